Context: an optimization exercise on an open-source flow, tuned for small area, a short achievable clock period and few clock cycles per item. The choices shown serve that exercise and are no tape-out recipe. At most, simulation tests tie the RTL to the original design; equivalence was not proved. Order is by start time. A run may have started before the one above it ended, and the first run may already hold edits. The series may have gaps, and a smaller design here may also do less where the tests do not look. For run 5, only the layout was checked, not whether the RTL still works. No activity file was given, so power comes from the tool's default toggle rates.

<file path="config.mk">
export PLATFORM = sky130hd
export DESIGN_NAME = execute_stage_md
export DESIGN_NICKNAME = execute_stage_md
export VERILOG_FILES = /design/flow/design.v
export SDC_FILE = /design/flow/constraint.sdc
export NUM_CORES = 4
export LEC_CHECK = 0
export CAP_MARGIN = 20
export CORE_MARGIN = 2
export CORE_UTILIZATION = 40
export SLEW_MARGIN = 20
</file>
<file path="constraint.sdc">
create_clock -name core_clock -period 8.0 [get_ports {clk}]
set_input_delay 1.6000 -clock core_clock [delete_from_list [all_inputs] [get_ports {clk}]]
set_output_delay 1.6000 -clock core_clock [all_outputs]
set_load 0.01 [all_outputs]
</file>
<file path="design.v">
package rv_core_pkg;
  typedef enum logic [3:0] {
    ALU_ADD  = 4'd0,
    ALU_SUB  = 4'd1,
    ALU_AND  = 4'd2,
    ALU_OR   = 4'd3,
    ALU_XOR  = 4'd4,
    ALU_SLT  = 4'd5,
    ALU_SLTU = 4'd6,
    ALU_SLL  = 4'd7,
    ALU_SRL  = 4'd8,
    ALU_SRA  = 4'd9
  } alu_op_e;
  typedef enum logic [1:0] {MD_IDLE, MD_BUSY, MD_DONE} md_state_e;
  localparam logic [2:0] F3_MUL = 3'd0, F3_MULH = 3'd1, F3_MULHSU = 3'd2, F3_MULHU = 3'd3;
  localparam logic [2:0] F3_DIV = 3'd4, F3_DIVU = 3'd5, F3_REM = 3'd6, F3_REMU = 3'd7;
  localparam logic [2:0] BR_EQ = 3'd0, BR_NE = 3'd1, BR_LT = 3'd4, BR_GE = 3'd5, BR_LTU = 3'd6, BR_GEU = 3'd7;
  localparam logic [1:0] FWD_REG = 2'd0, FWD_W = 2'd1, FWD_M = 2'd2, FWD_ZERO = 2'd3;
endpackage
module md_unit #(
  parameter int XLEN = 32
) (
  input  logic            clk,
  input  logic            rst,
  input  logic            valid,
  input  logic            flush,
  input  logic            stall,
  input  logic [2:0]      op,
  input  logic [XLEN-1:0] a,
  input  logic [XLEN-1:0] b,
  output logic            busy,
  output logic            done,
  output logic [XLEN-1:0] result
);
  localparam int CW = $clog2(XLEN) + 1;
  rv_core_pkg::md_state_e state, state_n;
  logic [CW-1:0] cnt;
  logic [XLEN-1:0] hi, lo, opd, am, bm;
  logic [2:0] op_q;
  logic an, bn, an_q, bn_q, start;
  logic [XLEN:0] sum, r_sh;
  logic [2*XLEN-1:0] prod;
  always_ff @(posedge clk)
    if (rst) state <= rv_core_pkg::MD_IDLE;
    else state <= state_n;
  always_comb
    state_n = flush ? rv_core_pkg::MD_IDLE :
              state == rv_core_pkg::MD_IDLE ? (valid ? rv_core_pkg::MD_BUSY : rv_core_pkg::MD_IDLE) :
              state == rv_core_pkg::MD_BUSY ? (cnt == CW'(1) ? rv_core_pkg::MD_DONE : rv_core_pkg::MD_BUSY) :
              stall ? rv_core_pkg::MD_DONE : rv_core_pkg::MD_IDLE;
  always_comb begin
    start = state == rv_core_pkg::MD_IDLE && valid && !flush;
    busy  = start || state == rv_core_pkg::MD_BUSY;
    done  = state == rv_core_pkg::MD_DONE;
  end
  assign an = (op == rv_core_pkg::F3_MULH || op == rv_core_pkg::F3_MULHSU || op == rv_core_pkg::F3_DIV || op == rv_core_pkg::F3_REM) && a[XLEN-1];
  assign bn = (op == rv_core_pkg::F3_MULH || op == rv_core_pkg::F3_DIV || op == rv_core_pkg::F3_REM) && b[XLEN-1];
  assign am = an ? -a : a;
  assign bm = bn ? -b : b;
  assign sum  = {1'b0, hi} + (lo[0] ? {1'b0, opd} : '0);
  assign r_sh = {hi, lo[XLEN-1]};
  always_ff @(posedge clk)
    if (rst) begin
      cnt  <= '0;
      hi   <= '0;
      lo   <= '0;
      opd  <= '0;
      op_q <= '0;
      an_q <= 1'b0;
      bn_q <= 1'b0;
    end else if (start) begin
      cnt  <= CW'(XLEN);
      hi   <= '0;
      lo   <= op[2] ? am : bm;
      opd  <= op[2] ? bm : am;
      op_q <= op;
      an_q <= an;
      bn_q <= bn;
    end else if (state == rv_core_pkg::MD_BUSY && !flush) begin
      cnt <= cnt - CW'(1);
      if (op_q[2]) begin
        hi <= r_sh >= {1'b0, opd} ? XLEN'(r_sh - {1'b0, opd}) : r_sh[XLEN-1:0];
        lo <= {lo[XLEN-2:0], r_sh >= {1'b0, opd}};
      end else
        {hi, lo} <= {sum, lo[XLEN-1:1]};
    end
  assign prod = (an_q ^ bn_q) ? -{hi, lo} : {hi, lo};
  assign result = !op_q[2] ? (op_q == rv_core_pkg::F3_MUL ? prod[XLEN-1:0] : prod[2*XLEN-1:XLEN]) :
                  !op_q[1] ? (opd == '0 ? '1 : (an_q ^ bn_q) ? -lo : lo) :
                  an_q ? -hi : hi;
endmodule
module execute_stage_md #(
  parameter int XLEN = 32,
  parameter int RD_W = 5
) (
  input  logic            clk,
  input  logic            rst,
  input  logic [XLEN-1:0] rd1_e,
  input  logic [XLEN-1:0] rd2_e,
  input  logic [XLEN-1:0] imm_e,
  input  logic [XLEN-1:0] pc_e,
  input  logic [XLEN-1:0] pc_plus4_e,
  input  logic [XLEN-1:0] result_w,
  input  logic [1:0]      forward_a_e,
  input  logic [1:0]      forward_b_e,
  input  logic [RD_W-1:0] rd_e,
  input  logic            reg_write_e,
  input  logic            mem_write_e,
  input  logic            branch_e,
  input  logic            jump_e,
  input  logic            jalr_e,
  input  logic            alu_src_e,
  input  logic            md_valid_e,
  input  logic [1:0]      result_src_e,
  input  logic [2:0]      funct3_e,
  input  logic [3:0]      alu_control_e,
  input  logic            stall_m,
  input  logic            flush_e,
  output logic            ex_busy,
  output logic            pc_src_e,
  output logic [XLEN-1:0] pc_target_e,
  output logic            reg_write_m,
  output logic            mem_write_m,
  output logic [1:0]      result_src_m,
  output logic [2:0]      funct3_m,
  output logic [XLEN-1:0] alu_result_m,
  output logic [XLEN-1:0] write_data_m,
  output logic [XLEN-1:0] pc_plus4_m,
  output logic [RD_W-1:0] rd_m
);
  localparam int SW = $clog2(XLEN);
  logic [XLEN-1:0] src_a, src_b_fwd, src_b, alu_result, md_result, jalr_sum;
  logic cond, md_done, bubble;
  assign src_a = forward_a_e == rv_core_pkg::FWD_REG ? rd1_e : forward_a_e == rv_core_pkg::FWD_W ? result_w :
                 forward_a_e == rv_core_pkg::FWD_M ? alu_result_m : '0;
  assign src_b_fwd = forward_b_e == rv_core_pkg::FWD_REG ? rd2_e : forward_b_e == rv_core_pkg::FWD_W ? result_w :
                     forward_b_e == rv_core_pkg::FWD_M ? alu_result_m : '0;
  assign src_b = alu_src_e ? imm_e : src_b_fwd;
  always_comb
    case (alu_control_e)
      rv_core_pkg::ALU_ADD:  alu_result = src_a + src_b;
      rv_core_pkg::ALU_SUB:  alu_result = src_a - src_b;
      rv_core_pkg::ALU_AND:  alu_result = src_a & src_b;
      rv_core_pkg::ALU_OR:   alu_result = src_a | src_b;
      rv_core_pkg::ALU_XOR:  alu_result = src_a ^ src_b;
      rv_core_pkg::ALU_SLT:  alu_result = XLEN'($signed(src_a) < $signed(src_b));
      rv_core_pkg::ALU_SLTU: alu_result = XLEN'(src_a < src_b);
      rv_core_pkg::ALU_SLL:  alu_result = src_a << src_b[SW-1:0];
      rv_core_pkg::ALU_SRL:  alu_result = src_a >> src_b[SW-1:0];
      rv_core_pkg::ALU_SRA:  alu_result = $signed(src_a) >>> src_b[SW-1:0];
      default:  alu_result = '0;
    endcase
  assign cond = funct3_e == rv_core_pkg::BR_EQ  ? src_a == src_b_fwd :
                funct3_e == rv_core_pkg::BR_NE  ? src_a != src_b_fwd :
                funct3_e == rv_core_pkg::BR_LT  ? $signed(src_a) < $signed(src_b_fwd) :
                funct3_e == rv_core_pkg::BR_GE  ? $signed(src_a) >= $signed(src_b_fwd) :
                funct3_e == rv_core_pkg::BR_LTU ? src_a < src_b_fwd :
                funct3_e == rv_core_pkg::BR_GEU ? src_a >= src_b_fwd : 1'b0;
  assign jalr_sum = src_a + imm_e;
  assign pc_target_e = jalr_e ? {jalr_sum[XLEN-1:1], 1'b0} : pc_e + imm_e;
  assign pc_src_e = !flush_e && (jump_e || (branch_e && cond));
  md_unit #(.XLEN(XLEN)) u_md (
    .clk(clk), .rst(rst), .valid(md_valid_e), .flush(flush_e), .stall(stall_m),
    .op(funct3_e), .a(src_a), .b(src_b_fwd),
    .busy(ex_busy), .done(md_done), .result(md_result)
  );
  assign bubble = flush_e || ex_busy;
  always_ff @(posedge clk)
    if (rst) begin
      reg_write_m  <= 1'b0;
      mem_write_m  <= 1'b0;
      result_src_m <= '0;
      funct3_m     <= '0;
      alu_result_m <= '0;
      write_data_m <= '0;
      pc_plus4_m   <= '0;
      rd_m         <= '0;
    end else if (!stall_m) begin
      reg_write_m  <= !bubble && reg_write_e;
      mem_write_m  <= !bubble && mem_write_e;
      result_src_m <= bubble ? '0 : result_src_e;
      funct3_m     <= bubble ? '0 : funct3_e;
      alu_result_m <= bubble ? '0 : (md_valid_e && md_done) ? md_result : alu_result;
      write_data_m <= bubble ? '0 : src_b_fwd;
      pc_plus4_m   <= bubble ? '0 : pc_plus4_e;
      rd_m         <= bubble ? '0 : rd_e;
    end
endmodule
</file>
<file path="run.sh">
#!/bin/bash
# synth_recipe.tcl (not shown) runs the flow's synth.tcl, then flattens the netlist and writes it again
# the make line also repeats each setting of config.mk as NAME=value (left out here)
make -C /OpenROAD-flow-scripts/flow DESIGN_CONFIG=/design/flow/config.mk WORK_HOME=/design/flow/orfs CLKGATE_MAP_FILE= SYNTH_SCRIPT=/design/flow/synth_recipe.tcl finish
</file>
==> results.py, run 1 <==
metrics = {
    "final_layout": {
        "finalNetCount": 5250,
        "layout_commonest_cell": "nor2_1",
        "final-seq-area_um2": 4350,
        "syn_to_final_growth_pct": 19.8,
        "multiInputGateArea_um2": 25100,
        "n_fill_cell": 8033,
        "drive_gt1_frac": 0.0749,
        "most-common-layout-cells": "486 x nor2_1, 425 x nand2_1, 422 x a21oi_1",
    },
    "setup_path": {
        "cpPeakStageDelay_ns": 0.59,
        "critPathSlowestCell": "o21ai_0",
        "critical_path_required_ns": 6.40,
        "crit_type": "primary input to primary output",
        "crit_path_end_kind": "primary output",
        "critical_path.cell_chain": "clkdlybuf4s50_1 -> buf_4 -> buf_4 -> o21ai_0 -> inv_1 -> ha_1 -> nand4_1 -> nor2_1 -> nand4_1 -> xor2_1 -> o21ai_0 -> nand2_1 -> a221o_1 -> a21oi_1 -> clkdlybuf4s50_1",
        "critPathLaunchType": "primary input",
        "path_max_fanout": 22,
        "crit_arrival_ns": 6.13,
    },
    "sta": {
        "period_share": 0.967,
        "period_needed_ns": 7.73,
        "setup_tns_ns": 0,
        "final_max_slew_viol_count": 0,
        "rsz0062_at_grt": "no",
        "skew_ns": 0.0505,
        "tightest_slew_ns": 1.21,
        "relSlewSlack": 0.184,
        "setup_ws_ns": 0.267,
        "hold_slack_ns": 0.485,
        "fmax_mhz": 129,
        "setup_violations": 0,
        "finalHoldViolCount": 0,
    },
    "routing": {
        "vias": 37545,
        "drc": 0,
        "firstDrtPassIters": 7,
        "avgRoutedWirePerCell_um": 30.0,
        "drt_wl_total_um": 175000,
        "via_per_inst": 6.45,
        "ant_nets": 0,
        "drtIter0Drc": 4048,
    },
    "power": {
        "power.total_mw": 5.46,
        "powerDensity_nw_per_um2": 145,
        "cellLeakagePower_nw": 15.2,
        "max-vdd-ir-drop_uv": 155,
    },
    "synthesis": {
        "ys_warn_count": 2,
        "avgSynthCellArea_um2": 6.94,
        "ys.flop_type": "dfxtp_1",
        "ys_types": 96,
        "async_reset_ff_frac": 0,
        "synth_edf_count": 0,
        "ys_seq_elements": 217,
        "syn-cell-area_um2": 31400,
        "syn_nets": 5011,
        "seq_area_frac_synth": 0.139,
        "syn_inst": 4519,
    },
    "die": {
        "core_um2": 77600,
        "die_w_um": 284,
        "boundaryPins": 363,
        "start_util": 0.404,
        "rows": 102,
        "die-area_um2": 80600,
        "die_h_um": 284,
    },
    "grt": {
        "grt_max_degree": 90,
        "overflow": 0,
        "grt_pass1_wl_um": 249000,
        "grt_pass1_vias": 35403,
        "grt_usage": 0.412,
        "antenna_found_initial": 10,
    },
    "clock_network": {
        "insertion_delay_ns": 0.65,
        "htreeDepth": 1,
        "ctsLongestPathBuffers": 3,
        "cts.sinks": 217,
        "root_buffer": "clkbuf_16",
        "cts_tree": "done",
        "cts_made_buffers": 30,
        "path_clk_slew_ns": 0.06,
        "hold_buffers": 0,
    },
    "job": {
        "maxCapViolCount": 0,
    },
    "status": {
        "outcome": "no timing/DRC/antenna violations",
    },
    "place": {
        "place_hpwl_um": 139000,
        "portBuffers": 362,
        "dp_slack_ns": -0.122,
        "place_congestion": 1.06,
    },
    "hold_path": {
        "min_path_type": "flop to flop",
    },
}
-- critical path: cells and delay by family --
kind            cells  cell delay (ns)
buf+inv             5             1.71
compound gates      4             1.20
xor+xnor            1             0.26
fa+ha+maj           1             0.37
simple gates        4             0.98
-- metrics by stage --
| stage | utilization | cells | area (um^2) |
|---|---|---|---|
| 2_1_floorplan | - | 4519 | 31400 |
| 3_5_place_dp | 0.469 | 5765 | 36400 |
| 6_report | 0.484 | 5825 | 37600 |
| 5_1_grt | 0.484 | 5819 | 37500 |
| 3_3_place_gp | 0.469 | 5765 | 36400 |
| 4_1_cts | 0.483 | 5818 | 37500 |
-- power by group --
group	switching (mW)	internal (mW)	leakage, nW
clock network	0.643	0.862	0.490
logic	1.75	0.996	13.0
registers	0.0822	1.13	1.77
-- logic make-up after synthesis --
| kind of cell | Yosys count | share of synthesized area |
|---|---|---|
| AO/OA/AOI/OAI | 1594 | 0.332 |
| AND/OR/NAND/NOR | 1394 | 0.202 |
| buffers and inverters | 533 | 0.0647 |
| XOR/XNOR | 281 | 0.0787 |
| adder cells (fa/ha/maj) | 271 | 0.109 |
| multiplexers | 229 | 0.0748 |
| flip-flops | 217 | 0.139 |
-- cell usage after synthesis, drive strengths merged (41+ instances only) --
cell,instances,area [um^2]
buf,58,245
o21ai,321,1610
a21oi,424,2120
o211ai,81,613
nand2,425,1600
xnor2,177,1560
clkbuf,274,1030
inv,197,739
a22oi,111,833
a31oi,60,375
a211oi,115,868
a221oi,42,374
xor2,104,911
nand3,72,360
mux2i,189,1890
ha,266,3330
nor2,492,1850
dfxtp,217,4340
nand2b,41,257
nor3,121,606
a21o,81,608
-- cell type report --
class	instances	area share
Antenna cell	6	0.000400
Sequential cell	217	0.116
Clock inverter	18	0.00710
Inverter	201	0.0201
Multi-Input combinational cell	3769	0.669
Clock buffer	35	0.0208
Timing Repair Buffer	539	0.132
Tap cell	1040	0.0346
-- sequential cells by signal, indices dropped and copies added, names as in the netlist --
name / flops
funct3_m: 3
u_md.bn_q: 1
u_md.opd: 32
write_data_m: 32
alu_result_m: 32
pc_plus4_m: 32
u_md.op_q: 3
result_src_m: 2
reg_write_m: 1
mem_write_m: 1
u_md.cnt: 6
u_md.an_q: 1
u_md.lo: 32
rd_m: 5
u_md.state: 2
u_md.hi: 32
-- repair_timing --
action,4_1_cts,5_1_grt
setup endpoints to repair,1,4
gates cloned,0,0
gates resized for setup,2,13
pin swaps,0,0
setup buffers,0,0
-- path summary, 6_finish.rpt --
check / startpoint / slack, ns / cells after the start / end
max reg2reg: alu_result_m[7] / 2.51 / 15 / alu_result_m[0]
max: forward_b_e[1] / 0.27 / 15 / pc_src_e
min: u_md.opd[11] / 0.49 / 2 / u_md.opd[11]
min reg2reg: u_md.opd[11] / 0.49 / 2 / u_md.opd[11]
-- routing by layer --
layer / vias up / track usage / wire (um) / part of all wire
met4: 8 / 0.211 / 10900 / 0.062
met3: 486 / 0.0982 / 17100 / 0.098
li1: 17053 / - / - / -
met2: 2163 / 0.662 / 77300 / 0.44
met5: - / 0 / 55 / 0.00031
met1: 17835 / 0.511 / 69500 / 0.40
Testbench counts, summed over its fixed seeds: cycles 33,114, instrs 4,800.
==> run 2: changes to the inputs <==
==> design.v (replaced) <==
package rv_core_pkg;
  typedef enum logic [3:0] {
    ALU_ADD  = 4'd0,
    ALU_SUB  = 4'd1,
    ALU_AND  = 4'd2,
    ALU_OR   = 4'd3,
    ALU_XOR  = 4'd4,
    ALU_SLT  = 4'd5,
    ALU_SLTU = 4'd6,
    ALU_SLL  = 4'd7,
    ALU_SRL  = 4'd8,
    ALU_SRA  = 4'd9
  } alu_op_e;
  typedef enum logic [1:0] {MD_IDLE, MD_BUSY, MD_DONE} md_state_e;
  localparam logic [2:0] F3_MUL = 3'd0, F3_MULH = 3'd1, F3_MULHSU = 3'd2, F3_MULHU = 3'd3;
  localparam logic [2:0] F3_DIV = 3'd4, F3_DIVU = 3'd5, F3_REM = 3'd6, F3_REMU = 3'd7;
  localparam logic [2:0] BR_EQ = 3'd0, BR_NE = 3'd1, BR_LT = 3'd4, BR_GE = 3'd5, BR_LTU = 3'd6, BR_GEU = 3'd7;
  localparam logic [1:0] FWD_REG = 2'd0, FWD_W = 2'd1, FWD_M = 2'd2, FWD_ZERO = 2'd3;
endpackage
module md_unit #(
  parameter int XLEN = 32
) (
  input  logic            clk,
  input  logic            rst,
  input  logic            valid,
  input  logic            flush,
  input  logic            stall,
  input  logic [2:0]      op,
  input  logic [XLEN-1:0] a,
  input  logic [XLEN-1:0] b,
  output logic            busy,
  output logic [XLEN-1:0] result,
  output logic            sh_req,
  output logic [XLEN-1:0] sh_in,
  output logic [4:0]      sh_amt,
  input  logic [XLEN-1:0] sh_out
);
  localparam int W = 38;
  localparam logic [2:0] S_IDLE = 3'd0, S_MUL = 3'd1, S_CORR = 3'd2, S_DPREP = 3'd3, S_DIV = 3'd4, S_DONE = 3'd5;
  logic [2:0] st;
  logic [4:0] cnt;
  logic [33:0] hi;
  logic [31:0] lo;
  logic [32:0] opd;
  logic prev, neg_q, corr_q;
  logic [2:0] op_q;
  logic a_zero, b_zero, fast, start;
  logic [31:0] fast_res;
  assign a_zero = a == '0;
  assign b_zero = b == '0;
  assign fast = a_zero || b_zero;
  assign fast_res = (op[2] && !op[1] && b_zero) ? '1 : (op[2] && op[1]) ? a : '0;
  assign start = st == S_IDLE && valid && !flush && !fast;
  logic sa, sb, a_neg, b_neg;
  logic [31:0] a_mag, b_mag;
  assign sa = op == rv_core_pkg::F3_MULH || op == rv_core_pkg::F3_MULHSU || op == rv_core_pkg::F3_DIV || op == rv_core_pkg::F3_REM;
  assign sb = op == rv_core_pkg::F3_MUL || op == rv_core_pkg::F3_MULH || op == rv_core_pkg::F3_DIV || op == rv_core_pkg::F3_REM;
  assign a_neg = sa && a[31];
  assign b_neg = sb && b[31];
  assign a_mag = a_neg ? -a : a;
  assign b_mag = b_neg ? -b : b;
  logic b0, b1, b2, b3, b4;
  logic one0, two0, neg0, one1, two1, neg1;
  always_comb begin
    {b4, b3, b2, b1, b0} = {lo[3:0], prev};
    one0 = b1 ^ b0;
    two0 = (b2 && !b1 && !b0) || (!b2 && b1 && b0);
    neg0 = b2 && !(b1 && b0);
    one1 = b3 ^ b2;
    two1 = (b4 && !b3 && !b2) || (!b4 && b3 && b2);
    neg1 = b4 && !(b3 && b2);
    if (st == S_DIV) begin
      one0 = 1'b1; two0 = 1'b0; neg0 = 1'b1;
      one1 = 1'b0; two1 = 1'b0; neg1 = 1'b0;
    end else if (st == S_CORR) begin
      one0 = 1'b1; two0 = 1'b0; neg0 = 1'b0;
      one1 = 1'b0; two1 = 1'b0; neg1 = 1'b0;
    end
  end
  logic [W-1:0] ax, r0, r1, hx, cs_s, cs_c, sum;
  assign ax = {{(W-33){opd[32]}}, opd};
  assign hx = {{(W-34){hi[33]}}, hi};
  assign r0 = ((one0 ? ax : '0) | (two0 ? {ax[W-2:0], 1'b0} : '0)) ^ {W{neg0}};
  logic [W-1:0] p1;
  assign p1 = ((one1 ? ax : '0) | (two1 ? {ax[W-2:0], 1'b0} : '0)) ^ {W{neg1}};
  assign r1 = {p1[W-3:0], neg1, neg1};
  assign cs_s = hx ^ r0 ^ r1;
  assign cs_c = (hx & r0) | (hx & r1) | (r0 & r1);
  assign sum = cs_s + {cs_c[W-2:0], neg1} + {{(W-1){1'b0}}, neg0};
  function automatic logic [5:0] lzc32(input logic [31:0] x);
    lzc32 = 6'd32;
    for (int i = 0; i < 32; i++)
      if (x[i]) lzc32 = 6'(31 - i);
  endfunction
  logic [5:0] lz_r, lz_d;
  logic [6:0] sdiff;
  assign lz_r = lzc32(hi[31:0]);
  assign lz_d = lzc32(opd[31:0]);
  assign sdiff = {1'b0, lz_d} - {1'b0, lz_r};
  assign sh_req = st == S_DPREP;
  assign sh_in = opd[31:0];
  assign sh_amt = sdiff[4:0];
  logic q_bit;
  assign q_bit = !sum[W-1];
  always_ff @(posedge clk)
    if (rst || flush) st <= S_IDLE;
    else case (st)
      S_IDLE:  if (start) st <= op[2] ? S_DPREP : S_MUL;
      S_MUL:   if (cnt == 5'd0) st <= corr_q ? S_CORR : S_DONE;
      S_CORR:  st <= S_DONE;
      S_DPREP: st <= sdiff[6] ? S_DONE : S_DIV;
      S_DIV:   if (cnt == 5'd0) st <= S_DONE;
      default: if (!stall) st <= S_IDLE;
    endcase
  always_ff @(posedge clk)
    if (start) begin
      op_q   <= op;
      prev   <= 1'b0;
      cnt    <= 5'd7;
      corr_q <= !op[2] && op[1] && b[31];
      neg_q  <= op[2] && (op[1] ? a_neg : a_neg ^ b_neg);
      if (op[2]) begin
        hi  <= {2'b00, a_mag};
        lo  <= '0;
        opd <= {1'b0, b_mag};
      end else begin
        hi  <= '0;
        lo  <= b;
        opd <= {sa && a[31], a};
      end
    end else case (st)
      S_MUL: begin
        cnt  <= cnt - 5'd1;
        prev <= lo[3];
        hi   <= sum[W-1:4];
        lo   <= {sum[3:0], lo[31:4]};
      end
      S_CORR: hi <= sum[33:0];
      S_DPREP: begin
        cnt <= sdiff[4:0];
        opd <= {1'b0, sh_out};
      end
      S_DIV: begin
        cnt <= cnt - 5'd1;
        opd <= {1'b0, opd[32:1]};
        lo  <= {lo[30:0], q_bit};
        if (q_bit) hi <= {2'b00, sum[31:0]};
      end
      default: ;
    endcase
  logic [31:0] x;
  assign x = (op_q == rv_core_pkg::F3_MUL || op_q == rv_core_pkg::F3_DIV || op_q == rv_core_pkg::F3_DIVU) ? lo : hi[31:0];
  assign busy = start || (st != S_IDLE && st != S_DONE);
  assign result = st == S_IDLE ? fast_res : neg_q ? -x : x;
endmodule
module execute_stage_md #(
  parameter int XLEN = 32,
  parameter int RD_W = 5
) (
  input  logic            clk,
  input  logic            rst,
  input  logic [XLEN-1:0] rd1_e,
  input  logic [XLEN-1:0] rd2_e,
  input  logic [XLEN-1:0] imm_e,
  input  logic [XLEN-1:0] pc_e,
  input  logic [XLEN-1:0] pc_plus4_e,
  input  logic [XLEN-1:0] result_w,
  input  logic [1:0]      forward_a_e,
  input  logic [1:0]      forward_b_e,
  input  logic [RD_W-1:0] rd_e,
  input  logic            reg_write_e,
  input  logic            mem_write_e,
  input  logic            branch_e,
  input  logic            jump_e,
  input  logic            jalr_e,
  input  logic            alu_src_e,
  input  logic            md_valid_e,
  input  logic [1:0]      result_src_e,
  input  logic [2:0]      funct3_e,
  input  logic [3:0]      alu_control_e,
  input  logic            stall_m,
  input  logic            flush_e,
  output logic            ex_busy,
  output logic            pc_src_e,
  output logic [XLEN-1:0] pc_target_e,
  output logic            reg_write_m,
  output logic            mem_write_m,
  output logic [1:0]      result_src_m,
  output logic [2:0]      funct3_m,
  output logic [XLEN-1:0] alu_result_m,
  output logic [XLEN-1:0] write_data_m,
  output logic [XLEN-1:0] pc_plus4_m,
  output logic [RD_W-1:0] rd_m
);
  logic [XLEN-1:0] src_a, src_b_fwd, src_b, alu_result, md_result, tgt_base, tgt_sum;
  logic cond, bubble;
  assign src_a = forward_a_e == rv_core_pkg::FWD_REG ? rd1_e : forward_a_e == rv_core_pkg::FWD_W ? result_w :
                 forward_a_e == rv_core_pkg::FWD_M ? alu_result_m : '0;
  assign src_b_fwd = forward_b_e == rv_core_pkg::FWD_REG ? rd2_e : forward_b_e == rv_core_pkg::FWD_W ? result_w :
                     forward_b_e == rv_core_pkg::FWD_M ? alu_result_m : '0;
  assign src_b = alu_src_e ? imm_e : src_b_fwd;
  logic is_sub;
  logic [XLEN:0] addsub;
  assign is_sub = alu_control_e == rv_core_pkg::ALU_SUB || alu_control_e == rv_core_pkg::ALU_SLT ||
                  alu_control_e == rv_core_pkg::ALU_SLTU;
  assign addsub = {1'b0, src_a} + {1'b0, src_b ^ {XLEN{is_sub}}} + {{XLEN{1'b0}}, is_sub};
  logic lt_s, lt_u;
  assign lt_u = !addsub[XLEN];
  assign lt_s = (src_a[XLEN-1] ^ src_b[XLEN-1]) ? src_a[XLEN-1] : addsub[XLEN-1];
  logic sh_req, sh_left, sh_fill;
  logic [XLEN-1:0] md_sh_in, md_sh_out, sh_x, sh_r0, sh_r1, sh_r2, sh_r3, sh_r4;
  logic [4:0] md_sh_amt, sh_amt;
  function automatic logic [XLEN-1:0] rev(input logic [XLEN-1:0] v);
    for (int i = 0; i < XLEN; i++) rev[i] = v[XLEN-1-i];
  endfunction
  assign sh_left = sh_req || alu_control_e == rv_core_pkg::ALU_SLL;
  assign sh_fill = !sh_req && alu_control_e == rv_core_pkg::ALU_SRA && src_a[XLEN-1];
  assign sh_amt = sh_req ? md_sh_amt : src_b[4:0];
  assign sh_x = sh_req ? rev(md_sh_in) : sh_left ? rev(src_a) : src_a;
  assign sh_r0 = sh_amt[0] ? {{1{sh_fill}}, sh_x[XLEN-1:1]} : sh_x;
  assign sh_r1 = sh_amt[1] ? {{2{sh_fill}}, sh_r0[XLEN-1:2]} : sh_r0;
  assign sh_r2 = sh_amt[2] ? {{4{sh_fill}}, sh_r1[XLEN-1:4]} : sh_r1;
  assign sh_r3 = sh_amt[3] ? {{8{sh_fill}}, sh_r2[XLEN-1:8]} : sh_r2;
  assign sh_r4 = sh_amt[4] ? {{16{sh_fill}}, sh_r3[XLEN-1:16]} : sh_r3;
  assign md_sh_out = rev(sh_r4);
  always_comb
    case (alu_control_e)
      rv_core_pkg::ALU_ADD, rv_core_pkg::ALU_SUB: alu_result = addsub[XLEN-1:0];
      rv_core_pkg::ALU_AND:  alu_result = src_a & src_b;
      rv_core_pkg::ALU_OR:   alu_result = src_a | src_b;
      rv_core_pkg::ALU_XOR:  alu_result = src_a ^ src_b;
      rv_core_pkg::ALU_SLT:  alu_result = XLEN'(lt_s);
      rv_core_pkg::ALU_SLTU: alu_result = XLEN'(lt_u);
      rv_core_pkg::ALU_SLL:  alu_result = rev(sh_r4);
      rv_core_pkg::ALU_SRL, rv_core_pkg::ALU_SRA: alu_result = sh_r4;
      default:  alu_result = '0;
    endcase
  logic br_eq, br_lt, br_signed;
  assign br_signed = !funct3_e[1];
  assign br_eq = src_a == src_b_fwd;
  assign br_lt = {src_a[XLEN-1] ^ br_signed, src_a[XLEN-2:0]} < {src_b_fwd[XLEN-1] ^ br_signed, src_b_fwd[XLEN-2:0]};
  assign cond = funct3_e[2] ? (br_lt ^ funct3_e[0]) : (!funct3_e[1] && (br_eq ^ funct3_e[0]));
  assign tgt_base = jalr_e ? src_a : pc_e;
  assign tgt_sum = tgt_base + imm_e;
  assign pc_target_e = {tgt_sum[XLEN-1:1], tgt_sum[0] && !jalr_e};
  assign pc_src_e = !flush_e && (jump_e || (branch_e && cond));
  md_unit #(.XLEN(XLEN)) u_md (
    .clk(clk), .rst(rst), .valid(md_valid_e), .flush(flush_e), .stall(stall_m),
    .op(funct3_e), .a(src_a), .b(src_b_fwd),
    .busy(ex_busy), .result(md_result),
    .sh_req(sh_req), .sh_in(md_sh_in), .sh_amt(md_sh_amt), .sh_out(md_sh_out)
  );
  assign bubble = flush_e || ex_busy;
  always_ff @(posedge clk)
    if (rst) begin
      reg_write_m  <= 1'b0;
      mem_write_m  <= 1'b0;
      result_src_m <= '0;
      funct3_m     <= '0;
      alu_result_m <= '0;
      write_data_m <= '0;
      pc_plus4_m   <= '0;
      rd_m         <= '0;
    end else if (!stall_m) begin
      reg_write_m  <= !bubble && reg_write_e;
      mem_write_m  <= !bubble && mem_write_e;
      result_src_m <= bubble ? '0 : result_src_e;
      funct3_m     <= bubble ? '0 : funct3_e;
      alu_result_m <= bubble ? '0 : md_valid_e ? md_result : alu_result;
      write_data_m <= bubble ? '0 : src_b_fwd;
      pc_plus4_m   <= bubble ? '0 : pc_plus4_e;
      rd_m         <= bubble ? '0 : rd_e;
    end
endmodule
==> results.py, run 2 <==
metrics = {
    "final_layout": {
        "multiInputGateArea_um2": 21700,
        "layout_commonest_cell": "nor2_1",
        "syn_to_final_growth_pct": 21.7,
        "stdcell_area_um2": 35200,
        "drive_gt1_frac": 0.0868,
        "n_fill_cell": 7260,
        "final-seq-area_um2": 5470,
        "finalNetCount": 4524,
        "reg_top3": "u_md.hi: 34 flops, u_md.opd: 33 flops",
        "largest-register": "u_md.hi",
        "most-common-layout-cells": "373 x nor2_1, 354 x clkdlybuf4s50_1, 335 x a21oi_1",
        "largest_register_ffs": 34,
    },
    "die": {
        "die-area_um2": 74400,
        "die_w_um": 273,
        "boundaryPins": 363,
        "core_um2": 71500,
        "rows": 98,
        "start_util": 0.404,
        "die_h_um": 273,
    },
    "setup_path": {
        "crit_path_end_kind": "primary output",
        "r2r-start": "u_md.opd[0]",
        "critical_path_required_ns": 6.40,
        "crit-reg2reg-capture": "alu_result_m[5]",
        "critPathLaunchType": "primary input",
        "crit_arrival_ns": 6.17,
        "reg2reg_slack_ns": 1.23,
        "path_max_fanout": 2,
        "crit_type": "primary input to primary output",
        "worstRegToRegCells": 24,
    },
    "sta": {
        "period_share": 0.972,
        "hold_slack_ns": 0.507,
        "tightest_slew_ns": 1.14,
        "setup_violations": 0,
        "relSlewSlack": 0.239,
        "final_max_slew_viol_count": 0,
        "setup_tns_ns": 0,
        "finalHoldViolCount": 0,
        "fmax_mhz": 129,
        "period_needed_ns": 7.77,
        "skew_ns": 0.0162,
        "rsz0062_at_grt": "no",
    },
    "hold_path": {
        "hold_depth": 2,
        "holdPathEnd": "pc_plus4_m[18]",
        "min_path_type": "flop to flop",
        "min_from": "pc_plus4_m[18]",
    },
    "clock_network": {
        "insertion_delay_ns": 0.63,
        "cts_tree": "done",
        "cts_made_buffers": 30,
        "cts.sinks": 221,
        "ctsLongestPathBuffers": 3,
        "root_buffer": "clkbuf_16",
        "hold_buffers": 0,
        "path_clk_slew_ns": 0.06,
        "htreeDepth": 1,
    },
    "grt": {
        "grt_max_degree": 99,
        "overflow": 0,
        "grt_pass1_wl_um": 224000,
        "grt_pass1_vias": 31028,
        "met1_usage": 0.518,
        "antenna_found_initial": 8,
        "use_met2": 0.629,
        "grt_usage": 0.412,
        "top_usage_layer": "met2",
        "grt_use_met3": 0.101,
    },
    "place": {
        "portBuffers": 362,
        "place_congestion": 1.06,
        "place_hpwl_um": 124000,
        "placed_cell_area_um2": 34000,
    },
    "routing": {
        "avgRoutedWirePerCell_um": 31.6,
        "drc": 0,
        "drt_wl_total_um": 159000,
        "via_per_inst": 6.51,
        "firstDrtPassIters": 13,
        "drtIter0Drc": 4635,
        "ant_nets": 0,
        "vias": 32733,
    },
    "synthesis": {
        "synthTopCellsByArea": "edfxtp_1 11%, ha_1 9.0%, mux2i_1 8.5%",
        "ys_types": 102,
        "synth_common_cells": "379 x nor2_1, 336 x a21oi_1, 323 x nand2_1, 245 x o21ai_0, 244 x mux2i_1",
        "ys_warn_count": 2,
        "yosysMostFrequentCell": "nor2_1",
        "ys_seq_elements": 221,
        "yosysTopAreaCellShare": 0.108,
        "seq_area_frac_synth": 0.189,
        "syn-cell-area_um2": 28900,
        "async_reset_ff_frac": 0,
        "yosysTopAreaCell": "edfxtp_1",
        "syn_inst": 3753,
        "syn_nets": 4222,
        "avgSynthCellArea_um2": 7.70,
        "ys.flop_type": "dfxtp_1",
        "synth_edf_count": 104,
    },
    "status": {
        "outcome": "no timing/DRC/antenna violations",
    },
    "power": {
        "cellLeakagePower_nw": 14.2,
        "powerDensity_nw_per_um2": 301,
        "max-vdd-ir-drop_uv": 423,
    },
    "job": {
        "maxCapViolCount": 0,
    },
}
[run 2: cell count changes after synthesis, moves of 58 or more]
cell / before / now
nor2_1: 491 / 379
dfxtp_1: 217 / 117
clkbuf_1: 274 / 214
o21ai_0: 315 / 245
ha_1: 266 / 208
a211oi_1: 114 / 47
nor3_1: 121 / 49
edfxtp_1: 0 / 104
nand2_1: 425 / 323
a21oi_1: 424 / 336
[run 2: repair_timing]
action                     CTS  global route
resized for setup            0             5
setup endpoints to repair    0             5
setup buffers                0             0
[run 2: report_power, final]
group          internal [mW]  switching, mW
Combinational           2.82           4.31
Clock                  0.941          0.623
Sequential              1.53          0.369
Total                   5.29           5.30
[run 2: worst max path at each step]
stage	endpoint	slack, ns	start	cells past startpoint
final	pc_target_e[28]	0.23	result_w[0]	21
after global routing	pc_target_e[28]	0.02	result_w[0]	21
after CTS	pc_target_e[28]	0.07	forward_a_e[1]	20
after detailed placement	pc_target_e[28]	0.09	forward_a_e[1]	20
after global placement	pc_target_e[28]	0.06	forward_a_e[1]	20
after floorplan	u_md.hi[0]	0.37	u_md.lo[0]	18
[run 2: kinds of logic after synthesis]
logic type / share of synthesized area
compound gates: 0.290
simple gates: 0.163
buf+inv: 0.0631
xor+xnor: 0.0836
mux: 0.0927
fa+ha+maj: 0.118
flops: 0.189
[run 2: worst max-delay path: stages]
cell             delay [ns]
clkdlybuf4s50_1        0.42
mux2i_1                0.17
nor2_1                 0.08
a21oi_2                0.14
a21oi_1                0.08
ha_1                   0.23
fa_1                   0.43
a21o_1                 0.17
a21oi_1                0.19
o21ai_0                0.17
a41o_1                 0.32
a2111oi_2              0.32
buf_4                  0.17
o31ai_1                0.11
a31oi_1                0.23
o21ai_1                0.13
o21ba_2                0.23
o21a_1                 0.16
nor2_1                 0.11
xnor2_1                0.14
clkdlybuf4s50_1        0.56
[run 2: metrics by stage]
stage | setup slack, ns | utilization | instances | power [mW]
2_1_floorplan | 0.375 | - | 3753 | 6.53
3_3_place_gp | 0.0570 | 0.476 | 4973 | 8.79
3_5_place_dp | 0.0930 | 0.476 | 4973 | 8.78
4_1_cts | 0.0694 | 0.492 | 5029 | 10.4
5_1_grt | 0.0186 | 0.492 | 5029 | 11.2
6_report | 0.226 | 0.492 | 5031 | 10.6
[run 2: layer usage]
metal	wire (um)	vias to the layer above
met3	17500	518
met5	75	-
met2	67900	2069
li1	-	14427
met1	61300	15709
met4	12200	10
[run 2: layout make-up]
| cell class | instances | area share |
|---|---|---|
| flip-flops and latches | 221 | 0.155 |
| clock inverters | 14 | 0.00584 |
| well taps | 950 | 0.0338 |
| inverters | 155 | 0.0165 |
| repair buffers | 557 | 0.145 |
| multi-input cells | 3090 | 0.618 |
| diodes | 2 | 0.000142 |
| clock buffers | 42 | 0.0256 |
Testbench counts for the RTL of run 2, summed over its fixed seeds: cycles 7,515, instrs 4,800.
==> run 3: changes to the inputs <==
--- a/design.v
+++ b/design.v
@@ -30,2 +30,4 @@
   input  logic [XLEN-1:0] b,
+  input  logic            a_zero,
+  input  logic            b_zero,
   output logic            busy,
@@ -41,11 +43,9 @@
   logic [4:0] cnt;
-  logic [33:0] hi;
+  logic [32:0] hi;
   logic [31:0] lo;
   logic [32:0] opd;
-  logic prev, neg_q, corr_q;
+  logic prev, neg_q, corr_q, short_q;
   logic [2:0] op_q;
-  logic a_zero, b_zero, fast, start;
+  logic fast, start, b_short;
   logic [31:0] fast_res;
-  assign a_zero = a == '0;
-  assign b_zero = b == '0;
   assign fast = a_zero || b_zero;
@@ -61,2 +61,3 @@
   assign b_mag = b_neg ? -b : b;
+  assign b_short = sb ? (b[31:7] == '0 || b[31:7] == '1) : b[31:7] == '0;
   logic b0, b1, b2, b3, b4;
@@ -81,3 +82,3 @@
   assign ax = {{(W-33){opd[32]}}, opd};
-  assign hx = {{(W-34){hi[33]}}, hi};
+  assign hx = {{(W-33){hi[32]}}, hi};
   assign r0 = ((one0 ? ax : '0) | (two0 ? {ax[W-2:0], 1'b0} : '0)) ^ {W{neg0}};
@@ -90,5 +91,29 @@
   function automatic logic [5:0] lzc32(input logic [31:0] x);
-    lzc32 = 6'd32;
-    for (int i = 0; i < 32; i++)
-      if (x[i]) lzc32 = 6'(31 - i);
+    logic c2 [16];
+    logic v2 [16];
+    logic [1:0] c4 [8];
+    logic v4 [8];
+    logic [2:0] c8 [4];
+    logic v8 [4];
+    logic [3:0] c16 [2];
+    logic v16 [2];
+    for (int i = 0; i < 16; i++) begin
+      v2[i] = x[2*i+1] | x[2*i];
+      c2[i] = ~x[2*i+1];
+    end
+    for (int i = 0; i < 8; i++) begin
+      v4[i] = v2[2*i+1] | v2[2*i];
+      c4[i] = v2[2*i+1] ? {1'b0, c2[2*i+1]} : {1'b1, c2[2*i]};
+    end
+    for (int i = 0; i < 4; i++) begin
+      v8[i] = v4[2*i+1] | v4[2*i];
+      c8[i] = v4[2*i+1] ? {1'b0, c4[2*i+1]} : {1'b1, c4[2*i]};
+    end
+    for (int i = 0; i < 2; i++) begin
+      v16[i] = v8[2*i+1] | v8[2*i];
+      c16[i] = v8[2*i+1] ? {1'b0, c8[2*i+1]} : {1'b1, c8[2*i]};
+    end
+    if (v16[1]) lzc32 = {2'b00, c16[1]};
+    else if (v16[0]) lzc32 = {2'b01, c16[0]};
+    else lzc32 = 6'd32;
   endfunction
@@ -102,3 +127,4 @@
   assign sh_amt = sdiff[4:0];
-  logic q_bit;
+  logic q_bit, mul_out;
+  assign mul_out = st == S_CORR || (st == S_MUL && cnt == 5'd0 && !corr_q);
   assign q_bit = !sum[W-1];
@@ -108,4 +134,7 @@
       S_IDLE:  if (start) st <= op[2] ? S_DPREP : S_MUL;
-      S_MUL:   if (cnt == 5'd0) st <= corr_q ? S_CORR : S_DONE;
-      S_CORR:  st <= S_DONE;
+      S_MUL:   if (cnt == 5'd0) begin
+                 if (corr_q) st <= S_CORR;
+                 else if (!stall) st <= S_IDLE;
+               end
+      S_CORR:  if (!stall) st <= S_IDLE;
       S_DPREP: st <= sdiff[6] ? S_DONE : S_DIV;
@@ -118,3 +147,4 @@
       prev   <= 1'b0;
-      cnt    <= 5'd7;
+      cnt    <= b_short ? 5'd1 : 5'd7;
+      short_q <= b_short;
       corr_q <= !op[2] && op[1] && b[31];
@@ -122,3 +152,3 @@
       if (op[2]) begin
-        hi  <= {2'b00, a_mag};
+        hi  <= {1'b0, a_mag};
         lo  <= '0;
@@ -131,9 +161,9 @@
     end else case (st)
-      S_MUL: begin
+      S_MUL: if (!mul_out || !stall) begin
         cnt  <= cnt - 5'd1;
         prev <= lo[3];
-        hi   <= sum[W-1:4];
+        hi   <= sum[36:4];
         lo   <= {sum[3:0], lo[31:4]};
       end
-      S_CORR: hi <= sum[33:0];
+      S_CORR: ;
       S_DPREP: begin
@@ -146,3 +176,3 @@
         lo  <= {lo[30:0], q_bit};
-        if (q_bit) hi <= {2'b00, sum[31:0]};
+        if (q_bit) hi <= {1'b0, sum[31:0]};
       end
@@ -151,5 +181,9 @@
   logic [31:0] x;
-  assign x = (op_q == rv_core_pkg::F3_MUL || op_q == rv_core_pkg::F3_DIV || op_q == rv_core_pkg::F3_DIVU) ? lo : hi[31:0];
-  assign busy = start || (st != S_IDLE && st != S_DONE);
-  assign result = st == S_IDLE ? fast_res : neg_q ? -x : x;
+  assign x = (op_q == rv_core_pkg::F3_DIV || op_q == rv_core_pkg::F3_DIVU) ? lo : hi[31:0];
+  assign busy = start || !(st == S_IDLE || st == S_DONE || mul_out);
+  assign result = st == S_IDLE ? fast_res :
+                  mul_out ? (st == S_CORR ? sum[31:0] :
+                             short_q ? (op_q == rv_core_pkg::F3_MUL ? {sum[27:0], lo[31:28]} : {{23{sum[36]}}, sum[36:28]}) :
+                             op_q == rv_core_pkg::F3_MUL ? {sum[3:0], lo[31:4]} : sum[35:4]) :
+                  neg_q ? -x : x;
 endmodule
@@ -201,2 +235,11 @@
   assign src_b = alu_src_e ? imm_e : src_b_fwd;
+  logic z_rd1, z_rd2, z_w, z_m, a_zero, b_zero;
+  assign z_rd1 = rd1_e == '0;
+  assign z_rd2 = rd2_e == '0;
+  assign z_w = result_w == '0;
+  assign z_m = alu_result_m == '0;
+  assign a_zero = forward_a_e == rv_core_pkg::FWD_REG ? z_rd1 : forward_a_e == rv_core_pkg::FWD_W ? z_w :
+                  forward_a_e == rv_core_pkg::FWD_M ? z_m : 1'b1;
+  assign b_zero = forward_b_e == rv_core_pkg::FWD_REG ? z_rd2 : forward_b_e == rv_core_pkg::FWD_W ? z_w :
+                  forward_b_e == rv_core_pkg::FWD_M ? z_m : 1'b1;
   logic is_sub;
@@ -239,4 +282,19 @@
   assign br_signed = !funct3_e[1];
-  assign br_eq = src_a == src_b_fwd;
-  assign br_lt = {src_a[XLEN-1] ^ br_signed, src_a[XLEN-2:0]} < {src_b_fwd[XLEN-1] ^ br_signed, src_b_fwd[XLEN-2:0]};
+  logic [31:0] cl0, ce0, ca, cb;
+  logic [15:0] cl1, ce1;
+  logic [7:0] cl2, ce2;
+  logic [3:0] cl3, ce3;
+  logic [1:0] cl4, ce4;
+  always_comb begin
+    ca = {src_a[XLEN-1] ^ br_signed, src_a[XLEN-2:0]};
+    cb = {src_b_fwd[XLEN-1] ^ br_signed, src_b_fwd[XLEN-2:0]};
+    cl0 = ~ca & cb;
+    ce0 = ~(ca ^ cb);
+    for (int i = 0; i < 16; i++) begin cl1[i] = cl0[2*i+1] | (ce0[2*i+1] & cl0[2*i]); ce1[i] = ce0[2*i+1] & ce0[2*i]; end
+    for (int i = 0; i < 8; i++) begin cl2[i] = cl1[2*i+1] | (ce1[2*i+1] & cl1[2*i]); ce2[i] = ce1[2*i+1] & ce1[2*i]; end
+    for (int i = 0; i < 4; i++) begin cl3[i] = cl2[2*i+1] | (ce2[2*i+1] & cl2[2*i]); ce3[i] = ce2[2*i+1] & ce2[2*i]; end
+    for (int i = 0; i < 2; i++) begin cl4[i] = cl3[2*i+1] | (ce3[2*i+1] & cl3[2*i]); ce4[i] = ce3[2*i+1] & ce3[2*i]; end
+  end
+  assign br_lt = cl4[1] | (ce4[1] & cl4[0]);
+  assign br_eq = ce4[1] & ce4[0];
   assign cond = funct3_e[2] ? (br_lt ^ funct3_e[0]) : (!funct3_e[1] && (br_eq ^ funct3_e[0]));
@@ -248,3 +306,3 @@
     .clk(clk), .rst(rst), .valid(md_valid_e), .flush(flush_e), .stall(stall_m),
-    .op(funct3_e), .a(src_a), .b(src_b_fwd),
+    .op(funct3_e), .a(src_a), .b(src_b_fwd), .a_zero(a_zero), .b_zero(b_zero),
     .busy(ex_busy), .result(md_result),
==> flow/run.sh (new file) <==
#!/bin/bash
set -euo pipefail
bash standard.sh "BUFFER_PORTS_ARGS=-buffer_cell sky130_fd_sc_hd__buf_1" finish > standard_flow.log 2>&1
==> standard.sh (new file) <==
#!/bin/bash
# synth_recipe.tcl (not shown) runs the flow's synth.tcl, then flattens the netlist and writes it again
# the make line also repeats each setting of config.mk as NAME=value (left out here)
make -C /OpenROAD-flow-scripts/flow DESIGN_CONFIG=/design/flow/config.mk WORK_HOME=/design/flow/orfs CLKGATE_MAP_FILE= SYNTH_SCRIPT=/design/flow/synth_recipe.tcl "${@:-finish}"
--- a/config.mk
+++ b/config.mk
@@ -10,2 +10,3 @@
 export CORE_UTILIZATION = 40
+export SETUP_SLACK_MARGIN = 1.5
 export SLEW_MARGIN = 20
removed: run.sh
==> results.py, run 3 <==
metrics = {
    "power": {
        "power.total_mw": 14.2,
        "pwr-share-clk": 0.093,
        "powerDensity_nw_per_um2": 401,
        "switching_share": 0.580,
        "p_seq_frac": 0.139,
        "p_int_mw": 5.95,
        "max-vdd-ir-drop_uv": 455,
        "cellLeakagePower_nw": 14.0,
        "power.switching_mw": 8.22,
        "p_comb_frac": 0.768,
    },
    "synthesis": {
        "ys_seq_elements": 221,
        "yosysTopAreaCell": "edfxtp_1",
        "ys.flop_type": "dfxtp_1",
        "yosysTopAreaCellShare": 0.107,
        "synth_edf_count": 109,
        "avgSynthCellArea_um2": 7.72,
        "async_reset_ff_frac": 0,
        "synthTopCellsByArea": "edfxtp_1 11%, ha_1 8.5%, dfxtp_1 7.3%",
        "syn_inst": 3959,
        "ys_warn_count": 18,
        "yosysMostFrequentCell": "nor2_1",
        "syn_nets": 4428,
        "syn-cell-area_um2": 30600,
        "synth_common_cells": "378 x nor2_1, 373 x nand2_1, 301 x a21oi_1, 219 x clkbuf_1",
        "seq_area_frac_synth": 0.181,
        "ys_types": 116,
    },
    "place": {
        "dp_slack_ns": 0.695,
        "place_congestion": 1.11,
        "portBuffers": 362,
        "place_hpwl_um": 148000,
    },
    "setup_path": {
        "crit_path_end_kind": "primary output",
        "reg2reg_slack_ns": 1.66,
        "critPathLaunchType": "primary input",
        "critical_path_required_ns": 6.40,
        "path_max_fanout": 9,
        "crit_type": "primary input to primary output",
        "crit_arrival_ns": 4.99,
    },
    "sta": {
        "final_max_slew_viol_count": 0,
        "skew_ns": 0.0275,
        "period_needed_ns": 6.59,
        "rsz0062_at_grt": "yes",
        "relSlewSlack": 0.169,
        "tightest_slew_ns": 1.23,
        "period_share": 0.824,
        "setup_violations": 0,
        "fmax_mhz": 152,
        "finalHoldViolCount": 0,
        "setup_tns_ns": 0,
        "setup_ws_ns": 1.41,
    },
    "routing": {
        "firstDrtPassIters": 10,
        "drc": 0,
        "ant_nets": 0,
        "vias": 36627,
        "via_per_inst": 6.93,
        "avgRoutedWirePerCell_um": 36.3,
        "drtIter0Drc": 6124,
        "drt_wl_total_um": 192000,
    },
    "die": {
        "die_w_um": 280,
        "die-area_um2": 78600,
        "boundaryPins": 363,
        "die_h_um": 280,
        "core_um2": 75800,
        "rows": 101,
        "start_util": 0.403,
    },
    "final_layout": {
        "drive_gt1_frac": 0.118,
        "layout_commonest_cell": "nand2_1",
        "syn_to_final_growth_pct": 15.5,
        "reg_top3": "u_md.hi: 33 flops, u_md.opd: 33 flops",
        "most-common-layout-cells": "373 x nand2_1, 371 x nor2_1, 347 x buf_1",
        "finalNetCount": 4750,
    },
    "grt": {
        "grt_pass1_wl_um": 261000,
        "antenna_found_initial": 9,
        "grt_max_degree": 83,
        "grt_usage": 0.468,
        "overflow": 0,
        "grt_pass1_vias": 33524,
    },
    "clock_network": {
        "cts.sinks": 221,
        "cts_made_buffers": 28,
        "ctsLongestPathBuffers": 3,
        "cts_tree": "done",
        "insertion_delay_ns": 0.61,
        "htreeDepth": 1,
        "hold_buffers": 0,
        "path_clk_slew_ns": 0.06,
        "root_buffer": "clkbuf_16",
    },
    "hold_path": {
        "min_path_type": "flop to flop",
    },
    "status": {
        "outcome": "no timing/DRC/antenna violations",
    },
    "job": {
        "maxCapViolCount": 0,
    },
}
run 3: worst max-delay path, stage by stage:
cell and delay, ns:
buf_1 0.40, mux2i_1 0.24, o2bb2ai_2 0.75, ha_1 0.38, a21oi_1 0.20, o21ai_0 0.18, a221o_1 0.40, a211oi_2 0.23
xnor2_1 0.14, nand3_1 0.11, a21oi_2 0.22, buf_6 0.15
run 3: timing repair:
action,CTS,global route
setup endpoints to repair,51,77
gates cloned,2,1
pin swaps,20,24
gates resized for setup,80,52
setup buffers,27,15
run 3: power groups by stage:
stage	combinational, mW	sequential [mW]	clock [mW]
global placement	10.2	1.96	0
floorplan	6.08	1.74	0
detailed placement	10.1	1.96	0
global route	11.3	1.95	1.36
finish	10.9	1.96	1.32
CTS	10.3	1.94	1.33
run 3: per-layer routing:
metal,track usage,up-vias,share of wire
met5,0,-,0.00026
met2,0.683,2946,0.41
li1,-,15428,-
met3,0.126,787,0.12
met4,0.373,8,0.10
met1,0.580,17458,0.37
run 3: cell type report:
cell class | instances | area (um^2)
fillers | 7859 | 40500
multi-input cells | 3288 | 23700
flip-flops and latches | 221 | 5520
repair buffers | 595 | 3310
well taps | 978 | 1220
clock buffers | 32 | 758
inverters | 147 | 559
clock inverters | 20 | 176
diodes | 8 | 20.0
run 3: cells by family after synthesis:
kind of cell / Yosys count / synth area share
XOR/XNOR: 285 / 0.0817
AO/OA/AOI/OAI: 1361 / 0.311
adder cells (fa/ha/maj): 248 / 0.111
AND/OR/NAND/NOR: 1168 / 0.178
buffers and inverters: 451 / 0.0617
multiplexers: 225 / 0.0757
flip-flops: 221 / 0.181
run 3: path summary, 6_finish.rpt:
check                               startpoint                to  depth (start not counted)
worst max register to register      u_md.st[2]  alu_result_m[13]                         23
worst min register to register  pc_plus4_m[27]    pc_plus4_m[27]                          2
worst max-delay path               result_w[7]          pc_src_e                         12
worst min-delay path            pc_plus4_m[27]    pc_plus4_m[27]                          2
run 3: metrics by stage:
stage	hold WS, ns	cell area [um^2]	utilization	cells
after global routing	0.529	35300	0.465	5282
after detailed placement	0.499	33400	0.441	5183
after CTS	0.514	34900	0.460	5264
after floorplan	0.510	30600	-	3959
final	0.513	35300	0.466	5289
after global placement	0.492	33400	0.441	5183
Testbench counts for the RTL of run 3, summed over its fixed seeds: cycles 6,959, instrs 4,800.
==> run 4: changes to the inputs <==
--- a/config.mk
+++ b/config.mk
@@ -12 +12,2 @@
 export SLEW_MARGIN = 20
+export TNS_END_PERCENT = 5
==> results.py, run 4 <==
metrics = {
    "setup_path": {
        "crit_type": "primary input to primary output",
        "crit_arrival_ns": 4.92,
        "critPathSlowestCell": "o21ai_2",
        "critPathLaunchType": "primary input",
        "critical_path_required_ns": 6.40,
        "path_max_fanout": 31,
        "crit_family": "compound AO/OA/AOI/OAI gates",
        "crit_path_end_kind": "primary output",
        "cp_common_cell": "buf_4",
        "critical_path.cell_chain": "buf_2 -> buf_4 -> o21ai_2 -> ha_1 -> nand4_1 -> nor4_1 -> buf_4 -> nand3_1 -> xnor2_1 -> a31oi_1 -> a21oi_2 -> clkbuf_2",
        "cpPeakStageDelay_ns": 0.96,
        "cp.buffers_inverters": 4,
    },
    "sta": {
        "skew_ns": 0.0504,
        "relSlewSlack": 0.150,
        "finalHoldViolCount": 0,
        "fmax_mhz": 153,
        "final_max_slew_viol_count": 0,
        "rsz0062_at_grt": "yes",
        "period_share": 0.815,
        "setup_violations": 0,
        "setup_tns_ns": 0,
        "period_needed_ns": 6.52,
        "tightest_slew_ns": 1.27,
    },
    "power": {
        "max-vdd-ir-drop_uv": 556,
        "cellLeakagePower_nw": 14.0,
        "powerDensity_nw_per_um2": 421,
    },
    "synthesis": {
        "avgSynthCellArea_um2": 7.72,
        "ys_types": 116,
        "ys.flop_type": "dfxtp_1",
        "ys_seq_elements": 221,
        "seq_area_frac_synth": 0.181,
        "synth_edf_count": 109,
        "synthTopCellsByArea": "edfxtp_1 11%, ha_1 8.5%, dfxtp_1 7.3%",
        "yosysTopAreaCellShare": 0.107,
        "syn_nets": 4428,
        "async_reset_ff_frac": 0,
        "yosysTopAreaCell": "edfxtp_1",
        "synth_common_cells": "378 x nor2_1, 373 x nand2_1, 301 x a21oi_1, 219 x clkbuf_1",
        "ys_warn_count": 18,
        "yosysMostFrequentCell": "nor2_1",
        "syn_inst": 3959,
        "syn-cell-area_um2": 30600,
    },
    "place": {
        "placed_cell_area_um2": 33500,
        "place_congestion": 1.07,
        "portBuffers": 362,
        "place_hpwl_um": 156000,
        "dp_cells": 5196,
    },
    "grt": {
        "grt_pass1_wl_um": 273000,
        "grt_max_degree": 85,
        "grt_usage": 0.494,
        "overflow": 0,
        "grt_pass1_vias": 34098,
        "antenna_found_initial": 12,
    },
    "clock_network": {
        "hold_buffers": 0,
        "cts.sinks": 221,
        "htreeDepth": 1,
        "path_clk_slew_ns": 0.06,
        "cts_made_buffers": 27,
        "root_buffer": "clkbuf_16",
        "cts_tree": "done",
        "ctsLongestPathBuffers": 3,
        "insertion_delay_ns": 0.61,
    },
    "final_layout": {
        "instances_no_fill": 5292,
        "utilization": 0.467,
        "syn_to_final_growth_pct": 15.9,
        "layout_commonest_cell": "nand2_1",
        "drive_gt1_frac": 0.119,
        "finalNetCount": 4760,
        "stdcell_area_um2": 35400,
        "final-seq-area_um2": 5520,
        "reg_top3": "u_md.hi: 33 flops, u_md.opd: 33 flops",
        "most-common-layout-cells": "372 x nand2_1, 371 x nor2_1, 350 x buf_1",
        "multiInputGateArea_um2": 23700,
        "n_fill_cell": 7753,
    },
    "routing": {
        "avgRoutedWirePerCell_um": 38.3,
        "drtIter0Drc": 6170,
        "drc": 0,
        "ant_nets": 0,
        "drt_wl_total_um": 203000,
        "vias": 37028,
        "via_per_inst": 7.00,
        "firstDrtPassIters": 9,
    },
    "die": {
        "die_h_um": 280,
        "boundaryPins": 363,
        "rows": 101,
        "die_w_um": 280,
        "die-area_um2": 78600,
        "start_util": 0.403,
        "core_um2": 75800,
    },
    "hold_path": {
        "min_path_type": "flop to flop",
    },
    "job": {
        "maxCapViolCount": 0,
    },
    "status": {
        "outcome": "no timing/DRC/antenna violations",
    },
}
-- run 4: cell count changes in the layout (fill, tap and decap cells not counted), sizes merged, moves of 2 or more --
cell,delta
buf,+11
clkbuf,+2
clkinv,-5
clkinvlp,-2
diode,-2
-- run 4: final timing paths --
kind / start / end / cells past startpoint / slack [ns]
setup / recovery: forward_b_e[1] / pc_src_e / 12 / 1.48
hold / removal: rd_m[4] / rd_m[4] / 2 / 0.51
setup reg to reg: u_md.hi[14] / alu_result_m[23] / 21 / 1.52
hold reg to reg: rd_m[4] / rd_m[4] / 2 / 0.51
-- run 4: logic make-up after synthesis --
group                      Yosys count  share of synthesized area
AOI/OAI and AO/OA                 1361                      0.311
xor gates and xnor gates           285                     0.0817
adders and majority gates          248                      0.111
buffers and inverters              451                     0.0617
DFF                                221                      0.181
muxes                              225                     0.0757
and+or+nand+nor                   1168                      0.178
-- run 4: per-layer routing --
metal / share of wire / vias up / track usage / wire length, um
met3: 0.13 / 752 / 0.141 / 25400
met4: 0.10 / 12 / 0.383 / 20300
met5: 0.00038 / - / 0 / 76
met1: 0.37 / 17772 / 0.619 / 75200
met2: 0.40 / 3052 / 0.710 / 81500
li1: - / 15440 / - / -
-- run 4: final cells by class --
type | instances | area share
clock buffer | 33 | 0.0206
antenna | 6 | 0.000424
timing repair buffer | 606 | 0.0985
sequential | 221 | 0.156
tap | 978 | 0.0346
multi-input combinational | 3288 | 0.671
clock inverter | 13 | 0.00378
inverter | 147 | 0.0158
-- run 4: timing repair --
| action | 4_1_cts | 5_1_grt |
|---|---|---|
| gates resized for setup | 62 | 77 |
| gates cloned | 1 | 5 |
| setup buffers | 11 | 27 |
| pin swaps | 5 | 24 |
| endpoints found under the setup margin | 70 | 64 |
-- run 4: report_power, final --
part           internal, mW  switching, mW  total, mW
registers              1.57          0.408       1.98
logic                  3.75           7.88       11.6
clock network         0.710          0.586       1.30
-- run 4: metrics by stage --
stage                     total power [mW]  hold slack, ns  setup WS [ns]
after floorplan                       7.81           0.510           1.29
after global placement                12.9           0.491          0.300
after detailed placement              12.8           0.500          0.384
after CTS                             14.1           0.515           1.25
after global routing                  15.3           0.531           1.41
final                                 14.9           0.513           1.48
-- run 4: worst reg2reg max path: stages, from the launching register on --
cell and delay, ns:
edfxtp_1 0.45, nor4_4 0.50, nand3_1 0.20, nand2b_1 0.24, nor3_1 0.19, nor3_1 0.10, a2111oi_4 0.55, ha_2 0.30
inv_1 0.06, fa_1 0.46, xor2_1 0.21, nor2_1 0.13, a21oi_4 0.49, a2111oi_0 0.15, a21oi_1 0.28, mux2i_1 0.23
a211o_1 0.35, nand2_1 0.30, o2111ai_1 0.36, a2111oi_2 0.42, buf_4 0.29, a21oi_1 0.07
==> run 5: changes to the inputs <==
--- a/design.v
+++ b/design.v
@@ -139,3 +139,4 @@
       S_CORR:  if (!stall) st <= S_IDLE;
-      S_DPREP: st <= sdiff[6] ? S_DONE : S_DIV;
+      S_DPREP: if (!sdiff[6]) st <= S_DIV;
+               else if (!stall) st <= S_IDLE;
       S_DIV:   if (cnt == 5'd0) st <= S_DONE;
@@ -168,3 +169,3 @@
       S_CORR: ;
-      S_DPREP: begin
+      S_DPREP: if (!sdiff[6]) begin
         cnt <= sdiff[4:0];
@@ -182,3 +183,5 @@
   assign x = (op_q == rv_core_pkg::F3_DIV || op_q == rv_core_pkg::F3_DIVU) ? lo : hi[31:0];
-  assign busy = start || !(st == S_IDLE || st == S_DONE || mul_out);
+  logic div_short;
+  assign div_short = st == S_DPREP && sdiff[6];
+  assign busy = start || !(st == S_IDLE || st == S_DONE || mul_out || div_short);
   assign result = st == S_IDLE ? fast_res :
--- a/config.mk
+++ b/config.mk
@@ -7,3 +7,3 @@
 export LEC_CHECK = 0
-export CAP_MARGIN = 20
+export CAP_MARGIN = 5
 export CORE_MARGIN = 2
@@ -11,3 +11,3 @@
 export SETUP_SLACK_MARGIN = 1.5
-export SLEW_MARGIN = 20
+export SLEW_MARGIN = 5
 export TNS_END_PERCENT = 5
==> results.py, run 5 <==
metrics = {
    "sta": {
        "setup_tns_ns": 0,
        "skew_ns": 0.0332,
        "period_share": 0.861,
        "fmax_mhz": 145,
        "final_max_slew_viol_count": 0,
        "tightest_slew_ns": 1.32,
        "finalHoldViolCount": 0,
        "period_needed_ns": 6.89,
        "relSlewSlack": 0.110,
        "rsz0062_at_grt": "yes",
        "setup_violations": 0,
        "hold_slack_ns": 0.509,
    },
    "synthesis": {
        "syn_inst": 4003,
        "yosysTopAreaCell": "edfxtp_1",
        "synthTopCellsByArea": "edfxtp_1 10%, ha_1 8.3%, dfxtp_1 7.2%",
        "seq_area_frac_synth": 0.176,
        "ys_types": 129,
        "ys_seq_elements": 221,
        "ys.flop_type": "dfxtp_1",
        "async_reset_ff_frac": 0,
        "synth_common_cells": "403 x nor2_1, 367 x nand2_1, 269 x a21oi_1, 238 x a22oi_1, 213 x mux2i_1",
        "yosysMostFrequentCell": "nor2_1",
        "avgSynthCellArea_um2": 7.82,
        "yosysTopAreaCellShare": 0.105,
        "syn-cell-area_um2": 31300,
        "ys_warn_count": 18,
        "syn_nets": 4472,
        "synth_edf_count": 109,
    },
    "power": {
        "cellLeakagePower_nw": 14.1,
        "p_seq_frac": 0.131,
        "p_int_mw": 6.19,
        "pwr-share-clk": 0.088,
        "max-vdd-ir-drop_uv": 360,
        "p_comb_frac": 0.782,
        "powerDensity_nw_per_um2": 422,
        "power.switching_mw": 9.00,
        "switching_share": 0.593,
    },
    "place": {
        "placed_cell_area_um2": 34300,
        "portBuffers": 362,
        "dp_cells": 5299,
        "place_hpwl_um": 155000,
        "place_congestion": 1.08,
    },
    "die": {
        "die_h_um": 284,
        "rows": 102,
        "die_w_um": 284,
        "core_um2": 77500,
        "die-area_um2": 80500,
        "start_util": 0.404,
        "boundaryPins": 363,
    },
    "routing": {
        "ant_nets": 0,
        "firstDrtPassIters": 10,
        "drt_wl_total_um": 199000,
        "vias": 37214,
        "via_per_inst": 6.88,
        "drtIter0Drc": 5645,
        "avgRoutedWirePerCell_um": 36.8,
        "drc": 0,
    },
    "final_layout": {
        "stdcell_area_um2": 36000,
        "instances_no_fill": 5406,
        "drive_gt1_frac": 0.120,
        "syn_to_final_growth_pct": 15.0,
        "reg_top3": "u_md.hi: 33 flops, u_md.opd: 33 flops",
        "most-common-layout-cells": "396 x nor2_1, 367 x nand2_1, 350 x buf_1",
        "finalNetCount": 4796,
        "n_fill_cell": 7991,
        "utilization": 0.465,
        "layout_commonest_cell": "nor2_1",
    },
    "clock_network": {
        "root_buffer": "clkbuf_16",
        "path_clk_slew_ns": 0.06,
        "cts_made_buffers": 28,
        "htreeDepth": 1,
        "insertion_delay_ns": 0.59,
        "ctsLongestPathBuffers": 3,
        "cts.sinks": 221,
        "cts_tree": "done",
        "hold_buffers": 0,
    },
    "grt": {
        "antenna_found_initial": 15,
        "grt_usage": 0.471,
        "overflow": 0,
        "grt_pass1_vias": 34301,
        "grt_pass1_wl_um": 271000,
        "grt_max_degree": 80,
    },
    "job": {
        "maxCapViolCount": 0,
    },
    "setup_path": {
        "crit_arrival_ns": 5.29,
        "path_max_fanout": 6,
        "critPathLaunchType": "primary input",
        "worstRegToRegCells": 13,
        "crit_type": "primary input to primary output",
        "crit_path_end_kind": "primary output",
        "critical_path_required_ns": 6.40,
    },
    "hold_path": {
        "hold_depth": 2,
        "min_path_type": "flop to flop",
    },
    "status": {
        "outcome": "no timing/DRC/antenna violations",
    },
}
-- run 5: cell count changes in the layout (fill, tap and decap cells not counted), sizes merged, moves of 11 or more --
cell    previous run  this run
xor2             140       116
mux2i            209       223
o21a              37        25
xnor2            145       165
a21oi            315       286
nor2             381       406
nor3              75        90
diode              6        17
a22oi            208       239
o211ai            58        47
-- run 5: power groups by stage --
stage / registers, mW / logic [mW] / clock network, mW
after CTS: 1.96 / 11.1 / 1.32
final: 1.99 / 11.9 / 1.33
after global routing: 1.98 / 12.3 / 1.36
after floorplan: 1.76 / 6.50 / 0
after global placement: 1.98 / 11.1 / 0
after detailed placement: 1.98 / 11.0 / 0
-- run 5: timing repair --
| action | CTS | global route |
|---|---|---|
| gates cloned | 0 | 0 |
| endpoints found under the setup margin | 53 | 89 |
| setup buffers | 8 | 30 |
| resized for setup | 19 | 74 |
| pin swaps | 9 | 31 |
-- run 5: metrics by stage --
stage	worst slack [ns]	total power [mW]
3_5_place_dp	0.638	13.0
2_1_floorplan	1.23	8.26
6_report	1.11	15.2
4_1_cts	1.03	14.4
5_1_grt	0.979	15.7
3_3_place_gp	0.673	13.0
-- run 5: layout make-up --
class                      instances  area, um^2  area share
multi-input combinational       3333       24300       0.676
sequential                       221        5520       0.153
timing repair buffer             599        3330      0.0925
tap                             1040        1300      0.0362
clock buffer                      36         783      0.0218
inverter                         144         552      0.0153
clock inverter                    16         153     0.00424
antenna                           17        42.5     0.00118
-- run 5: layer usage --
layer	vias up	GRT usage	part of all wire
li1	15620	-	-
met1	17907	0.592	0.38
met2	2961	0.684	0.41
met3	718	0.136	0.12
met4	8	0.340	0.089
met5	-	0.00357	0.00028
-- run 5: logic make-up (layout without fill, tap and decap cells) --
| group | count (synthesis) | after routing | synth area share |
|---|---|---|---|
| other | 0 | 17 | 0 |
| multiplexers | 239 | 239 | 0.0818 |
| flip-flops | 221 | 221 | 0.176 |
| AND/OR/NAND/NOR | 1202 | 1202 | 0.180 |
| AO/OA/AOI/OAI | 1363 | 1363 | 0.313 |
| adder cells (fa/ha/maj) | 248 | 248 | 0.109 |
| buffers and inverters | 449 | 795 | 0.0610 |
| XOR/XNOR | 281 | 281 | 0.0787 |
-- run 5: critical path, stage by stage --
cell and delay, ns:
clkbuf_16 0.12, and2b_4 0.23, buf_12 0.13, a21oi_4 0.16, a21oi_2 0.08, ha_2 0.22, fa_2 0.37, a21o_1 0.23
a2111oi_4 0.36, o21a_1 0.22, o21ai_2 0.09, a31oi_4 0.21, a21oi_4 0.10, a211oi_2 0.29, a21oi_2 0.10, and4_1 0.17
or4_1 0.41, nand3_2 0.08, buf_6 0.10
-- run 5: worst paths after layout --
path / start / endpoint / slack [ns]
worst max-delay path: forward_a_e[1] / pc_target_e[30] / 1.11
worst min-delay path: rd_m[3] / rd_m[3] / 0.51
worst max register to register: u_md.hi[30] / alu_result_m[1] / 1.16
worst min register to register: rd_m[3] / rd_m[3] / 0.51
==> run 6: changes to the inputs <==
--- a/design.v
+++ b/design.v
@@ -139,4 +139,3 @@
       S_CORR:  if (!stall) st <= S_IDLE;
-      S_DPREP: if (!sdiff[6]) st <= S_DIV;
-               else if (!stall) st <= S_IDLE;
+      S_DPREP: st <= sdiff[6] ? S_DONE : S_DIV;
       S_DIV:   if (cnt == 5'd0) st <= S_DONE;
@@ -169,3 +168,3 @@
       S_CORR: ;
-      S_DPREP: if (!sdiff[6]) begin
+      S_DPREP: begin
         cnt <= sdiff[4:0];
@@ -183,5 +182,3 @@
   assign x = (op_q == rv_core_pkg::F3_DIV || op_q == rv_core_pkg::F3_DIVU) ? lo : hi[31:0];
-  logic div_short;
-  assign div_short = st == S_DPREP && sdiff[6];
-  assign busy = start || !(st == S_IDLE || st == S_DONE || mul_out || div_short);
+  assign busy = start || !(st == S_IDLE || st == S_DONE || mul_out);
   assign result = st == S_IDLE ? fast_res :
--- a/config.mk
+++ b/config.mk
@@ -7,7 +7,7 @@
 export LEC_CHECK = 0
-export CAP_MARGIN = 5
+export CAP_MARGIN = 20
 export CORE_MARGIN = 2
-export CORE_UTILIZATION = 40
+export CORE_UTILIZATION = 55
 export SETUP_SLACK_MARGIN = 1.5
-export SLEW_MARGIN = 5
+export SLEW_MARGIN = 20
 export TNS_END_PERCENT = 5
==> results.py, run 6 <==
metrics = {
    "grt": {
        "top_usage_layer": "met2",
        "grt_usage": 0.571,
        "grt_pass1_wl_um": 237000,
        "antenna_found_initial": 11,
        "grt_pass1_vias": 33763,
        "grt_use_met3": 0.282,
        "met1_usage": 0.685,
        "use_met2": 0.780,
        "overflow": 0,
        "grt_max_degree": 89,
    },
    "synthesis": {
        "yosysTopAreaCellShare": 0.107,
        "syn_nets": 4428,
        "yosysMostFrequentCell": "nor2_1",
        "synth_common_cells": "378 x nor2_1, 373 x nand2_1, 301 x a21oi_1, 219 x clkbuf_1",
        "ys.flop_type": "dfxtp_1",
        "async_reset_ff_frac": 0,
        "seq_area_frac_synth": 0.181,
        "avgSynthCellArea_um2": 7.72,
        "syn-cell-area_um2": 30600,
        "ys_seq_elements": 221,
        "syn_inst": 3959,
        "ys_types": 116,
        "ys_warn_count": 18,
        "synth_edf_count": 109,
        "yosysTopAreaCell": "edfxtp_1",
        "synthTopCellsByArea": "edfxtp_1 11%, ha_1 8.5%, dfxtp_1 7.3%",
    },
    "die": {
        "die_w_um": 240,
        "core_um2": 55000,
        "die_h_um": 240,
        "rows": 86,
        "die-area_um2": 57400,
        "start_util": 0.556,
        "boundaryPins": 363,
    },
    "clock_network": {
        "cts_tree": "done",
        "root_buffer": "clkbuf_16",
        "cts.sinks": 221,
        "insertion_delay_ns": 0.59,
        "path_clk_slew_ns": 0.06,
        "htreeDepth": 1,
        "cts_made_buffers": 26,
        "ctsLongestPathBuffers": 3,
    },
    "final_layout": {
        "multiInputGateArea_um2": 23700,
        "n_fill_cell": 5041,
        "drive_gt1_frac": 0.107,
        "layout_commonest_cell": "nand2_1",
        "syn_to_final_growth_pct": 13.5,
        "stdcell_area_um2": 34700,
        "reg_top3": "u_md.hi: 33 flops, u_md.opd: 33 flops",
        "utilization": 0.631,
        "most-common-layout-cells": "373 x nand2_1, 368 x nor2_1, 350 x buf_1",
        "instances_no_fill": 5039,
        "final-seq-area_um2": 5520,
        "finalNetCount": 4729,
    },
    "setup_path": {
        "path_max_fanout": 19,
        "crit_type": "primary input to primary output",
        "critical_path_required_ns": 6.40,
        "critPathLaunchType": "primary input",
        "cp-endpoint": "pc_target_e[31]",
        "worstRegToRegCells": 22,
        "reg2reg_slack_ns": 1.54,
        "crit_path_end_kind": "primary output",
        "crit_start": "forward_a_e[1]",
        "crit-reg2reg-capture": "alu_result_m[10]",
        "crit_arrival_ns": 4.93,
        "r2r-start": "u_md.lo[0]",
    },
    "routing": {
        "drtIter0Drc": 6995,
        "avgRoutedWirePerCell_um": 34.1,
        "drc": 0,
        "firstDrtPassIters": 13,
        "via_per_inst": 7.50,
        "ant_nets": 0,
        "drt_wl_total_um": 172000,
        "vias": 37778,
    },
    "power": {
        "power.total_mw": 13.9,
        "powerDensity_nw_per_um2": 401,
        "max-vdd-ir-drop_uv": 835,
        "cellLeakagePower_nw": 13.8,
    },
    "status": {
        "outcome": "no timing/DRC/antenna violations",
    },
    "sta": {
        "rsz0062_at_grt": "yes",
        "final_max_slew_viol_count": 0,
        "finalHoldViolCount": 0,
        "period_needed_ns": 6.53,
        "setup_tns_ns": 0,
        "skew_ns": 0.0249,
        "period_share": 0.817,
        "relSlewSlack": 0.131,
        "tightest_slew_ns": 1.29,
        "fmax_mhz": 153,
        "setup_violations": 0,
    },
    "place": {
        "placed_cell_area_um2": 32900,
        "place_hpwl_um": 130000,
        "dp_cells": 4933,
        "place_congestion": 1.15,
        "portBuffers": 362,
    },
    "job": {
        "maxCapViolCount": 0,
    },
    "hold_path": {
        "min_path_type": "flop to flop",
        "min_from": "pc_plus4_m[22]",
    },
}
## run 6: repair_timing
action	in CTS	in global routing
endpoints found under the setup margin	27	92
gates cloned	1	2
hold buffers	0	0
pin swaps	10	30
setup buffers	20	24
gates resized for setup	45	85
## run 6: final cells by class
class                           instances  area share
Multi-Input combinational cell       3287       0.682
Sequential cell                       221       0.159
Timing Repair Buffer                  577      0.0919
Tap cell                              748      0.0270
Clock buffer                           36      0.0207
Inverter                              147      0.0159
Clock inverter                         11     0.00235
Antenna cell                           12    0.000866
## run 6: cell families after synthesis
group           share of synthesized area
fa+ha+maj                           0.111
xor+xnor                           0.0817
flops                               0.181
mux                                0.0757
simple gates                        0.178
buf+inv                            0.0617
compound gates                      0.311
## run 6: worst max-delay path: stages
cell       delay (ns)
buf_12           0.11
buf_12           0.13
buf_4            0.27
mux2i_2          0.31
o2bb2ai_4        0.10
inv_1            0.23
a21oi_1          0.12
ha_1             0.28
a21oi_1          0.21
nor2_1           0.07
o31ai_2          0.33
a311oi_2         0.17
o21a_1           0.23
o21ai_0          0.21
nand2b_1         0.12
a21oi_2          0.16
xnor2_1          0.12
buf_2            0.15
## run 6: per-stage QoR
stage | hold slack [ns] | setup WS (ns)
global route | 0.538 | 1.32
CTS | 0.514 | 1.41
global placement | 0.491 | 0.737
detailed placement | 0.500 | 0.712
floorplan | 0.510 | 1.29
finish | 0.514 | 1.47
## run 6: power breakdown
group	internal, mW	switching (mW)
registers	1.57	0.406
clock network	0.634	0.559
logic	3.52	7.21
total	5.72	8.17
## run 6: how the worst min path moves through the flow
stage,slack (ns),cells past startpoint,endpoint
final,0.51,2,pc_plus4_m[22]
after detailed placement,0.50,2,funct3_m[0]
after global placement,0.49,2,rd_m[0]
after floorplan,0.51,2,u_md.prev
after global routing,0.54,2,pc_plus4_m[20]
after CTS,0.51,2,funct3_m[0]
## run 6: layer usage
metal,routed length (um),up-vias
met3,30500,1128
li1,-,15399
met1,58300,17476
met4,17400,12
met5,150,-
met2,65600,3763
Testbench counts for the RTL of run 6, summed over its fixed seeds: cycles 6,959, instrs 4,800.
==> run 7: changes to the inputs <==
--- a/config.mk
+++ b/config.mk
@@ -10,3 +10,3 @@
 export CORE_UTILIZATION = 55
-export SETUP_SLACK_MARGIN = 1.5
+export SETUP_SLACK_MARGIN = 2.0
 export SLEW_MARGIN = 20
==> results.py, run 7 <==
metrics = {
    "status": {
        "outcome": "no timing/DRC/antenna violations",
    },
    "routing": {
        "avgRoutedWirePerCell_um": 34.5,
        "ant_nets": 0,
        "routedLengthMet1_um": 58500,
        "met2RoutedLength_um": 65700,
        "drtIter0Drc": 6987,
        "firstDrtPassIters": 14,
        "highest_layer": "met5",
        "drt_wl_total_um": 174000,
        "vias": 37750,
        "via_per_inst": 7.51,
        "drc": 0,
        "wl_met3_um": 30800,
    },
    "synthesis": {
        "ys_seq_elements": 221,
        "synth_common_cells": "378 x nor2_1, 373 x nand2_1, 301 x a21oi_1, 219 x clkbuf_1",
        "seq_area_frac_synth": 0.181,
        "synthSimpleGateAreaFrac": 0.178,
        "synth_edf_count": 109,
        "syn-cell-area_um2": 30600,
        "ys.flop_type": "dfxtp_1",
        "synth_xor_area_frac": 0.0817,
        "ys_types": 116,
        "synthTopCellsByArea": "edfxtp_1 11%, ha_1 8.5%, dfxtp_1 7.3%",
        "synth_comb_area_leader": "compound AO/OA/AOI/OAI gates",
        "yosysMostFrequentCell": "nor2_1",
        "yosysTopAreaCell": "edfxtp_1",
        "synth_mux_area_frac": 0.0757,
        "yosysTopAreaCellShare": 0.107,
        "synth_compound_area_frac": 0.311,
        "async_reset_ff_frac": 0,
        "synth_fa_ha_area_frac": 0.111,
        "syn_nets": 4428,
        "ys_warn_count": 18,
        "syn_inst": 3959,
        "avgSynthCellArea_um2": 7.72,
    },
    "final_layout": {
        "stdcell_area_um2": 34900,
        "drive_gt1_frac": 0.117,
        "instances_no_fill": 5029,
        "finalNetCount": 4720,
        "layout_commonest_cell": "nand2_1",
        "most-common-layout-cells": "373 x nand2_1, 368 x nor2_1, 349 x buf_1",
        "utilization": 0.635,
        "syn_to_final_growth_pct": 14.3,
        "n_fill_cell": 4940,
        "reg_top3": "u_md.hi: 33 flops, u_md.opd: 33 flops",
    },
    "die": {
        "die_h_um": 240,
        "start_util": 0.556,
        "die_w_um": 240,
        "core_um2": 55000,
        "rows": 86,
        "boundaryPins": 363,
        "die-area_um2": 57400,
    },
    "place": {
        "place_hpwl_um": 132000,
        "place_congestion": 1.14,
        "dp_cells": 4907,
        "portBuffers": 362,
        "placed_cell_area_um2": 32800,
    },
    "sta": {
        "skew_ns": 0.0115,
        "setup_tns_ns": 0,
        "fmax_mhz": 153,
        "setup_violations": 0,
        "tightest_slew_ns": 1.31,
        "period_needed_ns": 6.55,
        "finalHoldViolCount": 0,
        "hold_slack_ns": 0.509,
        "rsz0062_at_grt": "yes",
        "period_share": 0.819,
        "relSlewSlack": 0.118,
        "final_max_slew_viol_count": 0,
    },
    "setup_path": {
        "r2r-start": "u_md.lo[0]",
        "path_max_fanout": 15,
        "crit_type": "primary input to primary output",
        "reg2reg_slack_ns": 1.52,
        "critPathLaunchType": "primary input",
        "crit_path_end_kind": "primary output",
        "crit_arrival_ns": 4.95,
        "worstRegToRegCells": 22,
        "critical_path_required_ns": 6.40,
        "crit-reg2reg-capture": "alu_result_m[4]",
    },
    "power": {
        "max-vdd-ir-drop_uv": 519,
        "powerDensity_nw_per_um2": 400,
        "cellLeakagePower_nw": 13.8,
    },
    "clock_network": {
        "path_clk_slew_ns": 0.06,
        "cts_made_buffers": 26,
        "insertion_delay_ns": 0.58,
        "cts_tree": "done",
        "cts.sinks": 221,
        "htreeDepth": 1,
        "ctsLongestPathBuffers": 3,
        "hold_buffers": 0,
        "root_buffer": "clkbuf_16",
    },
    "grt": {
        "grt_pass1_vias": 34035,
        "overflow": 0,
        "grt_max_degree": 78,
        "grt_usage": 0.579,
        "grt_pass1_wl_um": 240000,
        "antenna_found_initial": 11,
    },
    "hold_path": {
        "holdPathEnd": "pc_plus4_m[10]",
        "min_from": "pc_plus4_m[10]",
        "min_path_type": "flop to flop",
        "hold_depth": 2,
    },
    "job": {
        "maxCapViolCount": 0,
    },
}
-- run 7: worst max-delay path: stages --
cell and delay [ns]:
clkbuf_8 0.13, nor2b_4 0.26, buf_8 0.22, o2bb2ai_2 0.11
buf_4 0.40, xnor2_1 0.16, ha_1 0.33, nand4_1 0.16
nor4_1 0.60, nand3_1 0.26, xnor2_1 0.20, a31oi_1 0.23
a21oi_2 0.09, buf_2 0.18
-- run 7: layout make-up --
cell class              instances  area, um^2  area share
clock inverters                14         126     0.00362
flip-flops and latches        221        5520       0.158
repair buffers                568        3160      0.0904
inverters                     147         556      0.0159
well taps                     748         936      0.0268
clock buffers                  34         711      0.0204
diodes                         10        25.0    0.000717
multi-input cells            3287       23900       0.684
-- run 7: where the power goes --
group,internal (mW),leakage [nW],switching [mW]
combinational,3.54,11.5,7.25
clock,0.665,0.404,0.545
sequential,1.57,1.92,0.408
-- run 7: how the worst max path moves through the flow --
stage / from / endpoint / slack, ns
floorplan: forward_a_e[0] / pc_target_e[30] / 1.71
global placement: forward_a_e[1] / pc_target_e[31] / 0.85
detailed placement: forward_a_e[1] / pc_target_e[31] / 0.77
CTS: forward_a_e[1] / pc_target_e[30] / 1.52
global route: forward_a_e[1] / pc_target_e[31] / 1.42
finish: forward_a_e[0] / pc_src_e / 1.45
-- run 7: logic make-up (layout without fill, tap and decap cells) --
family / count (synthesis) / in the layout
adder cells (fa/ha/maj): 248 / 248
buffers and inverters: 451 / 763
AO/OA/AOI/OAI: 1361 / 1361
other: 0 / 10
XOR/XNOR: 285 / 285
multiplexers: 225 / 225
AND/OR/NAND/NOR: 1168 / 1168
flip-flops: 221 / 221
-- run 7: per-layer routing --
metal	vias to the layer above	track usage
met1	17399	0.690
met2	3769	0.794
met4	10	0.442
met3	1161	0.277
li1	15411	-
met5	-	0.00866
-- run 7: stage by stage --
stage               worst slack [ns]  power, mW
floorplan                       1.71       7.82
global placement               0.851       11.5
detailed placement             0.771       11.6
CTS                             1.52       12.8
global route                    1.42       14.3
finish                          1.45       14.0
-- run 7: what timing repair did --
| action | CTS | global route |
|---|---|---|
| pin swaps | 29 | 27 |
| gates resized for setup | 82 | 81 |
| setup buffers | 38 | 21 |
| setup endpoints to repair | 98 | 122 |
| cloned | 3 | 1 |
==> run 8: changes to the inputs <==
==> flow/run.sh (replaced) <==
#!/bin/bash
set -euo pipefail
bash standard.sh "BUFFER_PORTS_ARGS=-buffer_cell sky130_fd_sc_hd__buf_1" MATCH_CELL_FOOTPRINT=0 finish > standard_flow.log 2>&1
--- a/config.mk
+++ b/config.mk
@@ -10,3 +10,3 @@
 export CORE_UTILIZATION = 55
-export SETUP_SLACK_MARGIN = 2.0
+export SETUP_SLACK_MARGIN = 1.5
 export SLEW_MARGIN = 20
==> results.py, run 8 <==
metrics = {
    "sta": {
        "setup_tns_ns": 0,
        "final_max_slew_viol_count": 0,
        "period_share": 0.831,
        "relSlewSlack": 0.170,
        "tightest_slew_ns": 1.23,
        "rsz0062_at_grt": "yes",
        "period_needed_ns": 6.65,
        "setup_violations": 0,
        "fmax_mhz": 150,
        "finalHoldViolCount": 0,
        "setup_ws_ns": 1.35,
        "skew_ns": 0.0257,
    },
    "final_layout": {
        "multiInputGateArea_um2": 23500,
        "finalNetCount": 4713,
        "reg_top3": "u_md.hi: 33 flops, u_md.opd: 33 flops",
        "syn_to_final_growth_pct": 12.6,
        "drive_gt1_frac": 0.101,
        "layout_commonest_cell": "nand2_1",
        "final-seq-area_um2": 5520,
        "n_fill_cell": 5072,
        "most-common-layout-cells": "373 x nand2_1, 372 x nor2_1, 351 x buf_1",
    },
    "die": {
        "rows": 86,
        "die_w_um": 240,
        "start_util": 0.556,
        "boundaryPins": 363,
        "die_h_um": 240,
        "core_um2": 55000,
        "die-area_um2": 57400,
    },
    "clock_network": {
        "htreeDepth": 1,
        "root_buffer": "clkbuf_16",
        "cts_tree": "done",
        "path_clk_slew_ns": 0.07,
        "ctsLongestPathBuffers": 3,
        "cts_made_buffers": 26,
        "insertion_delay_ns": 0.59,
        "cts.sinks": 221,
        "hold_buffers": 0,
    },
    "grt": {
        "top_usage_layer": "met2",
        "grt_pass1_wl_um": 234000,
        "grt_usage": 0.562,
        "met1_usage": 0.673,
        "grt_pass1_vias": 33392,
        "grt_max_degree": 80,
        "antenna_found_initial": 18,
        "overflow": 0,
        "use_met2": 0.767,
        "grt_use_met3": 0.278,
    },
    "synthesis": {
        "ys_types": 116,
        "seq_area_frac_synth": 0.181,
        "yosysMostFrequentCell": "nor2_1",
        "syn_nets": 4428,
        "ys_seq_elements": 221,
        "async_reset_ff_frac": 0,
        "syn-cell-area_um2": 30600,
        "yosysTopAreaCellShare": 0.107,
        "ys_warn_count": 18,
        "ys.flop_type": "dfxtp_1",
        "synth_common_cells": "378 x nor2_1, 373 x nand2_1, 301 x a21oi_1, 219 x clkbuf_1",
        "avgSynthCellArea_um2": 7.72,
        "synthTopCellsByArea": "edfxtp_1 11%, ha_1 8.5%, dfxtp_1 7.3%",
        "yosysTopAreaCell": "edfxtp_1",
        "syn_inst": 3959,
        "synth_edf_count": 109,
    },
    "setup_path": {
        "path_max_fanout": 13,
        "crit_arrival_ns": 7.09,
        "critPathLaunchType": "flop",
        "crit_type": "flop to flop",
        "reg2reg_slack_ns": 1.35,
        "crit_path_end_kind": "flop",
        "worstRegToRegCells": 23,
        "crit-reg2reg-capture": "alu_result_m[15]",
        "critical_path_required_ns": 8.44,
        "r2r-start": "u_md.lo[0]",
    },
    "hold_path": {
        "hold_depth": 2,
        "min_path_type": "flop to flop",
        "min_from": "write_data_m[9]",
        "holdPathEnd": "write_data_m[9]",
    },
    "routing": {
        "firstDrtPassIters": 14,
        "via_per_inst": 7.44,
        "drt_wl_total_um": 168000,
        "ant_nets": 0,
        "vias": 37386,
        "avgRoutedWirePerCell_um": 33.5,
        "drtIter0Drc": 6584,
        "drc": 0,
    },
    "place": {
        "dp_slack_ns": 0.614,
        "portBuffers": 362,
        "place_hpwl_um": 128000,
        "place_congestion": 1.25,
    },
    "power": {
        "powerDensity_nw_per_um2": 396,
        "cellLeakagePower_nw": 13.7,
        "max-vdd-ir-drop_uv": 474,
    },
    "status": {
        "outcome": "no timing/DRC/antenna violations",
    },
    "job": {
        "maxCapViolCount": 0,
    },
}
run 8: cell counts after synthesis:
Identical to the previous run, type by type.
run 8: logic make-up after synthesis:
family | after synthesis | synth area share
xor+xnor | 285 | 0.0817
compound gates | 1361 | 0.311
simple gates | 1168 | 0.178
fa+ha+maj | 248 | 0.111
mux | 225 | 0.0757
buf+inv | 451 | 0.0617
flops | 221 | 0.181
run 8: area by class of cell:
| cell class | instances | share of cell area |
|---|---|---|
| Sequential cell | 221 | 0.160 |
| Clock buffer | 30 | 0.0196 |
| Inverter | 147 | 0.0160 |
| Multi-Input combinational cell | 3287 | 0.684 |
| Clock inverter | 18 | 0.00469 |
| Timing Repair Buffer | 561 | 0.0873 |
| Antenna cell | 11 | 0.000800 |
| Tap cell | 748 | 0.0272 |
run 8: report_power, final:
group / internal (mW) / total [mW] / switching, mW / leakage [nW]
Sequential: 1.57 / 1.96 / 0.390 / 1.92
Clock: 0.652 / 1.21 / 0.563 / 0.403
Combinational: 3.49 / 10.4 / 6.95 / 11.4
Total: 5.72 / 13.6 / 7.91 / 13.7
run 8: per-layer routing:
metal,share of wire,vias to the layer above
li1,-,15371
met5,0.0028,-
met1,0.34,17323
met3,0.17,1023
met2,0.38,3641
met4,0.093,28
run 8: what timing repair did:
| action | CTS | global route |
|---|---|---|
| setup buffers | 7 | 20 |
| setup endpoints to repair | 49 | 87 |
| resized for setup | 58 | 33 |
| pin swaps | 7 | 8 |
| gates cloned | 3 | 0 |
run 8: worst max path at each step:
stage	to	depth (start not counted)	from	slack, ns
after global placement	pc_target_e[30]	18	forward_a_e[1]	0.59
final	alu_result_m[15]	23	u_md.lo[0]	1.35
after floorplan	pc_target_e[30]	18	forward_a_e[0]	1.29
after detailed placement	pc_target_e[30]	18	forward_a_e[1]	0.61
after global routing	alu_result_m[15]	22	u_md.lo[0]	1.29
after CTS	pc_src_e	17	forward_b_e[0]	1.41
run 8: worst max-delay path, stage by stage (launching register included):
cell,delay (ns)
edfxtp_1,0.56
ha_1,0.27
nand2b_1,0.19
nor2_1,0.29
nor2_4,0.16
xor2_1,0.21
ha_1,0.35
or2_2,0.29
a2bb2oi_1,0.16
a21boi_0,0.16
fa_1,0.55
a211oi_1,0.26
o21bai_1,0.18
a211o_1,0.30
a221oi_2,0.23
buf_4,0.20
a21oi_1,0.20
o211ai_1,0.35
o211ai_4,0.19
o21ai_2,0.35
buf_4,0.26
o221ai_1,0.21
a32oi_1,0.49
nor3_1,0.11
run 8: per-stage QoR:
step | utilization | hold slack [ns] | total power, mW | std cells | instance area (um^2)
after global routing | 0.625 | 0.549 | 14.0 | 5014 | 34400
final | 0.626 | 0.518 | 13.6 | 5023 | 34400
after global placement | 0.598 | 0.489 | 11.4 | 4932 | 32900
after detailed placement | 0.598 | 0.499 | 11.4 | 4932 | 32900
after CTS | 0.619 | 0.519 | 12.7 | 4990 | 34100
after floorplan | - | 0.510 | 7.81 | 3959 | 30600

separate check: timing with driven ports:
The flow's constraints put no driver on any port. The routed layouts listed below were extracted and timed again, unchanged, in two steps.
Step 1, drivers: a clkbuf_16 drives clk and a buf_2 each remaining input, both assumed.
Step 2 adds t to the input delays and takes it off the output delays; t is the mean of the earliest and latest rising clock arrival at the registers after step 1. Input paths then give back, and output paths get back, about the clock's delay inside the block.
a / b / c = ideal ports / drivers / drivers and shift; a / b = the first two.
run | shift t [ns] | slack for setup (ns) | worst setup path after step 2 | worst slew at a driven data input, ns | pins driven straight from the clock port
run 1 | 0.686 | 0.267 / 0.245 / 0.245 | input to output | 0.09 | 1
run 2 | 0.690 | 0.226 / 0.204 / 0.204 | input to output | 0.07 | 1
run 3 | 0.651 | 1.407 / 1.384 / 1.277 | input to register | 0.14 | 1
run 4 | 0.651 | 1.476 / 1.444 / 1.057 | input to register | 0.12 | 1
run 5 | 0.637 | 1.109 / 1.001 / 0.916 | input to register | 0.11 | 1
run 6 | 0.639 | 1.465 / 1.398 / 1.069 | input to register | 0.08 | 1
run 7 | 0.642 | 1.449 / 1.360 / 0.896 | input to register | 0.13 | 1
run 8 | 0.641 | 1.352 / 1.321 / 1.066 | input to register | 0.08 | 1
After both steps every run listed still meets setup and hold. For run 7, which loses most, drivers alone change the setup slack by -0.089 ns; drivers and shift together by -0.553 ns.
